Source: an optimization exercise on an open RTL-to-GDS flow (aim: small area). Production flows keep margins and buffers that such runs may drop.
The RTL was checked by simulation tests, not by an equivalence proof against the original design.
Order is by start time. A run may have started before the one above it ended, and the first run may already hold edits.
The series may have gaps, and a smaller design here may also do less where the tests do not look.
No activity file was given, so power comes from the tool's default toggle rates.

==> flow/design.v <==
package pipe_scene_pkg;
    typedef logic [23:0] rgb_t;
    localparam logic [15:0] LFSR_SEED = 16'hACE1;
endpackage
module raster_counter (
    input  logic               clk,
    input  logic               rst_i,
    input  logic               cen_i,
    input  logic [1:0]         vh_blank_i,
    input  logic [2:0]         dvh_sync_i,
    output logic [10:0]        x_o,
    output logic signed [10:0] yo_o,
    output logic               active_o,
    output logic               frame_start_o
);
    logic hsync_q;
    logic vsync_q;
    logic hsync_rise;
    logic vsync_rise;
    logic [10:0]        x_q;
    logic signed [10:0] yo_q;
    always_ff @(posedge clk or posedge rst_i) begin
        if (rst_i) begin
            hsync_q <= 1'b0;
            vsync_q <= 1'b0;
        end else begin
            hsync_q <= dvh_sync_i[0];
            vsync_q <= dvh_sync_i[1];
        end
    end
    assign hsync_rise    = dvh_sync_i[0] & ~hsync_q;
    assign vsync_rise    = dvh_sync_i[1] & ~vsync_q;
    assign active_o      = (vh_blank_i == 2'b00);
    assign frame_start_o = vsync_rise;
    always_ff @(posedge clk or posedge rst_i) begin
        if (rst_i) begin
            x_q  <= '0;
            yo_q <= -11'sd80;
        end else if (cen_i) begin
            if (vsync_rise) begin
                x_q  <= '0;
                yo_q <= -11'sd80;
            end else if (hsync_rise) begin
                x_q <= '0;
                if (yo_q != 11'sd999) begin
                    yo_q <= yo_q + 11'sd1;
                end
            end else if (active_o && (x_q != 11'd1919)) begin
                x_q <= x_q + 11'd1;
            end
        end
    end
    assign x_o  = x_q;
    assign yo_o = yo_q;
endmodule
module pipe_scroller (
    input  logic        clk,
    input  logic        rst_i,
    input  logic        cen_i,
    input  logic        fast_i,
    input  logic        frame_start_i,
    output logic [9:0]  p_o,
    output logic [39:0] gap_o
);
    logic [9:0]  p_q;
    logic [39:0] gap_q;
    logic [15:0] lfsr_q;
    logic [10:0] p1;
    logic        wrap;
    logic [15:0] lfsr1;
    logic [15:0] lfsr2;
    logic [9:0]  v;
    logic [9:0]  gnew;
    assign p1    = {1'b0, p_q} - (fast_i ? 11'd2 : 11'd1);
    assign wrap  = p1[10];
    assign lfsr1 = {lfsr_q[14:0], lfsr_q[15] ^ lfsr_q[13] ^ lfsr_q[12] ^ lfsr_q[10]};
    assign lfsr2 = {lfsr1[14:0], lfsr1[15] ^ lfsr1[13] ^ lfsr1[12] ^ lfsr1[10]};
    assign v     = lfsr2[9:0];
    assign gnew  = (v >= 10'd681) ? v - 10'd681 : v;
    always_ff @(posedge clk or posedge rst_i) begin
        if (rst_i) begin
            p_q    <= 10'd552;
            gap_q  <= {10'd380, 10'd140, 10'd440, 10'd220};
            lfsr_q <= pipe_scene_pkg::LFSR_SEED;
        end else if (cen_i && frame_start_i) begin
            if (wrap) begin
                p_q    <= {3'b001, 6'b0, p1[0]};
                gap_q  <= {gnew, gap_q[39:10]};
                lfsr_q <= lfsr2;
            end else begin
                p_q    <= p1[9:0];
                lfsr_q <= lfsr1;
            end
        end
    end
    assign p_o   = p_q;
    assign gap_o = gap_q;
endmodule
module pixel_composer (
    input  logic               clk,
    input  logic               rst_i,
    input  logic               cen_i,
    input  logic [10:0]        x_i,
    input  logic signed [10:0] yo_i,
    input  logic               active_i,
    input  logic [9:0]         p_i,
    input  logic [39:0]        gap_i,
    input  logic [2:0]         dvh_sync_i,
    output logic [2:0]         dvh_sync_o,
    output logic [23:0]        vid_rgb_o
);
    logic signed [11:0] xs;
    logic signed [11:0] ps;
    logic signed [11:0] ys;
    logic signed [11:0] gs;
    logic signed [11:0] yb;
    logic signed [11:0] e;
    logic [3:0]  win;
    logic [9:0]  gsel;
    logic signed [11:0] t;
    logic        in_gap;
    logic        hit;
    logic        u0, u1, u22;
    logic        dark, light;
    logic [7:0]  sky_b;
    logic signed [11:0] sb;
    logic [7:0]  b_d;
    logic [7:0]  b_q;
    logic [2:0]  sync_q;
    assign xs = {3'b000, x_i[10:2]};
    assign ps = {2'b00, p_i};
    assign e  = xs - ps;
    always_comb begin
        win  = '0;
        u0   = 1'b0;
        u1   = 1'b0;
        u22  = 1'b0;
        for (int r = 0; r < 4; r++) begin
            if (e >= 130 * r - 22 && e < 130 * r) win[r] = 1'b1;
            if (e == 130 * r && !x_i[1]) win[r] = 1'b1;
            if (e == 130 * r - 22) u0 = 1'b1;
            if (e == 130 * r - 21) u1 = 1'b1;
            if (e == 130 * r) u22 = 1'b1;
        end
        gsel = '0;
        for (int r = 0; r < 4; r++) begin
            gsel = gsel | (gap_i[10*r +: 10] & {10{win[r]}});
        end
    end
    assign ys     = {yo_i[10], yo_i};
    assign gs     = {2'b00, gsel};
    assign t      = ys - gs;
    assign in_gap = (t >= 0) && (t < 240);
    assign hit    = active_i && (win != 4'b0000) && !in_gap;
    assign dark   = (u0 && !x_i[1]) || u22;
    assign light  = (u0 && x_i[1]) || (u1 && !x_i[1]);
    assign yb    = {{4{yo_i[10]}}, yo_i[10:3]};
    assign sb    = 12'sd210 - yb;
    assign sky_b = (sb < 120) ? 8'd120 : sb[7:0];
    always_comb begin
        if (hit) begin
            b_d = dark ? 8'h1F : light ? 8'h6A : 8'h30;
        end else if (yo_i >= 11'sd960) begin
            b_d = 8'h13;
        end else if (yo_i >= 11'sd880) begin
            b_d = 8'h57;
        end else begin
            b_d = sky_b;
        end
    end
    always_ff @(posedge clk or posedge rst_i) begin
        if (rst_i) begin
            b_q    <= '0;
            sync_q <= '0;
        end else if (cen_i) begin
            b_q    <= b_d;
            sync_q <= dvh_sync_i;
        end
    end
    always_comb begin
        case (b_q)
            8'h00:   vid_rgb_o = 24'h000000;
            8'h13:   vid_rgb_o = 24'h8B4513;
            8'h1F:   vid_rgb_o = 24'h1FA01F;
            8'h30:   vid_rgb_o = 24'h30D030;
            8'h57:   vid_rgb_o = 24'h2E8B57;
            8'h6A:   vid_rgb_o = 24'h6AF06A;
            default: vid_rgb_o = {8'd135, 8'd206, b_q};
        endcase
    end
    assign dvh_sync_o = sync_q;
endmodule
module pipe_scene_top (
    input  logic                 clk,
    input  logic                 rst_i,
    input  logic                 cen_i,
    input  logic                 fast_i,
    input  logic [1:0]           vh_blank_i,
    input  logic [2:0]           dvh_sync_i,
    output logic [2:0]           dvh_sync_o,
    output pipe_scene_pkg::rgb_t vid_rgb_o
);
    logic [10:0]        x;
    logic signed [10:0] yo;
    logic               active;
    logic               frame_start;
    logic [9:0]         p;
    logic [39:0]        gap;
    raster_counter u_raster_counter (
        .clk           (clk),
        .rst_i         (rst_i),
        .cen_i         (cen_i),
        .vh_blank_i    (vh_blank_i),
        .dvh_sync_i    (dvh_sync_i),
        .x_o           (x),
        .yo_o          (yo),
        .active_o      (active),
        .frame_start_o (frame_start)
    );
    pipe_scroller u_pipe_scroller (
        .clk           (clk),
        .rst_i         (rst_i),
        .cen_i         (cen_i),
        .fast_i        (fast_i),
        .frame_start_i (frame_start),
        .p_o           (p),
        .gap_o         (gap)
    );
    pixel_composer u_pixel_composer (
        .clk        (clk),
        .rst_i      (rst_i),
        .cen_i      (cen_i),
        .x_i        (x),
        .yo_i       (yo),
        .active_i   (active),
        .p_i        (p),
        .gap_i      (gap),
        .dvh_sync_i (dvh_sync_i),
        .dvh_sync_o (dvh_sync_o),
        .vid_rgb_o  (vid_rgb_o)
    );
endmodule
==> flow/run.sh <==
#!/bin/bash
# synth_recipe.tcl (not shown) runs the flow's synth.tcl, then flattens the netlist and writes it again
# the make line also repeats each setting of config.mk as NAME=value (left out here)
make -C /OpenROAD-flow-scripts/flow DESIGN_CONFIG=/design/flow/config.mk WORK_HOME=/design/flow/orfs CLKGATE_MAP_FILE= SYNTH_SCRIPT=/design/flow/synth_recipe.tcl finish
==> flow/config.mk <==
export PLATFORM = sky130hd
export DESIGN_NAME = pipe_scene_top
export DESIGN_NICKNAME = pipe_scene_top
export VERILOG_FILES = /design/flow/design.v
export SDC_FILE = /design/flow/constraint.sdc
export NUM_CORES = 4
export LEC_CHECK = 0
export CAP_MARGIN = 20
export CORE_MARGIN = 2
export CORE_UTILIZATION = 40
export SLEW_MARGIN = 20
==> flow/constraint.sdc <==
create_clock -name core_clock -period 16.0 [get_ports {clk}]
set_input_delay 3.2000 -clock core_clock [delete_from_list [all_inputs] [get_ports {clk}]]
set_output_delay 3.2000 -clock core_clock [all_outputs]
set_load 0.01 [all_outputs]
==> results of run 1 <==
[synth_stat cells, types with 3 or more instances]
| cell | n |
|---|---|
| nand2_1 | 172 |
| dfrtp_1 | 65 |
| nor2_1 | 63 |
| o21ai_0 | 47 |
| clkbuf_1 | 44 |
| inv_1 | 37 |
| dfstp_2 | 36 |
| xnor2_1 | 29 |
| a21oi_1 | 28 |
| ha_1 | 28 |
| nand3_1 | 22 |
| xor2_1 | 20 |
| and3_1 | 18 |
| nor3_1 | 14 |
| a21boi_0 | 12 |
| a222oi_1 | 10 |
| a221o_1 | 9 |
| o211ai_1 | 9 |
| and2_1 | 8 |
| nand4_1 | 8 |
| nor2b_1 | 8 |
| or3_1 | 7 |
| a211oi_1 | 6 |
| mux2i_1 | 6 |
| nand2b_1 | 6 |
| a31oi_1 | 5 |
| nor4_1 | 5 |
| o21a_1 | 5 |
| a21o_1 | 4 |
| a22oi_1 | 4 |
| a311oi_1 | 4 |
| a31o_2 | 4 |
| buf_2 | 4 |
| and4_1 | 3 |
| mux2_2 | 3 |
| nand3b_1 | 3 |
| nand4b_1 | 3 |
| o211a_1 | 3 |
| o21bai_1 | 3 |
| or2_2 | 3 |
[where the power goes]
part | internal [mW] | switching (mW) | total (mW)
clock | 0.127 | 0.111 | 0.238
combinational | 0.130 | 0.189 | 0.319
sequential | 0.296 | 0.0473 | 0.343
total | 0.553 | 0.347 | 0.900
[cell type report]
cell class,instances,area [sq um]
fillers,1616,8989
inverters,37,141.4
flip-flops and latches,101,2572
multi-input cells,620,3840
well taps,220,275.3
clock inverters,7,97.59
repair buffers,39,384.1
clock buffers,9,225.2
[flip-flops by register name, indices dropped and copies added (netlist names)]
signal / flops
u_pipe_scroller.gap_q: 40
u_pipe_scroller.lfsr_q: 16
u_raster_counter.x_q: 11
u_raster_counter.yo_q: 11
u_pipe_scroller.p_q: 10
u_pixel_composer.b_q: 8
u_pixel_composer.sync_q: 3
u_raster_counter.hsync_q: 1
u_raster_counter.vsync_q: 1
[per-stage QoR]
stage                     util, %  std cells  setup slack, ns  cell area (sq um)  hold slack (ns)
final                       45.60       1033            9.631               7536           0.4679
after global routing        45.60       1033            9.117               7536           0.4813
after CTS                   45.58       1033            9.631               7532           0.4698
after detailed placement    43.63       1017            9.418               7209           0.4573
after global placement      43.63       1017            9.416               7209           0.4494
after floorplan                 -        809            10.21               6755           0.4389
[worst register-to-register path: stages, from the launching register on]
cell	delay, ns
dfstp_2	0.55
inv_1	0.09
ha_1	0.41
and2_1	0.24
a221oi_1	0.41
a211oi_1	0.18
a211oi_4	0.40
nor2b_1	0.10
o211a_1	0.14
a211o_1	0.50
a222oi_1	0.41
a21boi_0	0.25
ha_1	0.26
o21ai_0	0.14
a21oi_1	0.08
o41ai_1	0.47
a21oi_1	0.09
nor3b_1	0.21
o41ai_1	0.08
o21ai_0	0.23
o41ai_4	0.24
or4_1	0.58
a31o_1	0.22
[logic make-up (layout without fill, tap and decap cells)]
kind of cell               count (synthesis)  in the layout  share of synthesized area, %
AOI/OAI and AO/OA                        177            177                         19.02
xor gates and xnor gates                  49             49                         6.353
adders and majority gates                 30             30                         5.779
buffers and inverters                     88             92                         5.186
DFF                                      101            101                         38.08
muxes                                      9              9                         1.389
and+or+nand+nor                          355            355                         24.19
[path summary, 6_finish.rpt]
check / startpoint / endpoint / cells past startpoint
min in group asynchronous: rst_i / u_pipe_scroller.lfsr_q[1]$_DFFE_PP0P_ / 2
max reg2reg: u_pipe_scroller.p_q[3]$_DFFE_PP1P_ / u_pixel_composer.b_q[4]$_DFFE_PP0P_ / 22
max in group asynchronous: rst_i / u_pipe_scroller.lfsr_q[12]$_DFFE_PP0P_ / 3
min: u_pipe_scroller.gap_q[14]$_DFFE_PP1P_ / u_pipe_scroller.gap_q[4]$_DFFE_PP1P_ / 2
min reg2reg: u_pipe_scroller.gap_q[14]$_DFFE_PP1P_ / u_pipe_scroller.gap_q[4]$_DFFE_PP1P_ / 2
max: u_pipe_scroller.p_q[3]$_DFFE_PP1P_ / u_pixel_composer.b_q[4]$_DFFE_PP0P_ / 22
[cell usage in the layout, fill, tap and decap left out, drive strengths merged, types with 5 or more instances in the layout]
cell type / instances
a31o: 5
ha: 28
a211oi: 8
o21ai: 48
nand2: 172
a21boi: 13
clkbuf: 9
nand2b: 6
or2: 5
dfstp: 36
nor4: 5
a31oi: 5
nor3: 14
nor2: 63
a222oi: 10
and3: 18
a221o: 9
or3: 8
dfrtp: 65
mux2i: 6
nand3: 22
and2: 9
xnor2: 29
o211ai: 10
o21a: 6
nand4: 8
xor2: 20
a21oi: 28
inv: 42
clkdlybuf4s50: 35
nor2b: 9
[metal layers]
metal	routed length, microns	GRT usage, %	vias up
li1	-	-	2815
met1	7513	25.32	2655
met2	7085	28.97	92
met3	528	3.023	25
met4	315	6.147	0
met5	0	0	-
==> metrics.cfg, run 1 <==
[outcome]
status = complete, no violations

[yosys]
syn_area_sq_um = 6755
synth_warnings = 3
synth.net_count = 848
synthArstFlopShare_pct = 100.0
synth_edf_count = 0
synth_cells = 809
synth.largest_area_cell = dfrtp_1
yosysSeqAreaShare_pct = 38.08
syn_area_per_cell_sq_um = 8.350
synth_cell_type_count = 71
synthFlopType = dfrtp_1
ys_seq_elements = 101
synth_top_area_share_pct = 24.08
ys_top_cells_by_area = dfrtp_1 (24%), dfstp_2 (14%), nand2_1 (9.6%), ha_1 (5.2%), xnor2_1 (3.8%)

[pwr]
leakage_nw = 3.352
peakVddDrop_mv = 0.06197
p_per_area_nw_per_um2 = 119.4
finalPower_mw = 0.8999

[cts]
post_cts_buffers = 0
cts_tree = done
root_buffer = clkbuf_16
cts_buffer_depth = 2
htree_num_levels = 3
cts_resized = 0
cts_hold_buf = 0
cts_made_buffers = 9
clk_pin_slew_worst_paths_ns = 0.08
clock-sinks = 101
insertion_delay_ns = 0.36

[setup_path]
critPathArrivalTime_ns = 6.62
critPathTopFamily = compound AO/OA/AOI/OAI gates
critical_path.cell_chain = inv_1, ha_1, and2_1, a221oi_1, a211oi_1, a211oi_4, nor2b_1, o211a_1, a211o_1, a222oi_1, a21boi_0, ha_1, o21ai_0, a21oi_1, o41ai_1, a21oi_1, nor3b_1, o41ai_1, o21ai_0, o41ai_4, or4_1, a31o_1
cp.buffers_inverters = 1
required_ns = 16.25
start_kind = flop
reg2reg_setup_slack_ns = 9.63
worst-path-max-fanout = 12
slowest_delay_ns = 0.57
crit_path_end_kind = flop
slowest_stage = or4_1
path_class = flop to flop

[timing]
hold_viol = 0
max_slew_margin_pct = 34.18
setup_viol = 0
post-route-period-util_pct = 39.81
fmax_mhz = 157.0
rsz0062_at_grt = no
tightest_slew_ns = 0.9837
tns_ns = 0
finalClockSkew_ns = 0.01113
fin_crit_ns = 6.369
drv_slew = 0

[global_routing]
grt_pass1_wl_mm = 26.74
grt_pass1_vias = 5385
grt_use_total_pct = 18.23
grt_max_degree = 82
antenna_found_initial = 0
overflow = 0

[run]
maxCapViolCount = 0

[drt]
vias = 5587
dr.pass1.iters = 5
vias_per_cell = 5.409
dr.first_iter.drc_count = 375
drc_errors = 0
wl_per_cell_microns = 14.95
final_antenna_net_count = 0
drt_wl_total_mm = 15.44

[finish]
num_antenna_cells = 0
area_growth_syn_to_layout_pct = 11.56
drive_gt1_share_pct = 9.471
fin_nets = 847

[die]
die_height_microns = 134.0
die_area_sq_um = 17940
coreArea_sq_um = 16520
start_util_pct = 40.88
row_count = 47
die_x_microns = 134.0
pin_count = 36

[worst_hold_path]
hold_path.class = flop to flop

[placed_design]
port_buffers = 35
dp_hpwl_mm = 11.10
gp_routability_congestion = 0.9091

==> run 2: changes to the inputs <==
==> flow/design.v (replaced) <==
package pipe_scene_pkg;
    typedef logic [23:0] rgb_t;
    localparam logic [15:0] LFSR_SEED = 16'hACE1;
endpackage
module raster_counter (
    input  logic        clk,
    input  logic        rst_i,
    input  logic        cen_i,
    input  logic [1:0]  vh_blank_i,
    input  logic [2:0]  dvh_sync_i,
    output logic [10:0] x_o,
    output logic [10:0] yd_o,
    output logic        active_o,
    output logic        frame_start_o
);
    logic hsync_q;
    logic vsync_q;
    logic hsync_rise;
    logic vsync_rise;
    logic [10:0] x_q;
    logic [10:0] yd_q;
    always_ff @(posedge clk or posedge rst_i) begin
        if (rst_i) begin
            hsync_q <= 1'b0;
            vsync_q <= 1'b0;
        end else begin
            hsync_q <= dvh_sync_i[0];
            vsync_q <= dvh_sync_i[1];
        end
    end
    assign hsync_rise    = dvh_sync_i[0] & ~hsync_q;
    assign vsync_rise    = dvh_sync_i[1] & ~vsync_q;
    assign active_o      = (vh_blank_i == 2'b00);
    assign frame_start_o = vsync_rise;
    always_ff @(posedge clk or posedge rst_i) begin
        if (rst_i) begin
            x_q  <= '0;
            yd_q <= 11'd1767;
        end else if (cen_i) begin
            if (vsync_rise) begin
                x_q  <= '0;
                yd_q <= 11'd1767;
            end else if (hsync_rise) begin
                x_q <= '0;
                if (yd_q != 11'd688) begin
                    yd_q <= yd_q - 11'd1;
                end
            end else if (active_o && (x_q != 11'd1919)) begin
                x_q <= x_q + 11'd1;
            end
        end
    end
    assign x_o  = x_q;
    assign yd_o = yd_q;
endmodule
module pipe_scroller (
    input  logic        clk,
    input  logic        rst_i,
    input  logic        cen_i,
    input  logic        fast_i,
    input  logic        frame_start_i,
    output logic [9:0]  a_o,
    output logic [39:0] gap_o
);
    logic [9:0]  a_q;
    logic [39:0] gap_q;
    logic [15:0] lfsr_q;
    logic        step2_q;
    logic        step;
    logic [9:0]  a1;
    logic [10:0] ac;
    logic        wrap;
    logic        fb1;
    logic        fb2;
    logic [9:0]  v;
    logic        v_ge;
    logic [9:0]  k;
    logic [10:0] hc;
    logic [9:0]  hnew;
    assign step = cen_i & frame_start_i;
    always_comb begin
        a1[0] = a_q[0] ^ ~fast_i;
        ac[1] = a_q[0] & ~fast_i;
        a1[1] = a_q[1] ^ (fast_i | ac[1]);
        ac[2] = a_q[1] & (fast_i | ac[1]);
        for (int i = 2; i < 10; i++) begin
            a1[i]   = a_q[i] ^ ac[i];
            ac[i+1] = a_q[i] & ac[i];
        end
    end
    assign wrap = (a_q == 10'd22) || (a_q == 10'd21 && fast_i);
    assign fb1  = lfsr_q[15] ^ lfsr_q[13] ^ lfsr_q[12] ^ lfsr_q[10];
    assign fb2  = lfsr_q[14] ^ lfsr_q[12] ^ lfsr_q[11] ^ lfsr_q[9];
    assign v    = {lfsr_q[7:0], fb1, fb2};
    assign v_ge = (v >= 10'd681);
    assign k    = v_ge ? 10'd943 : 10'd600;
    always_comb begin
        hc[0] = 1'b0;
        for (int i = 0; i < 10; i++) begin
            hnew[i] = v[i] ^ k[i] ^ hc[i];
            hc[i+1] = (v[i] & k[i]) | (v[i] & hc[i]) | (k[i] & hc[i]);
        end
    end
    always_ff @(posedge clk or posedge rst_i) begin
        if (rst_i) begin
            a_q    <= 10'd494;
            gap_q  <= {10'd980, 10'd740, 10'd16, 10'd820};
        end else if (step) begin
            if (wrap) begin
                a_q   <= (~a_q[0] & fast_i) ? 10'd918 : 10'd917;
                gap_q <= {hnew, gap_q[39:10]};
            end else begin
                a_q   <= a1;
            end
        end
    end
    always_ff @(posedge clk or posedge rst_i) begin
        if (rst_i) begin
            lfsr_q  <= pipe_scene_pkg::LFSR_SEED;
            step2_q <= 1'b0;
        end else begin
            step2_q <= step & wrap;
            if (step || step2_q) begin
                lfsr_q <= {lfsr_q[14:0], fb1};
            end
        end
    end
    assign a_o   = a_q;
    assign gap_o = gap_q;
endmodule
module pixel_composer (
    input  logic        clk,
    input  logic        rst_i,
    input  logic        cen_i,
    input  logic [10:0] x_i,
    input  logic [10:0] yd_i,
    input  logic        active_i,
    input  logic [9:0]  a_i,
    input  logic [39:0] gap_i,
    input  logic [2:0]  dvh_sync_i,
    output logic [2:0]  dvh_sync_o,
    output logic [23:0] vid_rgb_o
);
    logic [9:0]  f;
    logic [10:0] fc;
    logic [1:0]  r;
    logic [5:0]  w;
    logic [6:0]  wb;
    logic        in_win;
    logic        u0, u1, u22;
    logic [9:0]  hsel;
    logic [9:0]  t;
    logic [10:0] tc;
    logic        in_gap;
    logic        hit;
    logic        dark, light;
    logic [7:0]  b_d;
    logic [7:0]  b_q;
    logic [2:0]  sync_q;
    logic        sky;
    always_comb begin
        fc[0] = 1'b0;
        for (int i = 0; i < 10; i++) begin
            f[i]    = (i < 9 ? x_i[i+2] : 1'b0) ^ a_i[i] ^ fc[i];
            fc[i+1] = ((i < 9 ? x_i[i+2] : 1'b0) & a_i[i]) | ((i < 9 ? x_i[i+2] : 1'b0) & fc[i]) | (a_i[i] & fc[i]);
        end
    end
    assign r = f[8:7];
    always_comb begin
        wb[0] = 1'b0;
        for (int i = 0; i < 6; i++) begin
            w[i]    = f[i+1] ^ (i < 2 ? r[i] : 1'b0) ^ wb[i];
            wb[i+1] = (~f[i+1] & ((i < 2 ? r[i] : 1'b0) | wb[i])) | ((i < 2 ? r[i] : 1'b0) & wb[i]);
        end
    end
    assign in_win = ~f[9] & ~wb[6] & ((w <= 6'd10) || (w == 6'd11 && ~f[0] && ~x_i[1]));
    assign u0     = (w == 6'd0) & ~f[0];
    assign u1     = (w == 6'd0) & f[0];
    assign u22    = (w == 6'd11) & ~f[0];
    always_comb begin
        case (r)
            2'd0:    hsel = gap_i[9:0];
            2'd1:    hsel = gap_i[19:10];
            2'd2:    hsel = gap_i[29:20];
            default: hsel = gap_i[39:30];
        endcase
    end
    always_comb begin
        tc[0] = 1'b0;
        for (int i = 0; i < 10; i++) begin
            t[i]    = yd_i[i] ^ hsel[i] ^ tc[i];
            tc[i+1] = (yd_i[i] & hsel[i]) | (yd_i[i] & tc[i]) | (hsel[i] & tc[i]);
        end
    end
    assign in_gap = (t[9:8] == 2'b00) && (t[7:4] != 4'b1111);
    assign hit   = active_i && in_win && !in_gap;
    assign dark  = (u0 && !x_i[1]) || u22;
    assign light = (u0 && x_i[1]) || (u1 && !x_i[1]);
    always_comb begin
        if (hit) begin
            b_d = dark ? 8'h1F : light ? 8'h6A : 8'h30;
        end else if (yd_i <= 11'd727) begin
            b_d = 8'h13;
        end else if (yd_i <= 11'd807) begin
            b_d = 8'h57;
        end else if (yd_i >= 11'd960) begin
            b_d = yd_i[10:3];
        end else begin
            b_d = 8'd120;
        end
    end
    always_ff @(posedge clk or posedge rst_i) begin
        if (rst_i) begin
            b_q    <= '0;
            sync_q <= '0;
        end else if (cen_i) begin
            b_q    <= b_d;
            sync_q <= dvh_sync_i;
        end
    end
    assign sky = b_q[7] | (b_q[6] & b_q[5] & b_q[4] & b_q[3]);
    assign vid_rgb_o[7:0]  = b_q;
    assign vid_rgb_o[8]    = b_q[0] & ~b_q[3] & ~b_q[7];
    assign vid_rgb_o[9]    = sky | (b_q[0] & b_q[6]);
    assign vid_rgb_o[10]   = sky | (b_q[0] & ~b_q[2]);
    assign vid_rgb_o[11]   = sky | (b_q[0] & b_q[6]);
    assign vid_rgb_o[12]   = b_q[5] & ~sky;
    assign vid_rgb_o[13]   = b_q[3] & ~sky;
    assign vid_rgb_o[14]   = b_q[7] | b_q[5] | (b_q[0] ^ b_q[2]);
    assign vid_rgb_o[15]   = b_q[7] | b_q[5] | b_q[2];
    assign vid_rgb_o[16]   = sky | (b_q[0] & ~b_q[6]);
    assign vid_rgb_o[17]   = sky | b_q[1];
    assign vid_rgb_o[18]   = sky | b_q[2];
    assign vid_rgb_o[19]   = b_q[1] & ~sky;
    assign vid_rgb_o[20]   = ~b_q[7] & (b_q[3] ^ b_q[5]);
    assign vid_rgb_o[21]   = ~sky & (b_q[5] | b_q[6]);
    assign vid_rgb_o[22]   = ~b_q[0] & b_q[1] & ~sky;
    assign vid_rgb_o[23]   = sky | (b_q[0] & ~b_q[2]);
    assign dvh_sync_o = sync_q;
endmodule
module pipe_scene_top (
    input  logic                 clk,
    input  logic                 rst_i,
    input  logic                 cen_i,
    input  logic                 fast_i,
    input  logic [1:0]           vh_blank_i,
    input  logic [2:0]           dvh_sync_i,
    output logic [2:0]           dvh_sync_o,
    output pipe_scene_pkg::rgb_t vid_rgb_o
);
    logic [10:0] x;
    logic [10:0] yd;
    logic        active;
    logic        frame_start;
    logic [9:0]  a;
    logic [39:0] gap;
    raster_counter u_raster_counter (
        .clk           (clk),
        .rst_i         (rst_i),
        .cen_i         (cen_i),
        .vh_blank_i    (vh_blank_i),
        .dvh_sync_i    (dvh_sync_i),
        .x_o           (x),
        .yd_o          (yd),
        .active_o      (active),
        .frame_start_o (frame_start)
    );
    pipe_scroller u_pipe_scroller (
        .clk           (clk),
        .rst_i         (rst_i),
        .cen_i         (cen_i),
        .fast_i        (fast_i),
        .frame_start_i (frame_start),
        .a_o           (a),
        .gap_o         (gap)
    );
    pixel_composer u_pixel_composer (
        .clk        (clk),
        .rst_i      (rst_i),
        .cen_i      (cen_i),
        .x_i        (x),
        .yd_i       (yd),
        .active_i   (active),
        .a_i        (a),
        .gap_i      (gap),
        .dvh_sync_i (dvh_sync_i),
        .dvh_sync_o (dvh_sync_o),
        .vid_rgb_o  (vid_rgb_o)
    );
endmodule
==> metrics.cfg, run 2 <==
[outcome]
status = complete, no violations  ; unchanged

[yosys]
synth_warnings = 3  ; unchanged
syn_area_per_cell_sq_um = 11.03  ; was 8.350 sq um
synth_edf_count = 0  ; unchanged
synth_cell_type_count = 64  ; was 71
yosysSeqAreaShare_pct = 44.43  ; was 38.08%
synth_most_common_cell = dfrtp_1  ; was nand2_1
syn_area_sq_um = 5857  ; was 6755 sq um
synthFlopType = dfrtp_1  ; unchanged
synth_cells = 531  ; was 809
synth.net_count = 583  ; was 848
synth.largest_area_cell = dfrtp_1  ; unchanged
synthArstFlopShare_pct = 100.0  ; unchanged
synth_top_area_share_pct = 26.49  ; was 24.08%
ys_seq_elements = 102  ; was 101
synth_commonest_cells = dfrtp_1 (62), inv_1 (53), nand2_1 (45), dfstp_2 (40), mux2_2 (40)  ; was nand2_1 (172), dfrtp_1 (65), nor2_1 (63), o21ai_0 (47), clkbuf_1 (44)
ys_top_cells_by_area = dfrtp_1 (26%), dfstp_2 (18%), mux2_2 (7.7%), fa_1 (6.8%), ha_1 (4.9%)  ; was dfrtp_1 (24%), dfstp_2 (14%), nand2_1 (9.6%), ha_1 (5.2%), xnor2_1 (3.8%)

[die]
pin_count = 36  ; unchanged
die_area_sq_um = 15630  ; was 17940 sq um
row_count = 44  ; was 47
die_x_microns = 125.0  ; was 134.0 microns
start_util_pct = 40.61  ; was 40.88%
die_height_microns = 125.0  ; was 134.0 microns
coreArea_sq_um = 14420  ; was 16520 sq um

[finish]
area_growth_syn_to_layout_pct = 14.12  ; was 11.56%
fin_nets = 610  ; was 847
top_register = u_pipe_scroller.gap_q  ; unchanged
drive_gt1_share_pct = 21.49  ; was 9.471%
final_cell_mix = dfrtp_1 (62), inv_1 (52), nand2_1 (45)  ; was nand2_1 (172), dfrtp_1 (65), nor2_1 (63)
num_antenna_cells = 0  ; unchanged
fillCellCount = 1346  ; was 1616
reg_top3 = u_pipe_scroller.gap_q x40, u_pipe_scroller.lfsr_q x16  ; unchanged
layout.cells.most_common = dfrtp_1  ; was nand2_1
final_cells = 747  ; was 1033
largest_reg_flops = 40  ; unchanged

[global_routing]
grt_pass1_vias = 3834  ; was 5385
antenna_found_initial = 0  ; unchanged
grt_pass1_wl_mm = 19.26  ; was 26.74 mm
grt_max_degree = 73  ; was 82
overflow = 0  ; unchanged
grt_use_total_pct = 15.19  ; was 18.23%

[cts]
root_buffer = clkbuf_16  ; unchanged
insertion_delay_ns = 0.36  ; about the same
htree_num_levels = 3  ; unchanged
cts_tree = done  ; unchanged
cts_made_buffers = 9  ; unchanged
clk_pin_slew_worst_paths_ns = 0.08  ; about the same
cts_buffer_depth = 2  ; unchanged
post_cts_buffers = 0  ; unchanged
cts_hold_buf = 0  ; unchanged
clock-sinks = 102  ; was 101
cts_resized = 0  ; unchanged

[setup_path]
critPathTopFamily = adder cells  ; was compound AO/OA/AOI/OAI gates
start_kind = flop  ; unchanged
timing.critical_path.mode_cell = fa_1
worst-path-max-fanout = 11  ; was 12
critPathArrivalTime_ns = 8.88  ; was 6.62 ns
path_class = flop to flop  ; unchanged
required_ns = 16.23  ; was 16.25 ns
slowest_delay_ns = 0.68  ; was 0.57 ns
crit_path_end_kind = flop  ; unchanged
cp.buffers_inverters = 5  ; was 1
slowest_stage = fa_1  ; was or4_1

[timing]
finalClockSkew_ns = 0.01022  ; was 0.01113 ns
fmax_mhz = 115.7  ; was 157.0 MHz
fin_crit_ns = 8.647  ; was 6.369 ns
rsz0062_at_grt = no  ; unchanged
setup_viol = 0  ; unchanged
tightest_slew_ns = 0.8987  ; was 0.9837 ns
hold_viol = 0  ; unchanged
post-route-period-util_pct = 54.04  ; was 39.81%
tns_ns = 0  ; unchanged
drv_slew = 0  ; unchanged
max_slew_margin_pct = 40.09  ; was 34.18%

[drt]
final_antenna_net_count = 0  ; unchanged
vias_per_cell = 5.281  ; was 5.409
dr.pass1.iters = 4  ; was 5
drt_wl_total_mm = 11.20  ; was 15.44 mm
wl_per_cell_microns = 14.99  ; was 14.95 microns
vias = 3945  ; was 5587
drc_errors = 0  ; unchanged
dr.first_iter.drc_count = 219  ; was 375

[run]
maxCapViolCount = 0  ; unchanged

[pwr]
p_per_area_nw_per_um2 = 126.3  ; was 119.4 nW/um^2
leakage_nw = 2.922  ; was 3.352 nW
finalPower_mw = 0.8442  ; was 0.8999 mW
peakVddDrop_mv = 0.09189  ; was 0.06197 mV

[placed_design]
dp_hpwl_mm = 8.123  ; was 11.10 mm
dp_cells = 731  ; was 1017
port_buffers = 35  ; unchanged
gp_routability_congestion = 0.7904  ; was 0.9091

[worst_hold_path]
hold_path.class = flop to flop  ; unchanged

## run 2: power by group
| group | internal [mW] | total [mW] | switching (mW) | leakage (nW) |
|---|---|---|---|---|
| clock | 0.112 | 0.225 | 0.112 | 0.152 |
| combinational | 0.129 | 0.262 | 0.133 | 1.53 |
| sequential | 0.313 | 0.357 | 0.0445 | 1.24 |
## run 2: layer usage
layer	up-vias	global-route usage (%)	share of wire, %
li1	1910	-	-
met1	1939	20.13	47
met2	82	24.49	47
met3	14	3.509	3.8
met4	0	5.686	2.0
met5	-	0	0
## run 2: worst register-to-register path: cells and delay by family, from the launching register on
kind                       cells  cell delay, ns
AOI/OAI and AO/OA              6            1.59
buffers and inverters          5            0.33
adders and majority gates     13            5.07
muxes                          1            0.57
and+or+nand+nor                1            0.07
xor gates and xnor gates       2            0.32
DFF                            1            0.57
## run 2: per-stage QoR
stage	setup WS [ns]	instance area (sq um)	hold slack, ns	util (%)
finish	7.353	6684	0.4929	46.34
global placement	7.382	6360	0.4757	44.09
global route	6.823	6684	0.5211	46.34
CTS	7.290	6676	0.4974	46.29
floorplan	8.023	5857	0.4587	-
detailed placement	7.311	6360	0.4856	44.09
## run 2: final cells by class
class	count	area [sq um]	area share, %
Multi-Input combinational cell	351	2938	43.95
Timing Repair Buffer	41	395.4	5.915
Inverter	53	201.4	3.014
Tap cell	184	230.2	3.444
Clock buffer	9	225.2	3.370
Clock inverter	7	91.34	1.367
Sequential cell	102	2603	38.94
## run 2: logic make-up after synthesis
group | after synthesis | share of synthesized area (%)
simple gates | 136 | 11.75
flops | 102 | 44.44
compound gates | 93 | 10.45
buf+inv | 78 | 5.533
mux | 55 | 12.50
fa+ha+maj | 43 | 11.75
xor+xnor | 24 | 3.589
## run 2: final timing paths
path                                                     from                                      to  slack [ns]  depth (start not counted)
setup reg to reg           u_pipe_scroller.a_q[1]$_DFFE_PP1P_     u_pixel_composer.b_q[5]$_DFFE_PP0P_        7.35                         28
max in group asynchronous                               rst_i   u_pipe_scroller.gap_q[17]$_DFFE_PP0P_       11.59                          3
hold / removal             u_pipe_scroller.a_q[2]$_DFFE_PP1P_      u_pipe_scroller.a_q[2]$_DFFE_PP1P_        0.49                          2
setup / recovery           u_pipe_scroller.a_q[1]$_DFFE_PP1P_     u_pixel_composer.b_q[5]$_DFFE_PP0P_        7.35                         28
min in group asynchronous                               rst_i  u_pixel_composer.sync_q[2]$_DFFE_PP0P_        3.18                          2
hold reg to reg            u_pipe_scroller.a_q[2]$_DFFE_PP1P_      u_pipe_scroller.a_q[2]$_DFFE_PP1P_        0.49                          2
==> run 3: changes to the inputs <==
==> flow/flow/run.sh (new file) <==
#!/bin/bash
# Standard ORFS layout with two changes: ports are buffered with the
# smallest buffer, and CTS uses clkbuf_8 without dummy loads.
set -euo pipefail
export BUFFER_PORTS_ARGS="-buffer_cell sky130_fd_sc_hd__buf_1"
export CTS_ARGS="-sink_clustering_enable -repair_clock_nets -dont_use_dummy_load -buf_list sky130_fd_sc_hd__clkbuf_8"
bash standard.sh > standard_flow.log 2>&1
==> flow/standard.sh (new file) <==
#!/bin/bash
# synth_recipe.tcl (not shown) runs the flow's synth.tcl, then flattens the netlist and writes it again
# the make line also repeats each setting of config.mk as NAME=value (left out here)
make -C /OpenROAD-flow-scripts/flow DESIGN_CONFIG=/design/flow/config.mk WORK_HOME=/design/flow/orfs CLKGATE_MAP_FILE= SYNTH_SCRIPT=/design/flow/synth_recipe.tcl "${@:-finish}"
removed: flow/run.sh
==> metrics.cfg, run 3 <==
[outcome]
status = complete, no violations  ; unchanged

[yosys]
synth_commonest_cells = dfrtp_1 (62), inv_1 (53), nand2_1 (45), dfstp_2 (40), mux2_2 (40)  ; unchanged
synth.net_count = 583  ; unchanged
ys_top_cells_by_area = dfrtp_1 (26%), dfstp_2 (18%), mux2_2 (7.7%), fa_1 (6.8%), ha_1 (4.9%)  ; unchanged
synth_cell_type_count = 64  ; unchanged
synth_edf_count = 0  ; unchanged
synthFlopType = dfrtp_1  ; unchanged
syn_area_per_cell_sq_um = 11.03  ; unchanged
synth_top_area_share_pct = 26.49  ; unchanged
ys_seq_elements = 102  ; unchanged
syn_area_sq_um = 5857  ; unchanged
synth_cells = 531  ; unchanged
yosysSeqAreaShare_pct = 44.43  ; unchanged
synth.largest_area_cell = dfrtp_1  ; unchanged
synthArstFlopShare_pct = 100.0  ; unchanged
synth_warnings = 3  ; unchanged
synth_most_common_cell = dfrtp_1  ; unchanged

[cts]
cts_hold_buf = 0  ; unchanged
cts_tree = done  ; unchanged
clock-sinks = 102  ; unchanged
post_cts_buffers = 0  ; unchanged
insertion_delay_ns = 0.40  ; was 0.36 ns
cts_resized = 0  ; unchanged
htree_num_levels = 3  ; unchanged
cts_made_buffers = 9  ; unchanged
cts_buffer_depth = 2  ; unchanged
root_buffer = clkbuf_8  ; was clkbuf_16
clk_pin_slew_worst_paths_ns = 0.08  ; about the same

[finish]
top_register = u_pipe_scroller.gap_q  ; unchanged
final_area_sq_um = 6270  ; was 6684 sq um
reg_top3 = u_pipe_scroller.gap_q x40, u_pipe_scroller.lfsr_q x16  ; unchanged
largest_reg_flops = 40  ; unchanged
final_cell_mix = dfrtp_1 (62), inv_1 (52), nand2_1 (45)  ; unchanged
area_growth_syn_to_layout_pct = 7.050  ; was 14.12%
drive_gt1_share_pct = 20.47  ; was 21.49%
num_antenna_cells = 0  ; unchanged
fin_nets = 611  ; was 610
layout.cells.most_common = dfrtp_1  ; unchanged

[placed_design]
port_buffers = 35  ; unchanged
dp_hpwl_mm = 8.087  ; was 8.123 mm
place_area_sq_um = 6146  ; was 6360 sq um
gp_routability_congestion = 0.7953  ; was 0.7904

[global_routing]
grt_pass1_wl_mm = 19.38  ; was 19.26 mm
grt_pass1_vias = 3919  ; was 3834
grt_max_degree = 73  ; unchanged
grt_use_total_pct = 15.28  ; was 15.19%
antenna_found_initial = 0  ; unchanged
overflow = 0  ; unchanged

[die]
coreArea_sq_um = 14420  ; unchanged
start_util_pct = 40.61  ; unchanged
row_count = 44  ; unchanged
pin_count = 36  ; unchanged
die_area_sq_um = 15630  ; unchanged
die_x_microns = 125.0  ; unchanged
die_height_microns = 125.0  ; unchanged

[drt]
vias = 3949  ; was 3945
drt_wl_total_mm = 11.29  ; was 11.20 mm
vias_per_cell = 5.329  ; was 5.281
drc_errors = 0  ; unchanged
dr.pass1.iters = 6  ; was 4
dr.first_iter.drc_count = 274  ; was 219
final_antenna_net_count = 0  ; unchanged
wl_per_cell_microns = 15.23  ; was 14.99 microns

[pwr]
p_int_mw = 0.4698  ; was 0.5539 mW
seq_power_share_pct = 48.9  ; was 42.3%
swShare_pct = 35.67  ; was 34.39%
p_per_area_nw_per_um2 = 116.5  ; was 126.3 nW/um^2
p_sw_mw = 0.2604  ; was 0.2903 mW
leakage_nw = 2.741  ; was 2.922 nW
clkPwrFrac_pct = 18.0  ; was 26.6%
peakVddDrop_mv = 0.05248  ; was 0.09189 mV
combPwrFrac_pct = 33.1  ; was 31.1%

[setup_path]
worst-path-max-fanout = 11  ; unchanged
timing.critical_path.mode_cell = fa_1  ; unchanged
path_class = flop to flop  ; unchanged
start_kind = flop  ; unchanged
slowest_stage = fa_1  ; unchanged
cp.buffers_inverters = 5  ; unchanged
critPathArrivalTime_ns = 8.94  ; was 8.88 ns
slowest_delay_ns = 0.69  ; was 0.68 ns
crit_path_end_kind = flop  ; unchanged
required_ns = 16.25  ; was 16.23 ns
critPathTopFamily = adder cells  ; unchanged

[timing]
post-route-period-util_pct = 54.30  ; was 54.04%
max_slew_margin_pct = 40.82  ; was 40.09%
hold_viol = 0  ; unchanged
drv_slew = 0  ; unchanged
tns_ns = 0  ; unchanged
fin_crit_ns = 8.688  ; was 8.647 ns
rsz0062_at_grt = no  ; unchanged
tightest_slew_ns = 0.8878  ; was 0.8987 ns
fmax_mhz = 115.1  ; was 115.7 MHz
finalClockSkew_ns = 0.03738  ; was 0.01022 ns
setup_viol = 0  ; unchanged

[worst_hold_path]
hold_path.class = flop to flop  ; unchanged

[run]
maxCapViolCount = 0  ; unchanged

run 3: cell types whose count changed in the layout (fill, tap and decap cells not counted):
cell	previous run	this run
o311ai_2	1	0
clkinv_8	4	0
inv_6	2	0
clkbuf_8	0	9
buf_1	0	35
o311ai_1	0	1
buf_2	0	1
clkbuf_16	9	0
clkdlybuf4s50_1	35	0
clkinv_4	1	0
run 3: power groups by stage:
stage / logic [mW] / clock network (mW) / registers (mW)
after detailed placement: 0.245 / 0 / 0.362
after global routing: 0.282 / 0.148 / 0.366
after CTS: 0.247 / 0.138 / 0.357
after floorplan: 0.195 / 0 / 0.347
final: 0.241 / 0.132 / 0.357
after global placement: 0.238 / 0 / 0.360
run 3: cell type report:
| class | count | area [sq um] |
|---|---|---|
| Sequential cell | 102 | 2603 |
| Multi-Input combinational cell | 351 | 2930 |
| Fill cell | 1391 | 8154 |
| Timing Repair Buffer | 42 | 181.4 |
| Clock buffer | 9 | 123.9 |
| Tap cell | 184 | 230.2 |
| Inverter | 53 | 201.4 |
run 3: worst min-delay path: cells and delay by family (launching register included):
kind | cells | cell delay (ns)
AOI/OAI and AO/OA | 1 | 0.06
DFF | 1 | 0.38
and+or+nand+nor | 1 | 0.05
run 3: kinds of logic (layout without fill, tap and decap cells):
family	after synthesis	after routing	share of synthesized area, %
flops	102	102	44.44
compound gates	93	93	10.45
xor+xnor	24	24	3.589
mux	55	55	12.50
fa+ha+maj	43	43	11.75
buf+inv	78	104	5.533
simple gates	136	136	11.75
run 3: through the flow:
stage	utilization (%)	power, mW	hold WS, ns	setup WS [ns]	cells
floorplan	-	0.5420	0.4587	8.023	531
global placement	42.57	0.5977	0.4778	7.388	731
detailed placement	42.61	0.6069	0.4872	7.221	732
CTS	43.47	0.7424	0.4967	7.183	741
global route	43.47	0.7955	0.5172	6.712	741
finish	43.47	0.7302	0.4936	7.312	741
run 3: worst paths after layout:
path | from | end | slack (ns) | cells past startpoint
worst min register to register | u_pipe_scroller.gap_q[39]$_DFFE_PP1P_ | u_pipe_scroller.gap_q[39]$_DFFE_PP1P_ | 0.49 | 2
worst max-delay path | u_raster_counter.x_q[2]$_DFFE_PP0P_ | u_pixel_composer.b_q[5]$_DFFE_PP0P_ | 7.31 | 29
min in group asynchronous | rst_i | u_pixel_composer.b_q[7]$_DFFE_PP0P_ | 2.81 | 2
worst max register to register | u_raster_counter.x_q[2]$_DFFE_PP0P_ | u_pixel_composer.b_q[5]$_DFFE_PP0P_ | 7.31 | 29
worst min-delay path | u_pipe_scroller.gap_q[39]$_DFFE_PP1P_ | u_pipe_scroller.gap_q[39]$_DFFE_PP1P_ | 0.49 | 2
max in group asynchronous | rst_i | u_pipe_scroller.gap_q[35]$_DFFE_PP0P_ | 11.97 | 3
run 3: metal layers:
layer / global-route usage (%) / vias to the layer above / routed length (microns)
met5: 0 / - / 0
met4: 5.098 / 0 / 216
met3: 3.124 / 12 / 362
met2: 25.58 / 73 / 5416
met1: 19.93 / 1970 / 5293
li1: - / 1894 / -
==> run 4: changes to the inputs <==
==> flow/flow/run.sh (replaced) <==
#!/bin/bash
# ORFS layout with three changes from the standard one:
#  - synthesis maps logic with an area-oriented ABC script (flow/abc_area.script)
#    in place of ORFS's speed script; everything else in synthesis, and so every
#    register, is as in the standard synthesis;
#  - ports are buffered with the smallest buffer;
#  - CTS uses clkbuf_8 and no dummy loads.
set -euo pipefail
WORK=$(pwd)
cat > "$WORK/my_synth.tcl" <<TCL
proc abc {args} {
  set i [lsearch -exact \$args -script]
  if {\$i >= 0} { set args [lreplace \$args [expr {\$i+1}] [expr {\$i+1}] $WORK/flow/abc_area.script] }
  yosys abc {*}\$args
}
source $WORK/synth_recipe.tcl
TCL
sed "s#SYNTH_SCRIPT=[^ ]*#SYNTH_SCRIPT=$WORK/my_synth.tcl#" standard.sh > my_standard.sh
grep -q "SYNTH_SCRIPT=$WORK/my_synth.tcl" my_standard.sh
export BUFFER_PORTS_ARGS="-buffer_cell sky130_fd_sc_hd__buf_1"
export CTS_ARGS="-sink_clustering_enable -repair_clock_nets -dont_use_dummy_load -buf_list sky130_fd_sc_hd__clkbuf_8"
bash my_standard.sh > standard_flow.log 2>&1
==> flow/flow/abc_area.script (new file) <==
strash
&get -n
&fraig -x
&deepsyn -T 20
&dch -f
&nf -R 1000 -p
&put
==> metrics.cfg, run 4 <==
[cts]
cts_resized = 0  ; unchanged
cts_tree = done  ; unchanged
post_cts_buffers = 0  ; unchanged
cts_buffer_depth = 2  ; unchanged
root_buffer = clkbuf_8  ; unchanged
cts_hold_buf = 0  ; unchanged
insertion_delay_ns = 0.39  ; was 0.40 ns
htree_num_levels = 3  ; unchanged
clock-sinks = 102  ; unchanged
clk_pin_slew_worst_paths_ns = 0.09  ; was 0.08 ns
cts_made_buffers = 9  ; unchanged

[pwr]
leakage_nw = 2.514  ; was 2.741 nW
p_per_area_nw_per_um2 = 119.8  ; was 116.5 nW/um^2
seq_power_share_pct = 47.9  ; was 48.9%
p_int_mw = 0.4593  ; was 0.4698 mW
combPwrFrac_pct = 34.0  ; was 33.1%
peakVddDrop_mv = 0.07794  ; was 0.05248 mV
clkPwrFrac_pct = 18.1  ; was 18.0%
p_sw_mw = 0.2542  ; was 0.2604 mW
swShare_pct = 35.62  ; was 35.67%

[setup_path]
start_kind = flop  ; unchanged
worst-path-max-fanout = 8  ; was 11
slowest_delay_ns = 0.54  ; was 0.69 ns
slowest_stage = dfstp_2  ; was fa_1
timing.critical_path.mode_cell = fa_1  ; unchanged
required_ns = 16.20  ; was 16.25 ns
path_class = flop to flop  ; unchanged
cp.buffers_inverters = 7  ; was 5
crit_path_end_kind = flop  ; unchanged
critPathTopFamily = adder cells  ; unchanged
critPathArrivalTime_ns = 8.92  ; was 8.94 ns

[yosys]
ys_seq_elements = 102  ; unchanged
synth.net_count = 564  ; was 583
synth.largest_area_cell = dfrtp_1  ; unchanged
synth_edf_count = 0  ; unchanged
synthFlopType = dfrtp_1  ; unchanged
synth_cells = 512  ; was 531
synth_warnings = 3  ; unchanged
synthArstFlopShare_pct = 100.0  ; unchanged
synth_top_area_share_pct = 28.49  ; was 26.49%
ys_top_cells_by_area = dfrtp_1 (28%), dfstp_2 (19%), mux2_1 (8.9%), fa_1 (7.4%), ha_1 (5.3%)  ; was dfrtp_1 (26%), dfstp_2 (18%), mux2_2 (7.7%), fa_1 (6.8%), ha_1 (4.9%)
yosysSeqAreaShare_pct = 47.79  ; was 44.43%
syn_area_sq_um = 5445  ; was 5857 sq um
synth_most_common_cell = dfrtp_1  ; unchanged
synth_cell_type_count = 46  ; was 64
syn_area_per_cell_sq_um = 10.64  ; was 11.03 sq um
synth_commonest_cells = dfrtp_1 (62), nor2_1 (56), clkinv_1 (49), mux2_1 (43), nand2_1 (43)  ; was dfrtp_1 (62), inv_1 (53), nand2_1 (45), dfstp_2 (40), mux2_2 (40)

[timing]
fin_crit_ns = 8.721  ; was 8.688 ns
hold_viol = 0  ; unchanged
max_slew_margin_pct = 49.21  ; was 40.82%
rsz0062_at_grt = no  ; unchanged
tns_ns = 0  ; unchanged
holdWs_ns = 0.4929  ; was 0.4936 ns
postLayoutSetupSlackWorst_ns = 7.279  ; was 7.312 ns
fmax_mhz = 114.7  ; was 115.1 MHz
post-route-period-util_pct = 54.51  ; was 54.30%
tightest_slew_ns = 0.7520  ; was 0.8878 ns
drv_slew = 0  ; unchanged
finalClockSkew_ns = 0.03739  ; was 0.03738 ns
setup_viol = 0  ; unchanged

[die]
pin_count = 36  ; unchanged
die_height_microns = 120.7  ; was 125.0 microns
die_area_sq_um = 14560  ; was 15630 sq um
row_count = 42  ; was 44
start_util_pct = 41.12  ; was 40.61%
coreArea_sq_um = 13240  ; was 14420 sq um
die_x_microns = 120.7  ; was 125.0 microns

[finish]
largest_reg_flops = 40  ; unchanged
top_register = u_pipe_scroller.gap_q  ; unchanged
reg_top3 = u_pipe_scroller.gap_q x40, u_pipe_scroller.lfsr_q x16  ; unchanged
num_antenna_cells = 0  ; unchanged
area_growth_syn_to_layout_pct = 9.329  ; was 7.050%
final_cell_mix = dfrtp_1 (62), nor2_1 (55), clkinv_1 (48)  ; was dfrtp_1 (62), inv_1 (52), nand2_1 (45)
fin_nets = 613  ; was 611
drive_gt1_share_pct = 10.02  ; was 20.47%
layout.cells.most_common = dfrtp_1  ; unchanged

[placed_design]
place_ws_ns = 7.269  ; was 7.221 ns
dp_hpwl_mm = 7.844  ; was 8.087 mm
port_buffers = 35  ; unchanged
gp_routability_congestion = 0.8166  ; was 0.7953

[global_routing]
grt_use_total_pct = 16.10  ; was 15.28%
grt_pass1_wl_mm = 18.48  ; was 19.38 mm
antenna_found_initial = 0  ; unchanged
grt_pass1_vias = 3751  ; was 3919
grt_max_degree = 53  ; was 73
overflow = 0  ; unchanged

[drt]
dr.first_iter.drc_count = 295  ; was 274
final_antenna_net_count = 0  ; unchanged
wl_met3_microns = 415  ; was 362 microns
maxUsedRoutingLayer = met4  ; unchanged
vias = 3850  ; was 3949
vias_per_cell = 5.238  ; was 5.329
met1_length_mm = 5.010  ; was 5.293 mm
wl_per_cell_microns = 14.48  ; was 15.23 microns
wl_met2_mm = 5.110  ; was 5.416 mm
drc_errors = 0  ; unchanged
drt_wl_total_mm = 10.64  ; was 11.29 mm
dr.pass1.iters = 5  ; was 6

[run]
maxCapViolCount = 0  ; unchanged

[outcome]
status = complete, no violations  ; unchanged

[worst_hold_path]
hold_path.class = flop to flop  ; unchanged

run 4: through the flow:
| step | power [mW] | utilization, % | cells | area, sq um |
|---|---|---|---|---|
| CTS | 0.7260 | 44.95 | 735 | 5953 |
| detailed placement | 0.5922 | 44.02 | 726 | 5829 |
| floorplan | 0.5247 | - | 512 | 5445 |
| global placement | 0.5847 | 44.02 | 726 | 5829 |
| finish | 0.7134 | 44.95 | 735 | 5953 |
| global route | 0.7780 | 44.95 | 735 | 5953 |
run 4: power groups by stage:
stage / sequential (mW) / clock, mW / combinational (mW)
after floorplan: 0.339 / 0 / 0.186
after global placement: 0.344 / 0 / 0.241
after detailed placement: 0.346 / 0 / 0.246
after CTS: 0.342 / 0.136 / 0.248
after global routing: 0.348 / 0.146 / 0.284
final: 0.341 / 0.129 / 0.243
run 4: final timing paths:
path / start / end / slack [ns] / depth (start not counted)
setup / recovery: u_pipe_scroller.a_q[1]$_DFFE_PP1P_ / u_pixel_composer.b_q[5]$_DFFE_PP0P_ / 7.28 / 34
hold / removal: u_pipe_scroller.lfsr_q[8]$_DFFE_PP0P_ / u_pipe_scroller.lfsr_q[9]$_DFFE_PP0P_ / 0.49 / 1
setup reg to reg: u_pipe_scroller.a_q[1]$_DFFE_PP1P_ / u_pixel_composer.b_q[5]$_DFFE_PP0P_ / 7.28 / 34
hold reg to reg: u_pipe_scroller.lfsr_q[8]$_DFFE_PP0P_ / u_pipe_scroller.lfsr_q[9]$_DFFE_PP0P_ / 0.49 / 1
max in group asynchronous: rst_i / u_raster_counter.yd_q[8]$_DFFE_PP0P_ / 12.02 / 3
min in group asynchronous: rst_i / u_pixel_composer.b_q[6]$_DFFE_PP0P_ / 2.91 / 2
run 4: worst reg2reg max path: cells and delay by family, from the launching register on:
kind,cells,cell delay [ns]
adder cells (fa/ha/maj),13,4.94
AO/OA/AOI/OAI,7,1.55
buffers and inverters,7,0.66
AND/OR/NAND/NOR,5,0.57
flip-flops,1,0.54
XOR/XNOR,2,0.31
run 4: layout make-up:
class	count	area, sq um
Fill cell	1262	7289
Multi-Input combinational cell	359	2651
Sequential cell	102	2603
Tap cell	176	220.2
Inverter	49	186.4
Timing Repair Buffer	40	168.9
Clock buffer	9	123.9
run 4: logic make-up (layout without fill, tap and decap cells):
kind of cell	Yosys count	in the layout	share of synthesized area (%)
AND/OR/NAND/NOR	151	151	12.71
AO/OA/AOI/OAI	106	106	11.74
flip-flops	102	102	47.79
buffers and inverters	51	98	3.653
adder cells (fa/ha/maj)	43	43	12.64
multiplexers	43	43	8.892
XOR/XNOR	16	16	2.574
run 4: layer usage:
layer / vias up / GRT usage (%)
met5: - / 0
met4: 0 / 4.433
met3: 8 / 4.575
met2: 69 / 26.24
met1: 1892 / 21.03
li1: 1881 / -
==> run 5: changes to the inputs <==
==> flow/flow/run.sh (replaced) <==
#!/bin/bash
# ORFS layout with three changes from the standard one:
#  - synthesis maps logic with an area-oriented ABC script (flow/abc_area.script)
#    in place of ORFS's speed script, and leaves adders to ABC too (no
#    ADDER_MAP_FILE); everything else in synthesis, and so every register, is as
#    in the standard synthesis;
#  - ports are buffered with the smallest buffer;
#  - CTS uses clkbuf_8 and no dummy loads.
set -euo pipefail
WORK=$(pwd)
cat > "$WORK/my_synth.tcl" <<TCL
proc abc {args} {
  set i [lsearch -exact \$args -script]
  if {\$i >= 0} { set args [lreplace \$args [expr {\$i+1}] [expr {\$i+1}] $WORK/flow/abc_area.script] }
  yosys abc {*}\$args
}
source $WORK/synth_recipe.tcl
TCL
sed "s#SYNTH_SCRIPT=[^ ]*#SYNTH_SCRIPT=$WORK/my_synth.tcl ADDER_MAP_FILE=#" standard.sh > my_standard.sh
grep -q "SYNTH_SCRIPT=$WORK/my_synth.tcl" my_standard.sh
export BUFFER_PORTS_ARGS="-buffer_cell sky130_fd_sc_hd__buf_1"
export CTS_ARGS="-sink_clustering_enable -repair_clock_nets -dont_use_dummy_load -buf_list sky130_fd_sc_hd__clkbuf_8"
bash my_standard.sh > standard_flow.log 2>&1
==> flow/flow/abc_area.script (replaced) <==
strash
&get -n
&fraig -x
&deepsyn -T 20
&put
dch -f
amap
==> metrics.cfg, run 5 <==
[cts]
clock-sinks = 102  ; unchanged
cts_made_buffers = 9  ; unchanged
root_buffer = clkbuf_8  ; unchanged
insertion_delay_ns = 0.38  ; was 0.39 ns
cts_hold_buf = 0  ; unchanged
post_cts_buffers = 0  ; unchanged
cts_tree = done  ; unchanged
htree_num_levels = 3  ; unchanged
clk_pin_slew_worst_paths_ns = 0.08  ; was 0.09 ns
cts_resized = 0  ; unchanged
cts_buffer_depth = 2  ; unchanged

[yosys]
ys_seq_elements = 102  ; unchanged
synth.net_count = 609  ; was 564
synth.largest_area_cell = dfrtp_1  ; unchanged
synthArstFlopShare_pct = 100.0  ; unchanged
synth_most_common_cell = clkinv_1  ; was dfrtp_1
synth_cells = 600  ; was 512
synth_cell_type_count = 41  ; was 46
synthFlopType = dfrtp_1  ; unchanged
yosysSeqAreaShare_pct = 51.09  ; was 47.79%
synth_edf_count = 0  ; unchanged
syn_area_per_cell_sq_um = 8.489  ; was 10.64 sq um
synth_warnings = 3  ; unchanged
ys_top_cells_by_area = dfrtp_1 (30%), dfstp_2 (21%), o22ai_1 (8.8%), clkinv_1 (8.0%), nor2_1 (6.3%)  ; was dfrtp_1 (28%), dfstp_2 (19%), mux2_1 (8.9%), fa_1 (7.4%), ha_1 (5.3%)
synth_top_area_share_pct = 30.46  ; was 28.49%
synth_commonest_cells = clkinv_1 (109), nor2_1 (85), o22ai_1 (72), dfrtp_1 (62), o21ai_0 (52)  ; was dfrtp_1 (62), nor2_1 (56), clkinv_1 (49), mux2_1 (43), nand2_1 (43)
syn_area_sq_um = 5094  ; was 5445 sq um

[drt]
drt_wl_total_mm = 11.28  ; was 10.64 mm
drc_errors = 0  ; unchanged
dr.pass1.iters = 5  ; unchanged
vias_per_cell = 5.326  ; was 5.238
dr.first_iter.drc_count = 273  ; was 295
wl_per_cell_microns = 13.79  ; was 14.48 microns
vias = 4357  ; was 3850
final_antenna_net_count = 0  ; unchanged

[finish]
drive_gt1_share_pct = 8.514  ; was 10.02%
final_cell_mix = clkinv_1 (108), nor2_1 (85), o22ai_1 (72)  ; was dfrtp_1 (62), nor2_1 (55), clkinv_1 (48)
fin_util_pct = 44.64  ; was 44.95%
num_antenna_cells = 0  ; unchanged
largest_reg_flops = 40  ; unchanged
seq_area_sq_um = 2603  ; unchanged
multi_input_area_sq_um = 2073  ; was 2651 sq um
fillCellCount = 1253  ; was 1262
layout.cells.most_common = clkinv_1  ; was dfrtp_1
reg_top3 = u_pipe_scroller.gap_q x40, u_pipe_scroller.lfsr_q x16  ; unchanged
fin_nets = 657  ; was 613
final_cells = 818  ; was 735
area_growth_syn_to_layout_pct = 9.703  ; was 9.329%
top_register = u_pipe_scroller.gap_q  ; unchanged

[pwr]
p_int_mw = 0.4616  ; was 0.4593 mW
peakVddDrop_mv = 0.1027  ; was 0.07794 mV
clkPwrFrac_pct = 17.3  ; was 18.1%
seq_power_share_pct = 44.4  ; was 47.9%
finalPower_mw = 0.7496  ; was 0.7134 mW
p_sw_mw = 0.2880  ; was 0.2542 mW
leakage_nw = 2.058  ; was 2.514 nW
p_per_area_nw_per_um2 = 134.2  ; was 119.8 nW/um^2
swShare_pct = 38.42  ; was 35.62%
combPwrFrac_pct = 38.4  ; was 34.0%

[timing]
fmax_mhz = 151.2  ; was 114.7 MHz
hold_viol = 0  ; unchanged
drv_slew = 0  ; unchanged
setup_viol = 0  ; unchanged
holdWs_ns = 0.4825  ; was 0.4929 ns
tns_ns = 0  ; unchanged
rsz0062_at_grt = no  ; unchanged
finalClockSkew_ns = 0.02055  ; was 0.03739 ns
post-route-period-util_pct = 41.35  ; was 54.51%
tightest_slew_ns = 1.068  ; was 0.7520 ns
max_slew_margin_pct = 27.90  ; was 49.21%
fin_crit_ns = 6.616  ; was 8.721 ns

[die]
pin_count = 36  ; unchanged
start_util_pct = 40.69  ; was 41.12%
die_x_microns = 116.8  ; was 120.7 microns
die_height_microns = 116.8  ; was 120.7 microns
coreArea_sq_um = 12520  ; was 13240 sq um
row_count = 41  ; was 42
die_area_sq_um = 13650  ; was 14560 sq um

[global_routing]
overflow = 0  ; unchanged
antenna_found_initial = 0  ; unchanged
grt_pass1_wl_mm = 19.06  ; was 18.48 mm
grt_pass1_vias = 4024  ; was 3751
grt_max_degree = 74  ; was 53
grt_use_total_pct = 17.86  ; was 16.10%

[setup_path]
crit_path_end_kind = flop  ; unchanged
reg2reg_setup_slack_ns = 11.06  ; was 7.28 ns
critPathArrivalTime_ns = 6.90  ; was 8.92 ns
start_kind = input pin  ; was flop
required_ns = 16.28  ; was 16.20 ns
path_class = input pin to flop  ; was flop to flop
worstRegToRegCells = 22  ; was 34
worst-path-max-fanout = 11  ; was 8

[run]
maxCapViolCount = 0  ; unchanged

[placed_design]
dp_cells = 809  ; was 726
dp_hpwl_mm = 8.142  ; was 7.844 mm
gp_routability_congestion = 0.8714  ; was 0.8166
port_buffers = 35  ; unchanged

[worst_hold_path]
holdPathStages = 2  ; was 1
hold_path.class = flop to flop  ; unchanged

[outcome]
status = complete, no violations  ; unchanged

## run 5: changes by cell type in the layout (fill, tap and decap cells not counted), sizes merged, moves of 20 or more
cell    change
o21ai      +21
clkinv     +60
fa         -20
o22ai      +63
ha         -23
nor2       +29
mux2       -43
## run 5: power groups by stage
stage	Sequential [mW]	Combinational, mW	Clock [mW]
after floorplan	0.330	0.225	0
after global routing	0.337	0.330	0.147
final	0.332	0.288	0.129
after global placement	0.336	0.280	0
after detailed placement	0.337	0.285	0
after CTS	0.332	0.287	0.137
## run 5: area by class of cell
class                   instances  share of cell area (%)
flip-flops and latches        102                   46.57
multi-input cells             387                   37.10
inverters                     109                   7.367
well taps                     172                   3.851
repair buffers                 39                   2.888
clock buffers                   9                   2.217
## run 5: kinds of logic after synthesis
kind of cell	synth area share (%)
compound gates	25.67
flops	51.09
simple gates	14.91
buf+inv	8.327
## run 5: worst max-delay path: stages
cell      delay (ns)
buf_1           0.35
nand2_1         0.15
o21ai_0         0.81
clkinv_1        0.35
nor2_1          0.21
nand2_1         0.09
nor2_1          0.18
nand2_1         0.12
nor2_1          0.16
clkinv_1        0.12
nor3_1          0.31
nand2_1         0.14
nor2_1          0.18
nand2_1         0.10
nor2_1          0.14
clkinv_1        0.10
o221ai_1        0.18
## run 5: metrics by stage
step	area (sq um)	setup slack, ns
after floorplan	5094	7.163
after global placement	5464	9.216
after detailed placement	5464	9.105
after CTS	5588	9.478
after global routing	5588	8.870
final	5588	9.384
## run 5: worst paths after layout
kind,from,to
worst max-delay path,cen_i,u_raster_counter.yd_q[10]$_DFFE_PP1P_
worst min-delay path,u_pipe_scroller.gap_q[32]$_DFFE_PP1P_,u_pipe_scroller.gap_q[32]$_DFFE_PP1P_
worst max register to register,u_pipe_scroller.a_q[7]$_DFFE_PP1P_,u_pixel_composer.b_q[4]$_DFFE_PP0P_
worst min register to register,u_pipe_scroller.gap_q[32]$_DFFE_PP1P_,u_pipe_scroller.gap_q[32]$_DFFE_PP1P_
max in group asynchronous,rst_i,u_pipe_scroller.lfsr_q[4]$_DFFE_PP0P_
min in group asynchronous,rst_i,u_pipe_scroller.a_q[9]$_DFFE_PP0P_
## run 5: per-layer routing
layer	routed length (microns)	share of wire (%)	global-route usage [%]	vias to the layer above
met3	412	3.7	5.304	12
li1	-	-	-	2217
met1	5591	50	23.79	2046
met4	161	1.4	6.431	0
met2	5115	45	27.82	82
met5	0	0	0	-
==> run 6: changes to the inputs <==
--- a/flow/design.v
+++ b/flow/design.v
@@ -178,12 +178,8 @@
     assign u1     = (w == 6'd0) & f[0];
     assign u22    = (w == 6'd11) & ~f[0];
     always_comb begin
-        case (r)
-            2'd0:    hsel = gap_i[9:0];
-            2'd1:    hsel = gap_i[19:10];
-            2'd2:    hsel = gap_i[29:20];
-            default: hsel = gap_i[39:30];
-        endcase
+        hsel = ({10{r == 2'd0}} & gap_i[9:0])   | ({10{r == 2'd1}} & gap_i[19:10]) |
+               ({10{r == 2'd2}} & gap_i[29:20]) | ({10{r == 2'd3}} & gap_i[39:30]);
     end
     always_comb begin
         tc[0] = 1'b0;
--- a/flow/config.mk
+++ b/flow/config.mk
@@ -7,5 +7,5 @@
 export LEC_CHECK = 0
 export CAP_MARGIN = 20
 export CORE_MARGIN = 2
-export CORE_UTILIZATION = 40
+export CORE_UTILIZATION = 65
 export SLEW_MARGIN = 20
==> metrics.cfg, run 6 <==
[timing]
tns_ns = 0  ; unchanged
tightest_slew_ns = 1.021  ; was 1.068 ns
hold_viol = 0  ; unchanged
fin_crit_ns = 6.829  ; was 6.616 ns
finalClockSkew_ns = 0.04194  ; was 0.02055 ns
drv_slew = 0  ; unchanged
setup_viol = 0  ; unchanged
max_slew_margin_pct = 31.03  ; was 27.90%
fmax_mhz = 146.4  ; was 151.2 MHz
holdWs_ns = 0.4915  ; was 0.4825 ns
rsz0062_at_grt = no  ; unchanged
post-route-period-util_pct = 42.68  ; was 41.35%

[setup_path]
slowest_delay_ns = 0.89  ; was 0.81 ns
slowest_stage = o31ai_1  ; was o21ai_0
timing.rr.end = u_pixel_composer.b_q[4]$_DFFE_PP0P_  ; unchanged
worst-path-max-fanout = 13  ; was 11
path_class = input pin to flop  ; unchanged
start_kind = input pin  ; unchanged
worstRegToRegCells = 24  ; was 22
required_ns = 16.26  ; was 16.28 ns
timing.critical_path.mode_cell = nand2_1
critPathArrivalTime_ns = 7.09  ; was 6.90 ns
critPathTopFamily = compound AO/OA/AOI/OAI gates  ; was simple AND/OR/NAND/NOR gates
reg2reg_setup_slack_ns = 10.32  ; was 11.06 ns
crit_path_end_kind = flop  ; unchanged
critical_path.cell_chain = buf_1, clkinv_1, o31ai_1, clkinv_1, a311oi_1, nand2_1, nor2_1, nand2_1, nor2_1, nand2_1, nor2_1, nand2_1, nor2_1, nand2_1, o221ai_1  ; was buf_1, nand2_1, o21ai_0, clkinv_1, nor2_1, nand2_1, nor2_1, nand2_1, nor2_1, clkinv_1, nor3_1, nand2_1, nor2_1, nand2_1, nor2_1, clkinv_1, o221ai_1
cp.buffers_inverters = 3  ; was 4
worstReg2RegStart = u_raster_counter.x_q[9]$_DFFE_PP0P_  ; was u_pipe_scroller.a_q[7]$_DFFE_PP1P_

[finish]
final_cells = 736  ; was 818
top_register = u_pipe_scroller.gap_q  ; unchanged
fin_nets = 645  ; was 657
reg_top3 = u_pipe_scroller.gap_q x40, u_pipe_scroller.lfsr_q x16  ; unchanged
largest_reg_flops = 40  ; unchanged
num_antenna_cells = 0  ; unchanged
final_cell_mix = clkinv_1 (102), nor2_1 (96), dfrtp_1 (62)  ; was clkinv_1 (108), nor2_1 (85), o22ai_1 (72)
layout.cells.most_common = clkinv_1  ; unchanged
area_growth_syn_to_layout_pct = 7.938  ; was 9.703%
drive_gt1_share_pct = 8.675  ; was 8.514%
fillCellCount = 614  ; was 1253

[outcome]
status = complete, no violations  ; unchanged

[yosys]
synthFlopType = dfrtp_1  ; unchanged
ys_seq_elements = 102  ; unchanged
synth_top_area_share_pct = 30.76  ; was 30.46%
synth_cell_type_count = 38  ; was 41
synth.largest_area_cell = dfrtp_1  ; unchanged
synth_most_common_cell = clkinv_1  ; unchanged
synth.net_count = 598  ; was 609
syn_area_per_cell_sq_um = 8.563  ; was 8.489 sq um
synth_cells = 589  ; was 600
ys_top_cells_by_area = dfrtp_1 (31%), dfstp_2 (21%), clkinv_1 (7.7%), nor2_1 (7.2%), o22ai_1 (6.5%)  ; was dfrtp_1 (30%), dfstp_2 (21%), o22ai_1 (8.8%), clkinv_1 (8.0%), nor2_1 (6.3%)
syn_area_sq_um = 5044  ; was 5094 sq um
synth_commonest_cells = clkinv_1 (103), nor2_1 (97), dfrtp_1 (62), o22ai_1 (52), o21ai_0 (49)  ; was clkinv_1 (109), nor2_1 (85), o22ai_1 (72), dfrtp_1 (62), o21ai_0 (52)
yosysSeqAreaShare_pct = 51.60  ; was 51.09%
synthArstFlopShare_pct = 100.0  ; unchanged
synth_warnings = 3  ; unchanged
synth_edf_count = 0  ; unchanged

[run]
maxCapViolCount = 0  ; unchanged

[pwr]
seq_power_share_pct = 46.6  ; was 44.4%
p_int_mw = 0.4459  ; was 0.4616 mW
clkPwrFrac_pct = 17.8  ; was 17.3%
p_per_area_nw_per_um2 = 131.6  ; was 134.2 nW/um^2
leakage_nw = 2.070  ; was 2.058 nW
swShare_pct = 37.78  ; was 38.42%
p_sw_mw = 0.2708  ; was 0.2880 mW
combPwrFrac_pct = 35.6  ; was 38.4%
peakVddDrop_mv = 0.07594  ; was 0.1027 mV

[global_routing]
grt_max_degree = 56  ; was 74
antenna_found_initial = 0  ; unchanged
grt_pass1_wl_mm = 19.26  ; was 19.06 mm
grt_pass1_vias = 4177  ; was 4024
grt_use_total_pct = 28.24  ; was 17.86%
overflow = 0  ; unchanged

[drt]
final_antenna_net_count = 0  ; unchanged
wl_per_cell_microns = 14.83  ; was 13.79 microns
dr.pass1.iters = 5  ; unchanged
vias_per_cell = 5.885  ; was 5.326
dr.first_iter.drc_count = 245  ; was 273
drt_wl_total_mm = 10.92  ; was 11.28 mm
drc_errors = 0  ; unchanged
vias = 4331  ; was 4357

[placed_design]
dp_cells = 727  ; was 809
dp_hpwl_mm = 7.921  ; was 8.142 mm
port_buffers = 35  ; unchanged
gp_routability_congestion = 0.9249  ; was 0.8714

[cts]
clk_pin_slew_worst_paths_ns = 0.09  ; was 0.08 ns
insertion_delay_ns = 0.37  ; was 0.38 ns
post_cts_buffers = 0  ; unchanged
cts_tree = done  ; unchanged
cts_made_buffers = 9  ; unchanged
cts_buffer_depth = 2  ; unchanged
cts_resized = 0  ; unchanged
cts_hold_buf = 0  ; unchanged
root_buffer = clkbuf_8  ; unchanged
htree_num_levels = 3  ; unchanged
clock-sinks = 102  ; unchanged

[die]
coreArea_sq_um = 7607  ; was 12520 sq um
start_util_pct = 66.30  ; was 40.69%
die_area_sq_um = 8480  ; was 13650 sq um
die_x_microns = 92.09  ; was 116.8 microns
pin_count = 36  ; unchanged
row_count = 32  ; was 41
die_height_microns = 92.09  ; was 116.8 microns

[worst_hold_path]
holdPathStages = 2  ; unchanged
worstHoldEndpoint = u_pipe_scroller.gap_q[5]$_DFFE_PP1P_  ; was u_pipe_scroller.gap_q[32]$_DFFE_PP1P_
hold_path.class = flop to flop  ; unchanged
hp-start = u_pipe_scroller.gap_q[5]$_DFFE_PP1P_  ; was u_pipe_scroller.gap_q[32]$_DFFE_PP1P_

[run 6: changes by cell type after synthesis, moves of 4 or more]
cell / before / now
o22ai_1: 72 / 52
nor2_1: 85 / 97
o22a_1: 3 / 12
clkinv_1: 109 / 103
or2_0: 7 / 2
a22oi_1: 3 / 7
a31oi_1: 6 / 2
nor2b_1: 8 / 4
o21a_1: 6 / 10
[run 6: final cells by class]
type,instances,area [sq um],area share [%]
tap,102,127.6,2.344
timing repair buffer,38,153.9,2.827
inverter,103,389.1,7.148
clock buffer,9,123.9,2.275
sequential,102,2603,47.81
multi-input combinational,382,2047,37.60
[run 6: worst max path at each step]
stage / from / end / slack (ns) / cells past startpoint
after floorplan: dvh_sync_i[1] / u_pipe_scroller.gap_q[38]$_DFFE_PP1P_ / 7.35 / 13
after global placement: cen_i / u_raster_counter.yd_q[10]$_DFFE_PP1P_ / 9.14 / 15
after detailed placement: cen_i / u_raster_counter.yd_q[10]$_DFFE_PP1P_ / 8.79 / 15
after CTS: cen_i / u_raster_counter.yd_q[10]$_DFFE_PP1P_ / 9.17 / 15
after global routing: cen_i / u_raster_counter.yd_q[10]$_DFFE_PP1P_ / 8.51 / 15
final: cen_i / u_raster_counter.yd_q[10]$_DFFE_PP1P_ / 9.17 / 15
[run 6: tightest hold or removal path: cells and delay by family, from the launching register on]
family / cells / cell delay [ns]
DFF: 1 / 0.37
buffers and inverters: 1 / 0.05
AOI/OAI and AO/OA: 1 / 0.07
[run 6: cells by family after synthesis]
logic type / count (synthesis) / synth area share, %
simple gates: 174 / 14.12
compound gates: 208 / 26.32
buf+inv: 105 / 7.963
flops: 102 / 51.60
[run 6: metal layers]
layer,GRT usage [%],vias up,share of wire [%]
li1,-,2178,-
met1,38.17,2037,46
met2,47.61,104,49
met3,5.588,12,3.9
met4,6.468,0,1.2
met5,0,-,0
[run 6: stage by stage]
stage          util, %  cell area (sq um)  worst slack (ns)  power (mW)
2_1_floorplan        -               5044             7.348      0.5267
4_1_cts          71.51               5440             9.168      0.7175
3_5_place_dp     69.88               5316             8.788      0.5906
6_report         71.56               5444             9.171      0.7167
5_1_grt          71.56               5444             8.514      0.7690
3_3_place_gp     69.88               5316             9.135      0.5799
[run 6: power groups by stage]
stage | clock network (mW) | logic, mW | registers (mW)
finish | 0.127 | 0.255 | 0.334
global placement | 0 | 0.243 | 0.337
global route | 0.139 | 0.291 | 0.339
detailed placement | 0 | 0.252 | 0.338
CTS | 0.131 | 0.253 | 0.334
floorplan | 0 | 0.195 | 0.332
==> run 7: changes to the inputs <==
--- a/flow/config.mk
+++ b/flow/config.mk
@@ -7,5 +7,5 @@
 export LEC_CHECK = 0
 export CAP_MARGIN = 20
 export CORE_MARGIN = 2
-export CORE_UTILIZATION = 65
+export CORE_UTILIZATION = 80
 export SLEW_MARGIN = 20
==> metrics.cfg, run 7 <==
[outcome]
status = complete, no violations  ; unchanged

[global_routing]
grt_pass1_wl_mm = 20.75  ; was 19.26 mm
overflow = 0  ; unchanged
grt_use_total_pct = 37.74  ; was 28.24%
antenna_found_initial = 0  ; unchanged
grt_max_degree = 74  ; was 56
grt_pass1_vias = 4564  ; was 4177

[finish]
area_growth_syn_to_layout_pct = 7.120  ; was 7.938%
reg_top3 = u_pipe_scroller.gap_q x40, u_pipe_scroller.lfsr_q x16  ; unchanged
fillCellCount = 302  ; was 614
num_antenna_cells = 0  ; unchanged
top_register = u_pipe_scroller.gap_q  ; unchanged
final_cell_mix = clkinv_1 (101), nor2_1 (96), dfrtp_1 (62)  ; was clkinv_1 (102), nor2_1 (96), dfrtp_1 (62)
drive_gt1_share_pct = 8.689  ; was 8.675%
fin_util_pct = 90.18  ; was 71.56%
layout.cells.most_common = clkinv_1  ; unchanged
largest_reg_flops = 40  ; unchanged
fin_nets = 644  ; was 645

[setup_path]
path_class = input pin to flop  ; unchanged
crit_path_end_kind = flop  ; unchanged
timing.critical_path.mode_cell = nand2_1  ; unchanged
cp.buffers_inverters = 3  ; unchanged
slowest_delay_ns = 0.89  ; about the same
critPathTopFamily = compound AO/OA/AOI/OAI gates  ; unchanged
reg2reg_setup_slack_ns = 10.40  ; was 10.32 ns
critPathArrivalTime_ns = 7.26  ; was 7.09 ns
critical_path.cell_chain = buf_1, clkinv_1, o31ai_1, clkinv_1, a311oi_1, nand2_1, nor2_1, nand2_1, nor2_1, nand2_1, nor2_1, nand2_1, nor2_1, nand2_1, o221ai_1  ; unchanged
required_ns = 16.28  ; was 16.26 ns
slowest_stage = o31ai_1  ; unchanged
start_kind = input pin  ; unchanged
worst-path-max-fanout = 13  ; unchanged

[cts]
cts_tree = done  ; unchanged
clock-sinks = 102  ; unchanged
cts_buffer_depth = 2  ; unchanged
cts_made_buffers = 9  ; unchanged
cts_hold_buf = 0  ; unchanged
insertion_delay_ns = 0.39  ; was 0.37 ns
clk_pin_slew_worst_paths_ns = 0.08  ; was 0.09 ns
root_buffer = clkbuf_8  ; unchanged
cts_resized = 0  ; unchanged
htree_num_levels = 3  ; unchanged
post_cts_buffers = 0  ; unchanged

[drt]
final_antenna_net_count = 0  ; unchanged
vias_per_cell = 6.597  ; was 5.885
wl_per_cell_microns = 17.41  ; was 14.83 microns
drc_errors = 0  ; unchanged
vias = 4671  ; was 4331
dr.pass1.iters = 6  ; was 5
dr.first_iter.drc_count = 432  ; was 245
drt_wl_total_mm = 12.32  ; was 10.92 mm

[yosys]
synth.net_count = 598  ; unchanged
yosysSeqAreaShare_pct = 51.60  ; unchanged
ys_seq_elements = 102  ; unchanged
synth_edf_count = 0  ; unchanged
synth_top_area_share_pct = 30.76  ; unchanged
syn_area_per_cell_sq_um = 8.563  ; unchanged
synth_cells = 589  ; unchanged
synth.largest_area_cell = dfrtp_1  ; unchanged
syn_area_sq_um = 5044  ; unchanged
synthFlopType = dfrtp_1  ; unchanged
synth_most_common_cell = clkinv_1  ; unchanged
synthArstFlopShare_pct = 100.0  ; unchanged
synth_cell_type_count = 38  ; unchanged
synth_warnings = 3  ; unchanged
ys_top_cells_by_area = dfrtp_1 (31%), dfstp_2 (21%), clkinv_1 (7.7%), nor2_1 (7.2%), o22ai_1 (6.5%)  ; unchanged
synth_commonest_cells = clkinv_1 (103), nor2_1 (97), dfrtp_1 (62), o22ai_1 (52), o21ai_0 (49)  ; unchanged

[die]
die_height_microns = 83.40  ; was 92.09 microns
coreArea_sq_um = 5991  ; was 7607 sq um
pin_count = 36  ; unchanged
start_util_pct = 84.19  ; was 66.30%
die_x_microns = 83.40  ; was 92.09 microns
die_area_sq_um = 6956  ; was 8480 sq um
row_count = 28  ; was 32

[pwr]
leakage_nw = 2.069  ; was 2.070 nW
clkPwrFrac_pct = 17.7  ; was 17.8%
p_int_mw = 0.4460  ; was 0.4459 mW
p_per_area_nw_per_um2 = 135.5  ; was 131.6 nW/um^2
seq_power_share_pct = 45.9  ; was 46.6%
peakVddDrop_mv = 0.1074  ; was 0.07594 mV
combPwrFrac_pct = 36.4  ; was 35.6%
p_sw_mw = 0.2861  ; was 0.2708 mW
swShare_pct = 39.09  ; was 37.78%

[timing]
rsz0062_at_grt = no  ; unchanged
fin_crit_ns = 6.981  ; was 6.829 ns
postLayoutSetupSlackWorst_ns = 9.019  ; was 9.171 ns
finalClockSkew_ns = 0.03597  ; was 0.04194 ns
tns_ns = 0  ; unchanged
drv_slew = 0  ; unchanged
max_slew_margin_pct = 36.77  ; was 31.03%
hold_viol = 0  ; unchanged
fmax_mhz = 143.2  ; was 146.4 MHz
tightest_slew_ns = 0.9404  ; was 1.021 ns
post-route-period-util_pct = 43.63  ; was 42.68%
setup_viol = 0  ; unchanged
holdWs_ns = 0.4946  ; was 0.4915 ns

[run]
maxCapViolCount = 0  ; unchanged

[placed_design]
place_ws_ns = 8.804  ; was 8.788 ns
port_buffers = 35  ; unchanged
gp_routability_congestion = 0.9076  ; was 0.9249
dp_hpwl_mm = 8.628  ; was 7.921 mm

[worst_hold_path]
hold_path.class = flop to flop  ; unchanged

## run 7: layout make-up
type | instances | area [sq um] | area share, %
inverter | 103 | 389.1 | 7.202
sequential | 102 | 2603 | 48.17
clock buffer | 9 | 123.9 | 2.293
multi-input combinational | 382 | 2047 | 37.89
timing repair buffer | 37 | 146.4 | 2.710
tap | 75 | 93.84 | 1.737
## run 7: worst paths after layout
kind,startpoint,to,depth (start not counted)
worst max-delay path,cen_i,u_raster_counter.yd_q[10]$_DFFE_PP1P_,15
max in group asynchronous,rst_i,u_raster_counter.vsync_q$_DFF_PP0_,3
worst min-delay path,u_pipe_scroller.gap_q[2]$_DFFE_PP1P_,u_pipe_scroller.gap_q[2]$_DFFE_PP1P_,2
worst min register to register,u_pipe_scroller.gap_q[2]$_DFFE_PP1P_,u_pipe_scroller.gap_q[2]$_DFFE_PP1P_,2
worst max register to register,u_pipe_scroller.a_q[7]$_DFFE_PP1P_,u_pixel_composer.b_q[4]$_DFFE_PP0P_,24
min in group asynchronous,rst_i,u_pipe_scroller.gap_q[35]$_DFFE_PP0P_,2
## run 7: layer usage
metal | up-vias | share of wire, % | global-route usage (%) | wire [microns]
met5 | - | 0 | 0 | 0
met4 | 0 | 4.4 | 19.97 | 544
met2 | 239 | 50 | 63.34 | 6156
met3 | 66 | 6.7 | 9.543 | 829
li1 | 2158 | - | - | -
met1 | 2208 | 39 | 44.91 | 4793
## run 7: kinds of logic (layout without fill, tap and decap cells)
kind of cell	Yosys count	in the layout	share of synthesized area [%]
and+or+nand+nor	174	174	14.12
buffers and inverters	105	149	7.963
AOI/OAI and AO/OA	208	208	26.32
DFF	102	102	51.60
## run 7: power groups by stage
stage	logic, mW	registers (mW)	clock network (mW)
finish	0.266	0.336	0.130
global route	0.293	0.340	0.139
CTS	0.259	0.335	0.128
detailed placement	0.254	0.339	0
global placement	0.239	0.336	0
floorplan	0.195	0.332	0
## run 7: metrics by stage
| stage | power [mW] | std cells | area, sq um |
|---|---|---|---|
| finish | 0.7321 | 708 | 5403 |
| global route | 0.7727 | 708 | 5403 |
| CTS | 0.7223 | 708 | 5399 |
| detailed placement | 0.5935 | 699 | 5275 |
| global placement | 0.5749 | 699 | 5275 |
| floorplan | 0.5267 | 589 | 5044 |
## run 7: worst reg2reg max path, delay by kind of cell (launching register included)
| family | cells | cell delay (ns) |
|---|---|---|
| buf+inv | 3 | 0.51 |
| flops | 1 | 0.56 |
| simple gates | 7 | 1.28 |
| compound gates | 14 | 3.10 |
==> run 8: changes to the inputs <==
--- a/flow/design.v
+++ b/flow/design.v
@@ -60,12 +60,18 @@
     input  logic        fast_i,
     input  logic        frame_start_i,
     output logic [9:0]  a_o,
-    output logic [39:0] gap_o
+    output logic [39:0] gap_o,
+    output logic [1:0]  o_o
 );
     logic [9:0]  a_q;
     logic [39:0] gap_q;
     logic [15:0] lfsr_q;
-    logic        step2_q;
+    logic [1:0]  o_q;
+    logic        pend_q;
+    logic [1:0]  owe_q;
+    logic        wr;
+    logic        lstep;
+    logic [1:0]  owe_add;
     logic        step;
     logic [9:0]  a1;
     logic [10:0] ac;
@@ -103,30 +109,38 @@
     end
     always_ff @(posedge clk or posedge rst_i) begin
         if (rst_i) begin
-            a_q    <= 10'd494;
-            gap_q  <= {10'd980, 10'd740, 10'd16, 10'd820};
+            a_q <= 10'd494;
         end else if (step) begin
             if (wrap) begin
-                a_q   <= (~a_q[0] & fast_i) ? 10'd918 : 10'd917;
-                gap_q <= {hnew, gap_q[39:10]};
+                a_q <= (~a_q[0] & fast_i) ? 10'd918 : 10'd917;
             end else begin
-                a_q   <= a1;
+                a_q <= a1;
             end
         end
     end
-    always_ff @(posedge clk or posedge rst_i) begin
-        if (rst_i) begin
-            lfsr_q  <= pipe_scene_pkg::LFSR_SEED;
-            step2_q <= 1'b0;
+    assign wr      = pend_q & (o_q == 2'd0);
+    assign lstep   = (owe_q != 2'd0) & (~pend_q | wr);
+    assign owe_add = step ? (wrap ? 2'd2 : 2'd1) : 2'd0;
+    always_ff @(posedge clk or posedge rst_i) begin
+        if (rst_i) begin
+            gap_q  <= {10'd980, 10'd740, 10'd16, 10'd820};
+            o_q    <= 2'd0;
+            pend_q <= 1'b0;
+            owe_q  <= 2'd0;
+            lfsr_q <= pipe_scene_pkg::LFSR_SEED;
         end else begin
-            step2_q <= step & wrap;
-            if (step || step2_q) begin
+            gap_q  <= {gap_q[29:0], wr ? hnew : gap_q[39:30]};
+            o_q    <= o_q + 2'd1 + {1'b0, step & wrap};
+            pend_q <= (step & wrap) | (pend_q & ~wr);
+            owe_q  <= owe_q + owe_add - {1'b0, lstep};
+            if (lstep) begin
                 lfsr_q <= {lfsr_q[14:0], fb1};
             end
         end
     end
     assign a_o   = a_q;
     assign gap_o = gap_q;
+    assign o_o   = o_q;
 endmodule
 module pixel_composer (
     input  logic        clk,
@@ -137,6 +151,7 @@
     input  logic        active_i,
     input  logic [9:0]  a_i,
     input  logic [39:0] gap_i,
+    input  logic [1:0]  o_i,
     input  logic [2:0]  dvh_sync_i,
     output logic [2:0]  dvh_sync_o,
     output logic [23:0] vid_rgb_o
@@ -144,6 +159,7 @@
     logic [9:0]  f;
     logic [10:0] fc;
     logic [1:0]  r;
+    logic [1:0]  st;
     logic [5:0]  w;
     logic [6:0]  wb;
     logic        in_win;
@@ -177,9 +193,10 @@
     assign u0     = (w == 6'd0) & ~f[0];
     assign u1     = (w == 6'd0) & f[0];
     assign u22    = (w == 6'd11) & ~f[0];
-    always_comb begin
-        hsel = ({10{r == 2'd0}} & gap_i[9:0])   | ({10{r == 2'd1}} & gap_i[19:10]) |
-               ({10{r == 2'd2}} & gap_i[29:20]) | ({10{r == 2'd3}} & gap_i[39:30]);
+    assign st = r + o_i;
+    always_comb begin
+        hsel = ({10{st == 2'd0}} & gap_i[9:0])   | ({10{st == 2'd1}} & gap_i[19:10]) |
+               ({10{st == 2'd2}} & gap_i[29:20]) | ({10{st == 2'd3}} & gap_i[39:30]);
     end
     always_comb begin
         tc[0] = 1'b0;
@@ -250,6 +267,7 @@
     logic        frame_start;
     logic [9:0]  a;
     logic [39:0] gap;
+    logic [1:0]  o;
     raster_counter u_raster_counter (
         .clk           (clk),
         .rst_i         (rst_i),
@@ -268,7 +286,8 @@
         .fast_i        (fast_i),
         .frame_start_i (frame_start),
         .a_o           (a),
-        .gap_o         (gap)
+        .gap_o         (gap),
+        .o_o           (o)
     );
     pixel_composer u_pixel_composer (
         .clk        (clk),
@@ -279,6 +298,7 @@
         .active_i   (active),
         .a_i        (a),
         .gap_i      (gap),
+        .o_i        (o),
         .dvh_sync_i (dvh_sync_i),
         .dvh_sync_o (dvh_sync_o),
         .vid_rgb_o  (vid_rgb_o)
==> flow/flow/abc_area.script (replaced) <==
strash
&get -n
&fraig -x
&deepsyn -T 20
&deepsyn -T 20 -o
&put
dch -f
amap
==> metrics.cfg, run 8 <==
[drt]
dr.first_iter.drc_count = 409  ; was 432
drt_wl_total_mm = 12.08  ; was 12.32 mm
vias = 4510  ; was 4671
wl_per_cell_microns = 18.08  ; was 17.41 microns
dr.pass1.iters = 7  ; was 6
drc_errors = 0  ; unchanged
final_antenna_net_count = 0  ; unchanged
vias_per_cell = 6.751  ; was 6.597

[cts]
htree_num_levels = 3  ; unchanged
insertion_delay_ns = 0.37  ; was 0.39 ns
cts_tree = done  ; unchanged
cts_hold_buf = 0  ; unchanged
root_buffer = clkbuf_8  ; unchanged
cts_buffer_depth = 2  ; unchanged
clk_pin_slew_worst_paths_ns = 0.09  ; was 0.08 ns
post_cts_buffers = 0  ; unchanged
cts_made_buffers = 9  ; unchanged
cts_resized = 0  ; unchanged
clock-sinks = 106  ; was 102

[die]
coreArea_sq_um = 5956  ; was 5991 sq um
die_height_microns = 82.65  ; was 83.40 microns
die_x_microns = 82.65  ; was 83.40 microns
pin_count = 36  ; unchanged
row_count = 28  ; unchanged
start_util_pct = 83.09  ; was 84.19%
die_area_sq_um = 6831  ; was 6956 sq um

[global_routing]
antenna_found_initial = 0  ; unchanged
grt_use_total_pct = 37.91  ; was 37.74%
grt_pass1_wl_mm = 19.10  ; was 20.75 mm
overflow = 0  ; unchanged
grt_pass1_vias = 4230  ; was 4564
grt_max_degree = 90  ; was 74

[yosys]
synth.largest_area_cell = dfrtp_1  ; unchanged
synth_cells = 549  ; was 589
syn_area_per_cell_sq_um = 9.014  ; was 8.563 sq um
synthFlopType = dfrtp_1  ; unchanged
synthArstFlopShare_pct = 100.0  ; unchanged
syn_area_sq_um = 4948  ; was 5044 sq um
synth.net_count = 558  ; was 598
synth_most_common_cell = nor2_1  ; was clkinv_1
ys_top_cells_by_area = dfrtp_1 (33%), dfstp_2 (21%), nor2_1 (7.1%), o21ai_0 (5.8%), clkinv_1 (5.6%)  ; was dfrtp_1 (31%), dfstp_2 (21%), clkinv_1 (7.7%), nor2_1 (7.2%), o22ai_1 (6.5%)
synth_edf_count = 0  ; unchanged
synth_top_area_share_pct = 33.38  ; was 30.76%
synth_cell_type_count = 40  ; was 38
synth_warnings = 3  ; unchanged
synth_commonest_cells = nor2_1 (93), clkinv_1 (74), dfrtp_1 (66), o21ai_0 (57), nand2_1 (49)  ; was clkinv_1 (103), nor2_1 (97), dfrtp_1 (62), o22ai_1 (52), o21ai_0 (49)
ys_seq_elements = 106  ; was 102
yosysSeqAreaShare_pct = 54.61  ; was 51.60%

[setup_path]
critPathArrivalTime_ns = 6.74  ; was 7.26 ns
worstReg2RegStart = u_pipe_scroller.a_q[7]$_DFFE_PP1P_  ; unchanged
worstRegToRegCells = 25  ; was 24
reg2reg_setup_slack_ns = 9.55  ; was 10.40 ns
start_kind = flop  ; was input pin
timing.critical_path.mode_cell = o21ai_0  ; was nand2_1
timing.rr.end = u_pixel_composer.b_q[0]$_DFFE_PP0P_  ; was u_pixel_composer.b_q[4]$_DFFE_PP0P_
critPathTopFamily = compound AO/OA/AOI/OAI gates  ; unchanged
path_class = flop to flop  ; was input pin to flop
endpoint = u_pixel_composer.b_q[0]$_DFFE_PP0P_  ; was u_raster_counter.yd_q[10]$_DFFE_PP1P_
crit_path_end_kind = flop  ; unchanged
cp.buffers_inverters = 4  ; was 3
slowest_stage = a21oi_1  ; was o31ai_1
path_depth = 25  ; was 15
crit_start = u_pipe_scroller.a_q[7]$_DFFE_PP1P_  ; was cen_i
worst-path-max-fanout = 11  ; was 13
required_ns = 16.29  ; was 16.28 ns
slowest_delay_ns = 0.67  ; was 0.89 ns

[placed_design]
port_buffers = 35  ; unchanged
gp_routability_congestion = 0.8832  ; was 0.9076
dp_hpwl_mm = 8.897  ; was 8.628 mm
place_ws_ns = 9.362  ; was 8.804 ns
place_area_sq_um = 5176  ; was 5275 sq um
dp_cells = 659  ; was 699

[run]
maxCapViolCount = 0  ; unchanged

[timing]
tns_ns = 0  ; unchanged
drv_slew = 0  ; unchanged
fin_crit_ns = 6.452  ; was 6.981 ns
finalClockSkew_ns = 0.02545  ; was 0.03597 ns
setup_viol = 0  ; unchanged
tightest_slew_ns = 0.9436  ; was 0.9404 ns
holdWs_ns = 0.3823  ; was 0.4946 ns
rsz0062_at_grt = no  ; unchanged
hold_viol = 0  ; unchanged
postLayoutSetupSlackWorst_ns = 9.548  ; was 9.019 ns
max_slew_margin_pct = 37.09  ; was 36.77%
fmax_mhz = 155.0  ; was 143.2 MHz
post-route-period-util_pct = 40.32  ; was 43.63%

[outcome]
status = complete, no violations  ; unchanged

[finish]
fillCellCount = 285  ; was 302
fin_nets = 604  ; was 644
seq_area_sq_um = 2703  ; was 2603 sq um
area_growth_syn_to_layout_pct = 7.181  ; was 7.120%
top_register = u_pipe_scroller.gap_q  ; unchanged
final_cells = 668  ; was 708
fin_util_pct = 89.05  ; was 90.18%
layout.cells.most_common = nor2_1  ; was clkinv_1
final_cell_mix = nor2_1 (93), clkinv_1 (73), dfrtp_1 (66)  ; was clkinv_1 (101), nor2_1 (96), dfrtp_1 (62)
final_area_sq_um = 5304  ; was 5403 sq um
drive_gt1_share_pct = 8.769  ; was 8.689%
multi_input_area_sq_um = 1953  ; was 2047 sq um
largest_reg_flops = 40  ; unchanged
num_antenna_cells = 0  ; unchanged
reg_top3 = u_pipe_scroller.gap_q x40, u_pipe_scroller.lfsr_q x16  ; unchanged

[pwr]
finalPower_mw = 0.6759  ; was 0.7321 mW
p_per_area_nw_per_um2 = 127.4  ; was 135.5 nW/um^2
peakVddDrop_mv = 0.09588  ; was 0.1074 mV
leakage_nw = 2.099  ; was 2.069 nW

[worst_hold_path]
hold_path.class = flop to flop  ; unchanged

==> run 8: layout make-up <==
type | count | share of cell area [%]
clock buffer | 9 | 2.335
multi-input combinational | 367 | 36.82
inverter | 74 | 5.284
timing repair buffer | 37 | 2.831
tap | 75 | 1.769
sequential | 106 | 50.96
==> run 8: how the worst min path moves through the flow <==
stage / startpoint / endpoint / slack (ns) / cells past startpoint
floorplan: u_pipe_scroller.gap_q[20]$_DFF_PP0_ / u_pipe_scroller.gap_q[30]$_DFF_PP0_ / 0.35 / 0
global placement: u_pipe_scroller.gap_q[20]$_DFF_PP0_ / u_pipe_scroller.gap_q[30]$_DFF_PP0_ / 0.35 / 0
detailed placement: u_pipe_scroller.gap_q[4]$_DFF_PP1_ / u_pipe_scroller.gap_q[14]$_DFF_PP1_ / 0.36 / 0
CTS: u_pipe_scroller.gap_q[29]$_DFF_PP1_ / u_pipe_scroller.gap_q[39]$_DFF_PP1_ / 0.38 / 0
global route: u_pipe_scroller.gap_q[22]$_DFF_PP1_ / u_pipe_scroller.gap_q[32]$_DFF_PP1_ / 0.38 / 0
finish: u_pipe_scroller.gap_q[22]$_DFF_PP1_ / u_pipe_scroller.gap_q[32]$_DFF_PP1_ / 0.38 / 0
==> run 8: layer usage <==
| layer | GRT usage, % | routed length (microns) | up-vias |
|---|---|---|---|
| li1 | - | - | 2037 |
| met1 | 42.39 | 4376 | 2120 |
| met2 | 66.37 | 6092 | 275 |
| met3 | 8.370 | 955 | 78 |
| met4 | 22.30 | 651 | 0 |
| met5 | 0 | 0 | - |
==> run 8: logic make-up (layout without fill, tap and decap cells) <==
logic type / count (synthesis) / after routing / share of synthesized area [%]
compound gates: 189 / 189 / 24.45
simple gates: 178 / 178 / 15.02
flops: 106 / 106 / 54.61
buf+inv: 76 / 120 / 5.917
==> run 8: power by group <==
part | switching (mW) | internal (mW) | leakage (nW) | total, mW
clock | 0.0791 | 0.0507 | 0.0647 | 0.130
combinational | 0.147 | 0.0674 | 0.774 | 0.214
sequential | 0.0259 | 0.306 | 1.26 | 0.332
total | 0.252 | 0.424 | 2.10 | 0.676

## port drivers added, routing unchanged
Ports are ideal in the flow. The routed layouts listed here were re-timed in OpenROAD.
Step 1 assumes that a clkbuf_16 drives the clock port and a buf_2 every other input.
Step 2 moves the port delays by t, midway between the first and last clock arrival at a register: inputs arrive t later, outputs are due t later. That takes back most of the time a late clock gives input paths.
Three values: ideal ports, drivers, drivers and shift; two values: the first two.
run	shift t [ns]	setup WS [ns]	slew at the worst register clock pin (ns)	worst data-port slew with drivers (ns)	cell pins on the clock port's net
run 1	0.393	9.631 / 9.631 / 9.419	0.08 / 0.08	0.03	1
run 2	0.393	7.353 / 7.353 / 7.353	0.08 / 0.08	0.03	1
run 3	0.414	7.312 / 7.312 / 7.312	0.11 / 0.11	0.04	1
run 4	0.401	7.279 / 7.279 / 7.279	0.10 / 0.10	0.03	1
run 5	0.402	9.384 / 9.395 / 8.992	0.09 / 0.09	0.03	1
run 6	0.386	9.171 / 9.184 / 8.798	0.11 / 0.11	0.04	1
run 7	0.402	9.019 / 9.028 / 8.626	0.11 / 0.11	0.04	1
run 8	0.394	9.548 / 9.548 / 9.213	0.10 / 0.10	0.04	1
After both steps setup and hold are still met in every run listed. For run 7, which loses most, drivers alone change the setup slack by +0.009 ns; drivers and shift together by -0.393 ns.
